What follows belongs to an exercise in optimizing a design on an open flow for small area and a short achievable clock period; a production flow would make more cautious choices. Only simulation tests tie the RTL to the original design; equivalence was not proved. Runs are listed by start time; runs that overlapped did not see each other's results, and the first one shown may already differ from the original design. The series may have gaps, and a smaller design here may also do less where the tests do not look. No activity file was given, so power comes from the tool's default toggle rates.

**flow/config.mk**
```make
export PLATFORM = sky130hd
export DESIGN_NAME = mac_learn_table_top
export DESIGN_NICKNAME = mac_learn_table_top
export VERILOG_FILES = /design/flow/design.v
export SDC_FILE = /design/flow/constraint.sdc
export NUM_CORES = 4
export LEC_CHECK = 0
export CAP_MARGIN = 20
export CORE_MARGIN = 2
export CORE_UTILIZATION = 40
export SLEW_MARGIN = 20
```
**flow/constraint.sdc**
```tcl
create_clock -name core_clock -period 10.0 [get_ports {clk}]
set_input_delay 2.0000 -clock core_clock [delete_from_list [all_inputs] [get_ports {clk}]]
set_output_delay 2.0000 -clock core_clock [all_outputs]
set_load 0.01 [all_outputs]
```
**flow/design.v**
```verilog
module mac_learn_table_top (
    input  logic        clk,
    input  logic        rst,
    input  logic        lrn_valid,
    output logic        lrn_ready,
    input  logic [47:0] lrn_mac,
    input  logic [7:0]  lrn_port,
    input  logic        lkp_valid,
    input  logic [47:0] lkp_mac,
    input  logic [7:0]  lkp_src_port,
    output logic        res_valid,
    output logic        res_hit,
    output logic [7:0]  res_port_mask,
    output logic [5:0]  entry_count,
    output logic        table_full,
    output logic        lrn_drop
);
    mac_learn_table #(
        .PORT_NUMBER(8),
        .TABLE_DEPTH(32)
    ) u_tbl (
        .clk          (clk),
        .rst          (rst),
        .lrn_valid    (lrn_valid),
        .lrn_ready    (lrn_ready),
        .lrn_mac      (lrn_mac),
        .lrn_port     (lrn_port),
        .lkp_valid    (lkp_valid),
        .lkp_mac      (lkp_mac),
        .lkp_src_port (lkp_src_port),
        .res_valid    (res_valid),
        .res_hit      (res_hit),
        .res_port_mask(res_port_mask),
        .entry_count  (entry_count),
        .table_full   (table_full),
        .lrn_drop     (lrn_drop)
    );
endmodule

module mac_learn_table #(
    parameter int PORT_NUMBER = 4,
    parameter int TABLE_DEPTH = 16,
    parameter int AGE_PERIOD  = 1000000,
    parameter int AGE_MAX     = 3
) (
    input  logic                           clk,
    input  logic                           rst,
    input  logic                           lrn_valid,
    output logic                           lrn_ready,
    input  logic [47:0]                    lrn_mac,
    input  logic [PORT_NUMBER-1:0]         lrn_port,
    input  logic                           lkp_valid,
    input  logic [47:0]                    lkp_mac,
    input  logic [PORT_NUMBER-1:0]         lkp_src_port,
    output logic                           res_valid,
    output logic                           res_hit,
    output logic [PORT_NUMBER-1:0]         res_port_mask,
    output logic [$clog2(TABLE_DEPTH+1)-1:0] entry_count,
    output logic                           table_full,
    output logic                           lrn_drop
);
    localparam int IDX_W = (TABLE_DEPTH > 1) ? $clog2(TABLE_DEPTH) : 1;
    localparam int CNT_W = $clog2(TABLE_DEPTH + 1);
    typedef enum logic [1:0] {
        IDLE  = 2'd0,
        CMP   = 2'd1,
        WRITE = 2'd2
    } lrn_state_t;
    lrn_state_t state, state_nxt;
    logic [TABLE_DEPTH-1:0] ent_valid;
    logic [47:0]            ent_mac  [TABLE_DEPTH];
    logic [PORT_NUMBER-1:0] ent_port [TABLE_DEPTH];
    logic [47:0]            lrn_mac_q;
    logic [PORT_NUMBER-1:0] lrn_port_q;
    logic                   cmp_hit_q, cmp_free_q;
    logic [IDX_W-1:0]       cmp_hit_idx_q, cmp_free_idx_q;
    logic                   cmp_hit_c, cmp_free_c;
    logic [IDX_W-1:0]       cmp_hit_idx_c, cmp_free_idx_c;
    logic                   wr_en;
    logic [IDX_W-1:0]       wr_idx;
    logic                   lrn_accept;
    assign lrn_accept = lrn_valid && !lrn_mac[40];
    always_comb begin
        cmp_hit_c      = 1'b0;
        cmp_free_c     = 1'b0;
        cmp_hit_idx_c  = '0;
        cmp_free_idx_c = '0;
        for (int i = TABLE_DEPTH - 1; i >= 0; i--) begin
            if (ent_valid[i] && (ent_mac[i] == lrn_mac_q)) begin
                cmp_hit_c     = 1'b1;
                cmp_hit_idx_c = IDX_W'(i);
            end
            if (!ent_valid[i]) begin
                cmp_free_c     = 1'b1;
                cmp_free_idx_c = IDX_W'(i);
            end
        end
    end
    always_ff @(posedge clk or posedge rst) begin
        if (rst) begin
            state <= IDLE;
        end else begin
            state <= state_nxt;
        end
    end
    always_comb begin
        state_nxt = state;
        lrn_ready = 1'b0;
        lrn_drop  = 1'b0;
        wr_en     = 1'b0;
        wr_idx    = '0;
        case (state)
            IDLE: begin
                lrn_ready = 1'b1;
                if (lrn_accept) begin
                    state_nxt = CMP;
                end
            end
            CMP: begin
                state_nxt = WRITE;
            end
            WRITE: begin
                state_nxt = IDLE;
                if (cmp_hit_q) begin
                    wr_en  = 1'b1;
                    wr_idx = cmp_hit_idx_q;
                end else if (cmp_free_q) begin
                    wr_en  = 1'b1;
                    wr_idx = cmp_free_idx_q;
                end else begin
                    lrn_drop = 1'b1;
                end
            end
            default: begin
                state_nxt = IDLE;
            end
        endcase
    end
    always_ff @(posedge clk or posedge rst) begin
        if (rst) begin
            lrn_mac_q      <= '0;
            lrn_port_q     <= '0;
            cmp_hit_q      <= 1'b0;
            cmp_free_q     <= 1'b0;
            cmp_hit_idx_q  <= '0;
            cmp_free_idx_q <= '0;
        end else begin
            if (state == IDLE && lrn_accept) begin
                lrn_mac_q  <= lrn_mac;
                lrn_port_q <= lrn_port;
            end
            if (state == CMP) begin
                cmp_hit_q      <= cmp_hit_c;
                cmp_free_q     <= cmp_free_c;
                cmp_hit_idx_q  <= cmp_hit_idx_c;
                cmp_free_idx_q <= cmp_free_idx_c;
            end
        end
    end
    always_ff @(posedge clk) begin
        if (wr_en) begin
            ent_mac[wr_idx]  <= lrn_mac_q;
            ent_port[wr_idx] <= lrn_port_q;
        end
    end
    always_ff @(posedge clk or posedge rst) begin
        if (rst) begin
            ent_valid <= '0;
        end else begin
            for (int i = 0; i < TABLE_DEPTH; i++) begin
                if (wr_en && (wr_idx == IDX_W'(i))) begin
                    ent_valid[i] <= 1'b1;
                end
            end
        end
    end
    always_comb begin
        entry_count = '0;
        for (int i = 0; i < TABLE_DEPTH; i++) begin
            entry_count = entry_count + CNT_W'(ent_valid[i]);
        end
    end
    assign table_full = (entry_count == CNT_W'(TABLE_DEPTH));
    logic                   lk_hit_c;
    logic [PORT_NUMBER-1:0] lk_port_c;
    always_comb begin
        lk_hit_c  = 1'b0;
        lk_port_c = '0;
        for (int i = TABLE_DEPTH - 1; i >= 0; i--) begin
            if (ent_valid[i] && (ent_mac[i] == lkp_mac)) begin
                lk_hit_c  = 1'b1;
                lk_port_c = ent_port[i];
            end
        end
    end
    logic                   s1_vld, s1_hit;
    logic [PORT_NUMBER-1:0] s1_port, s1_src;
    always_ff @(posedge clk or posedge rst) begin
        if (rst) begin
            s1_vld  <= 1'b0;
            s1_hit  <= 1'b0;
            s1_port <= '0;
            s1_src  <= '0;
        end else begin
            s1_vld  <= lkp_valid;
            s1_hit  <= lkp_valid && !lkp_mac[40] && lk_hit_c;
            s1_port <= lk_port_c;
            s1_src  <= lkp_src_port;
        end
    end
    always_ff @(posedge clk or posedge rst) begin
        if (rst) begin
            res_valid     <= 1'b0;
            res_hit       <= 1'b0;
            res_port_mask <= '0;
        end else begin
            res_valid <= s1_vld;
            res_hit   <= s1_vld && s1_hit;
            if (!s1_vld) begin
                res_port_mask <= '0;
            end else if (s1_hit) begin
                res_port_mask <= s1_port & ~s1_src;
            end else begin
                res_port_mask <= ~s1_src;
            end
        end
    end
endmodule
```
**flow/run.sh**
```bash
#!/bin/bash
# synth_recipe.tcl (not shown) runs the flow's synth.tcl, then flattens the netlist and writes it again
# the make line also repeats each setting of config.mk as NAME=value (left out here)
make -C /OpenROAD-flow-scripts/flow DESIGN_CONFIG=/design/flow/config.mk WORK_HOME=/design/flow/orfs CLKGATE_MAP_FILE= SYNTH_SCRIPT=/design/flow/synth_recipe.tcl finish
```
==> results of run 1 <==
==> cell usage in the layout, fill, tap and decap left out, types with 23 or more instances in the layout <==
cell type,n
edfxtp_1,1792
xor2_1,1483
xnor2_1,1227
nor4_1,431
nand4_1,395
buf_4,339
inv_1,235
clkbuf_16,211
nand2_1,179
o21ai_0,158
o22ai_1,108
a21oi_1,95
nor2_1,95
clkdlybuf4s50_1,86
dfrtp_1,82
nor3_1,74
nand3_1,74
a221oi_1,49
dfrtp_4,48
clkinv_2,43
clkinv_1,39
o2bb2ai_1,39
bufinv_16,35
clkbuf_1,34
nor2_4,32
nor2b_1,30
nand2b_1,30
a22o_1,28
o2111ai_1,27
mux2_2,26
a22oi_1,26
fa_1,24
o221ai_1,23
buf_12,23
==> cell type report <==
type,count,area share [%]
timing repair buffer,453,3.47
inverter,253,0.850
tap,3220,3.59
multi-input combinational,4986,34.5
sequential,1922,51.0
clock inverter,136,1.60
clock buffer,260,5.00
antenna,17,0.0379
==> power breakdown <==
part / internal (mW) / total [mW] / switching (mW)
clock network: 4.91 / 8.48 / 3.57
registers: 9.23 / 9.79 / 0.562
logic: 1.09 / 4.09 / 3.01
total: 15.2 / 22.4 / 7.14
==> worst paths after layout <==
path,end,slack [ps],cells after the start
min in group asynchronous,u_tbl.lrn_mac_q[6],1590,2
worst min register to register,u_tbl.res_port_mask[4],400,1
worst max-delay path,table_full,400,21
max in group asynchronous,u_tbl.lrn_mac_q[34],6940,3
worst max register to register,u_tbl.cmp_hit_idx_q[1],4440,10
worst min-delay path,u_tbl.res_port_mask[4],400,1
==> per-layer routing <==
layer	routed length, um	part of all wire, %	up-vias
li1	-	-	28100
met1	178000	38	37000
met2	200000	42	5893
met4	35300	7.5	8
met3	59800	13	1346
met5	64	0.014	-
==> worst max-delay path: stages (launching register included) <==
cell and delay, ps:
dfrtp_1 430, ha_1 350, inv_1 80, fa_1 450
fa_1 550, fa_1 450, fa_1 540, fa_1 440
fa_1 500, inv_1 50, fa_1 380, inv_1 90
fa_1 230, inv_1 60, a21o_1 150, a21oi_1 170
xnor2_1 170, nor2_1 140, nand2_1 100, nor4_2 620
buf_4 230, clkdlybuf4s50_1 540
==> cells in the mapped netlist, types with 19 or more instances <==
library cell,count
xor2_1,1483
fa_1,24
nand2_1,180
a22oi_1,26
inv_1,237
o21ai_0,159
nor2b_1,30
nor2_1,127
clkbuf_1,105
a22o_1,28
nor4_1,440
buf_4,70
a222oi_1,20
edfxtp_1,1792
or4_1,21
a21oi_1,95
or2_2,21
mux2_2,26
dfrtp_1,130
a221oi_1,49
buf_1,70
nor3_1,78
nand4_1,395
o221ai_1,23
mux2i_1,19
xnor2_1,1227
o22ai_1,108
nand2b_1,30
o2bb2ai_1,39
buf_2,151
nand3_1,74
o2111ai_1,27
==> cell families (layout without fill, tap and decap cells) <==
logic type      count (synthesis)  count (layout)  synth area share (%)
mux                            46              46                 0.506
xor+xnor                     2711            2711                  24.2
other cells                     0              17                     0
flops                        1922            1922                  58.0
buf+inv                       654            1102                  2.99
simple gates                 1466            1466                  8.53
fa+ha+maj                      32              32                 0.590
compound gates                731             731                  5.20
==> flip-flops by register name, summed over array words and instances (netlist names), 2 cells and up <==
name / count
u_tbl.cmp_free_idx_q: 5
u_tbl.cmp_hit_idx_q: 5
u_tbl.ent_mac: 1536
u_tbl.ent_port: 256
u_tbl.ent_valid: 32
u_tbl.lrn_mac_q: 48
u_tbl.lrn_port_q: 8
u_tbl.res_port_mask: 8
u_tbl.s1_port: 8
u_tbl.s1_src: 8
u_tbl.state: 2
==> per-stage QoR <==
| step | hold WS, ps | std cells |
|---|---|---|
| finish | 401 | 11200 |
| global route | 410 | 11200 |
| CTS | 402 | 11200 |
| detailed placement | 393 | 10800 |
| global placement | 390 | 10800 |
| floorplan | 383 | 7562 |
==> results.txt, run 1 <==
Run status
The run finished with no timing, DRC or antenna violations.

Yosys
The cell area after synthesis is ~0.098 mm2. Dividing the synthesized area by the synthesized cell count gives about 13 um2. The cell taking the most area after synthesis is edfxtp_1. The async set-or-reset flop fraction in the synthesized netlist is a little under 7%. The number of register bits inferred by synthesis is 1922.

The share of the yosys chip area belonging to registers is 58.0%. For this run, the number of Yosys warnings is 1. The synthesized design contains roughly 1800 enable-type register cells. In the synthesized netlist the dominant register cell turns out to be edfxtp_1. The top cell type by area accounts for between 50% and 60% of the synthesized area. In the synthesized netlist, the number of instances is 7562.

Synthesis produced a netlist with a net count of 7710. The post-synthesis cell type count is 82. Yosys attributes the largest share of cell area to edfxtp_1 (55%), xor2_1 (13%), xnor2_1 (11%), dfrtp_1 (3.3%), nor4_1 (2.8%).

Job
The max capacitance violation total is 0.

Floorplan
The site row count is ~180. The initial utilization of the core area, before any placement, comes to about two fifths. The top-level I/O count is around 140. The die boundary width is 500 um. The core region is about 0.25 mm2. In this run the vertical extent of the chip is roughly 500 um.

The die covers roughly 0.25 mm2.

Power
The total power per unit cell area is between 150 and 200 mW/mm2. IR analysis of the VDD net gives a maximum drop of approximately 0.17 mV. Summed over all cells, the static leakage comes to around 37 nW. The total power is around 22 mW.

Placement
The instance area at placement is about 0.10 mm2. The count of port buffers added during placement is roughly 130. The half-perimeter wire length after placement is about 310 mm. The pre-CTS setup slack is approximately 1300 ps. The final weighted congestion of routability-driven global placement is roughly 0.99.

Min path
In this run the worst hold path is classified as reg2reg. The startpoint of the worst hold path is u_tbl.s1_src[4].

Timing
The worst slew margin relative to its limit is about 14%. The transition at the pin with the smallest max-transition slack is ~1300 ps. The final count of hold timing violations is 0. Setup slack on the critical path of the routed design comes to roughly 400 ps. The worst setup skew after layout is ~65 ps. Setup violations remaining at the end of the flow were counted as 0. The clock period minus final worst setup slack is slightly below 10000 ps. Setup repair after global routing left no endpoint under its margin. Static timing analysis puts the maximum clock frequency at between 0.1 and 0.15 GHz. The summed negative setup slack over all endpoints is 0 ps. The share of the clock period used by the worst path is 96.0%. The number of max-slew violations in the final report was 0.

Clock network
The number of setup buffers added after CTS is 0. In this run, post-CTS hold repair placed 0 buffers. The buffer cell driving the clock tree root is clkbuf_16. In this run, CTS created clock tree buffers numbering 210.

The clock network latency to the later pin of the worst-skew pair is roughly 930 ps. The TritonCTS clock tree is built. The maximum clock path buffer count is 3. Clock-pin slew was measured on the worst setup and hold paths at 60 ps. The number of sinks driven by the clock tree is around 1900. Once the clock tree was built, the resizer swapped 0 gates to a different size.

CTS built an H-tree with a depth of 4.

Detailed routing
The first detailed-routing pass ran for 8 iterations. After detailed routing, the number of remaining DRC violations is 0. In the routed layout, each cell is associated on average with a via count of 6.43. Summed over all layers, the routed wires come to ~470 mm.

The number of routed nets with antenna violations is 0. The post-detailed-route wirelength per cell is between 40 and 50 um. The via count is 72300. The detailed router's first-iteration violation count is between 10000 and 15000.

GRT
The global-route met2 utilization is a little over half. The most used routing layer is met2. The global routing usage on met3 is under 10%. The total track usage is ~37%.

The global-route wire length before repair is 623 mm. The number of antenna violations at the first check in global routing is 33. Entering global routing, the biggest net connects 61 pins. Global routing used 48.9% of the available met1 tracks.

The number of global-route vias before repair is approximately 69000. After global routing the overflow that remains totals 0.

Worst setup path
The kind of end point of the critical path is an output port. At the worst endpoint, the required time is approximately 8000 ps. In this run the worst path has a maximum fanout of 6. The type of element launching the critical path is a flip-flop. The start-to-end type of the worst setup path is reg2out. The worst register-to-register path begins at u_tbl.lrn_mac_q[46]. The startpoint of the worst setup timing path is u_tbl.ent_valid[0]. STA puts the critical path data arrival time at roughly 7600 ps.

Cells and area
The count of fill cells added during filler insertion is 22000. The layout overhead on the synthesized area is 14.2%. The post-route core utilization is a little under half. Of the cells placed in the final design, the portion with a size suffix greater than 1 is 10.9%. The area of all placed cells without fillers is ~0.11 mm2. In the final layout, the multi-input gates occupy around 0.039 mm2. The sequential cells in the finished layout cover a total of between 0.05 and 0.06 mm2.

The layout net count is ~8000.
==> inputs of run 2 (changes only) <==
==> flow/design.v (replaced) <==
module mac_learn_table_top (
    input  logic        clk,
    input  logic        rst,
    input  logic        lrn_valid,
    output logic        lrn_ready,
    input  logic [47:0] lrn_mac,
    input  logic [7:0]  lrn_port,
    input  logic        lkp_valid,
    input  logic [47:0] lkp_mac,
    input  logic [7:0]  lkp_src_port,
    output logic        res_valid,
    output logic        res_hit,
    output logic [7:0]  res_port_mask,
    output logic [5:0]  entry_count,
    output logic        table_full,
    output logic        lrn_drop
);
    mac_learn_table #(
        .PORT_NUMBER(8),
        .TABLE_DEPTH(32)
    ) u_tbl (
        .clk          (clk),
        .rst          (rst),
        .lrn_valid    (lrn_valid),
        .lrn_ready    (lrn_ready),
        .lrn_mac      (lrn_mac),
        .lrn_port     (lrn_port),
        .lkp_valid    (lkp_valid),
        .lkp_mac      (lkp_mac),
        .lkp_src_port (lkp_src_port),
        .res_valid    (res_valid),
        .res_hit      (res_hit),
        .res_port_mask(res_port_mask),
        .entry_count  (entry_count),
        .table_full   (table_full),
        .lrn_drop     (lrn_drop)
    );
endmodule

module mac_learn_table #(
    parameter int PORT_NUMBER = 4,
    parameter int TABLE_DEPTH = 16,
    parameter int AGE_PERIOD  = 1000000,
    parameter int AGE_MAX     = 3
) (
    input  logic                           clk,
    input  logic                           rst,
    input  logic                           lrn_valid,
    output logic                           lrn_ready,
    input  logic [47:0]                    lrn_mac,
    input  logic [PORT_NUMBER-1:0]         lrn_port,
    input  logic                           lkp_valid,
    input  logic [47:0]                    lkp_mac,
    input  logic [PORT_NUMBER-1:0]         lkp_src_port,
    output logic                           res_valid,
    output logic                           res_hit,
    output logic [PORT_NUMBER-1:0]         res_port_mask,
    output logic [$clog2(TABLE_DEPTH+1)-1:0] entry_count,
    output logic                           table_full,
    output logic                           lrn_drop
);
    localparam int CNT_W = $clog2(TABLE_DEPTH + 1);
    localparam int KW    = 47;
    wire [KW-1:0] lrn_key_in = {lrn_mac[47:41], lrn_mac[39:0]};
    wire [KW-1:0] lkp_key_in = {lkp_mac[47:41], lkp_mac[39:0]};
    logic rdy, s_cmp, s_wr, s_pw;
    logic drop_q, hit_q;
    logic [CNT_W-1:0] cnt, cnt_p;
    logic full;
    logic [KW-1:0]          lrn_key_q;
    logic [PORT_NUMBER-1:0] lrn_port_q;
    logic [KW-1:0]          ent_mac  [TABLE_DEPTH];
    logic [PORT_NUMBER-1:0] ent_port [TABLE_DEPTH];
    logic [TABLE_DEPTH-1:0] valid_p, alloc_p, lrn_match, lk_match;
    logic                   lrn_hit;
    generate
        if ((1 << (CNT_W - 1)) == TABLE_DEPTH) begin : g_full_pow2
            assign full = cnt[CNT_W-1];
        end else begin : g_full_cmp
            assign full = (cnt == CNT_W'(TABLE_DEPTH));
        end
    endgenerate
    always_comb begin
        for (int i = 0; i < TABLE_DEPTH; i++) begin
            valid_p[i] = (cnt_p > CNT_W'(i));
            alloc_p[i] = (cnt_p == CNT_W'(i));
        end
    end
    always_comb begin
        for (int i = 0; i < TABLE_DEPTH; i++) begin
            lrn_match[i] = valid_p[i] && (ent_mac[i] == lrn_key_q);
        end
    end
    assign lrn_hit = |lrn_match;
    wire accept_in = lrn_valid && !lrn_mac[40];
    always_ff @(posedge clk or posedge rst) begin
        if (rst) begin
            rdy    <= 1'b1;
            s_cmp  <= 1'b0;
            s_wr   <= 1'b0;
            s_pw   <= 1'b0;
            drop_q <= 1'b0;
            cnt    <= '0;
            cnt_p  <= '0;
        end else begin
            rdy    <= (rdy && !accept_in) || s_wr;
            s_cmp  <= rdy && accept_in;
            s_wr   <= s_cmp;
            s_pw   <= s_wr;
            drop_q <= s_cmp && !lrn_hit && full;
            if (s_wr && !hit_q && !full) cnt <= cnt + 1'b1;
            cnt_p  <= cnt;
        end
    end
    always_ff @(posedge clk) begin
        hit_q <= lrn_hit;
        if (rdy) begin
            lrn_key_q  <= lrn_key_in;
            lrn_port_q <= lrn_port;
        end
    end
    always_ff @(posedge clk) begin
        for (int i = 0; i < TABLE_DEPTH; i++) begin
            if (s_pw && !hit_q && alloc_p[i]) ent_mac[i] <= lrn_key_q;
            if (s_pw && (lrn_match[i] || (!hit_q && alloc_p[i]))) ent_port[i] <= lrn_port_q;
        end
    end
    assign lrn_ready   = rdy;
    assign lrn_drop    = drop_q;
    assign entry_count = cnt;
    assign table_full  = full;
    logic                   lk_v, lk_e;
    logic [KW-1:0]          lk_key;
    logic [PORT_NUMBER-1:0] lk_src;
    always_ff @(posedge clk or posedge rst) begin
        if (rst) lk_v <= 1'b0;
        else     lk_v <= lkp_valid;
    end
    always_ff @(posedge clk) begin
        lk_e   <= !lkp_mac[40];
        lk_key <= lkp_key_in;
        lk_src <= lkp_src_port;
    end
    logic                   lk_hit;
    logic [PORT_NUMBER-1:0] lk_port;
    always_comb begin
        lk_port = '0;
        for (int i = 0; i < TABLE_DEPTH; i++) begin
            lk_match[i] = valid_p[i] && (ent_mac[i] == lk_key);
            lk_port     = lk_port | ({PORT_NUMBER{lk_match[i]}} & ent_port[i]);
        end
    end
    assign lk_hit = lk_e && (|lk_match);
    always_ff @(posedge clk or posedge rst) begin
        if (rst) begin
            res_valid     <= 1'b0;
            res_hit       <= 1'b0;
            res_port_mask <= '0;
        end else begin
            res_valid     <= lk_v;
            res_hit       <= lk_v && lk_hit;
            res_port_mask <= {PORT_NUMBER{lk_v}} & ~lk_src & (lk_port | {PORT_NUMBER{!lk_hit}});
        end
    end
endmodule
==> run 2 against run 1 <==
  * Critical path type is now reg2reg
  * Fmax grew 97%
  * Sequential power shrank 6.2%
  * Final area shrank 5.1%
  * Flip-flop and latch count shrank 22
  * Still clean
  * Global-route usage shrank 5.2 points
  * Register-to-register slack gained 680 ps
  * Via count shrank 13%
  * Wire length shrank 17%
==> results.txt, run 2 <==
Timing
The transition at the pin with the smallest max-transition slack is 1260 ps (-14.4 ps). Setup repair after global routing left no endpoint under its margin. The final worst hold slack came to 392 ps (-8.41 ps). The maximum frequency from static timing analysis is 0.205 GHz (+97%). The clock period minus final worst setup slack came to 4880 ps (-4720 ps). The worst setup skew after layout is 78.9 ps (+14.2 ps). The summed negative setup slack over all endpoints is 0 ps (unchanged). The count of final setup violators came to 0 (unchanged).

The share of the clock period used by the worst path is 48.8% (-47 points). The worst slew margin relative to its limit is 15.2% (+0.98 points). The final count of hold timing violations was 0 (unchanged). The number of max-slew violations in the final report is 0 (unchanged).

Worst setup path
The data required time of the worst path is 10460 ps (+2460 ps). The peak fanout along the critical path is 29 (+23). The critical path goes through buf_4 > xnor2_1 > nand4_1 > a21oi_1 > nand4_1 > o22ai_1. The start-to-end type of the worst setup path is reg2reg.

STA classifies the critical path endpoint as a flip-flop. The cell at the slowest stage of the critical path is o22ai_1. The worst setup path is launched from a flip-flop. The startpoint of the worst-slack reg-to-reg timing path is u_tbl.lrn_key_q[46]. By instance count, the cell type seen most on the critical path is nand4_1. The register-to-register setup slack came to 5120 ps (+680 ps). The worst flop-to-flop path endpoint is u_tbl.ent_port[9][0]. The depth of the worst register-to-register path is 6 (-4). The data arrival time at the worst-slack endpoint is 5350 ps (-2250 ps). The delay of the slowest cell on the worst path is 1110 ps (+490 ps).

Clock network
The clock transition at the registers of the reported paths is 60 ps (about the same). The number of buffers created by CTS is 203 (-3.3%). The tree is rooted in a clkbuf_16. The number of H-tree branching levels is 4 (unchanged).

The clock network latency to the later pin of the worst-skew pair is 920 ps (about the same). The maximum clock path buffer count is 3 (unchanged). The number of buffers added to fix hold violations after cts is 0 (unchanged). TritonCTS built the clock tree. The number of setup buffers added after CTS was 0 (unchanged). The number of cells upsized or downsized after cts is 0 (unchanged). The number of sinks driven by the clock tree came to 1900 (-1.1%).

Cells and area
The largest registers in the layout are u_tbl.ent_mac: 1504 flops, u_tbl.ent_port: 256 flops. The fraction of final layout cells with drive strength greater than 1 came to 9.41% (-1.5 points). From synthesis to final layout, the design area changed by 12.3%. The number of flip-flops in the largest register was 1504 (-2.1%). The layout net count is 7014 (-12%). Leaving out fill and tap cells, the most frequent cells in the layout are edfxtp_1 (1815), xor2_1 (1711), xnor2_1 (1289), nor4_1 (471), nand4_1 (409). Leaving out fill and tap cells, the most frequent cell in the layout is edfxtp_1. The register with the most flip-flops in the final layout is u_tbl.ent_mac.

GRT
The number of antenna violations at the first check in global routing is 23 (-30%). The global-route met2 utilization came to 48.3% (-6.0 points). The global-route wire length before repair is 527 mm (-15%). The total track usage came to 31.7% (-5.2 points). The global routing usage on met3 is 6.90% (-2.3 points). The leftover overflow at the end of global routing is 0 (unchanged). The global-route met1 utilization is 42.2% (-6.7 points). The number of global-route vias before repair was 60800 (-12%). The most used routing layer is met2. The maximum number of pins on one net before global-route repair came to 66 (+8.2%).

Yosys
The top cell type's share of synthesized area is 57.4% (+2.7 points). The share of the yosys chip area belonging to registers is 59.4% (+1.3 points). After synthesis, the cell types taking the most area are edfxtp_1 (57%), xor2_1 (16%), xnor2_1 (12%), nor4_1 (3.1%), nand4_1 (2.7%). The synthesized area per cell is 14.1 um2 (+8.5%). The net count after synthesis was 6845 (-11%).

The cell area after synthesis was 0.0949 mm2 (-3.5%). The gate count after technology mapping was 6728 (-11%). In the post-synthesis netlist, the cell with the most instances is edfxtp_1. The post-synthesis cell type count came to 64 (-22%).

The count of flip-flops with a built-in enable after synthesis came to 1815 (+1.3%). By count the netlist is led by edfxtp_1 (1815), xor2_1 (1711), xnor2_1 (1289). The largest total area in the synthesized netlist belongs to edfxtp_1. The async set-or-reset flop fraction in the synthesized netlist is 1.47% (-5.3 points).

The number of register bits inferred by synthesis is 1900 (-1.1%). Among all flip-flop cells after synthesis, the most frequent one is edfxtp_1. The number of warnings printed during yosys synthesis came to 3 (+2).

Job
The max capacitance violation total is 0 (unchanged).

Placement
The final weighted congestion of routability-driven global placement is 0.954 (-3.3%). The count of port buffers added during placement is 134 (unchanged). The half-perimeter wire length after placement is 230 mm (-26%).

Detailed routing
The mean number of vias per cell is 6.18 (-4.0%). The detailed router's first-iteration violation count came to 10200 (-20%). The via count is 63100 (-13%). The length of the first detailed-routing pass in iterations was 6 (-2).

The post-detailed-route wirelength per cell is 38.5 um (-8.4%). The total length of routed wires was 394 mm (-17%). The number of remaining DRC errors was 0 (unchanged). The number of routed nets with antenna violations is 0 (unchanged).

Floorplan
The die height is 491 um (-1.7%). The die boundary width was 491 um (-1.7%). The core region area was 0.236 mm2 (-3.9%).

The initial core utilization is 40.3% (+0.18 points). The full die area came to 0.241 mm2 (-3.5%). The site row count came to 178 (-2.2%). The top-level I/O count is 135 (unchanged).

Power
The total internal power was 13.9 mW (-8.8%). The largest vdd supply drop is 0.193 mV (+10%). The static leakage power is 34.0 nW (-8.3%).

The sequential group share of total power is 47.6% (+3.8 points). The net switching power figure came to 5.37 mW (-25%). The combinational power share is 12.2% (-6.1 points). The share of total power consumed by net switching is 27.9% (-4.0 points).

The total power per unit cell area is 181 mW/mm2 (-9.2%). The clock network power share is 40.2% (+2.3 points).

Run status
The flow ran to the end and the layout has no timing, DRC or antenna violations.

Min path
The worst hold path terminates at u_tbl.res_port_mask[2]. The type of the most critical hold path is reg2reg. The worst hold path stage count is 1 (unchanged). In this run the most critical hold path is launched from u_tbl.lk_src[2].
-- run 2: routing by layer --
metal / routed length (um) / part of all wire, %
met5: 130 / 0.033
met4: 26200 / 6.7
met3: 47000 / 12
met2: 171000 / 44
met1: 149000 / 38
-- run 2: layout make-up --
cell class                      instances  area (um2)
Antenna cell                            4        10.0
Clock buffer                          247        5290
Clock inverter                        131        1420
Fill cell                           21000      129000
Inverter                               24        90.1
Multi-Input combinational cell       4406       35900
Sequential cell                      1900       56500
Tap cell                             3150        3940
Timing Repair Buffer                  362        3350
-- run 2: worst max-delay path, delay by kind of cell (launching register included) --
kind | cells | cell delay (ps)
AO/OA/AOI/OAI | 2 | 1920
XOR/XNOR | 1 | 190
buffers and inverters | 1 | 590
flip-flops | 1 | 320
AND/OR/NAND/NOR | 2 | 1280
-- run 2: stage by stage --
stage / total power [mW] / cell area, um2 / cells / util, % / worst slack [ps]
after global routing: 19.6 / 107000 / 10200 / 45.2 / 5160
after detailed placement: 11.6 / 99800 / 9839 / 42.3 / 5240
after CTS: 19.2 / 106000 / 10200 / 45.2 / 5220
after global placement: 11.6 / 99700 / 9837 / 42.3 / 5260
final: 19.3 / 107000 / 10200 / 45.2 / 5120
after floorplan: 10.5 / 94900 / 6728 / - / 6140
-- run 2: how the worst max path moves through the flow --
stage	from	to	slack [ps]	cells past startpoint
final	u_tbl.lrn_key_q[46]	u_tbl.ent_port[9][0]	5120	6
after global routing	u_tbl.lrn_key_q[46]	u_tbl.ent_port[9][0]	5160	6
after CTS	u_tbl.lrn_key_q[33]	u_tbl.ent_port[22][0]	5220	7
after detailed placement	u_tbl.lrn_key_q[33]	u_tbl.ent_port[22][0]	5240	7
after global placement	u_tbl.lrn_key_q[33]	u_tbl.ent_port[22][0]	5260	7
after floorplan	u_tbl.cnt_p[4]	u_tbl.ent_port[2][0]	6140	5
-- run 2: cell families after synthesis --
| kind of cell | share of synthesized area, % |
|---|---|
| simple gates | 7.97 |
| fa+ha+maj | 0.0132 |
| mux | 0.0119 |
| buf+inv | 3.13 |
| flops | 59.4 |
| xor+xnor | 27.7 |
| compound gates | 1.83 |
-- run 2: power groups by stage --
stage / sequential, mW / combinational, mW / clock (mW)
after floorplan: 9.23 / 1.23 / 0
after global placement: 9.33 / 2.27 / 0
after detailed placement: 9.33 / 2.27 / 0
after CTS: 9.17 / 2.28 / 7.78
after global routing: 9.16 / 2.38 / 8.07
final: 9.18 / 2.35 / 7.74
==> inputs of run 3 (changes only) <==
--- a/flow/design.v
+++ b/flow/design.v
@@ -112,8 +112,10 @@
             cnt_p  <= cnt;
         end
     end
+    logic [TABLE_DEPTH-1:0] lrn_match_q;
     always_ff @(posedge clk) begin
-        hit_q <= lrn_hit;
+        hit_q       <= lrn_hit;
+        lrn_match_q <= lrn_match;
         if (rdy) begin
             lrn_key_q  <= lrn_key_in;
             lrn_port_q <= lrn_port;
@@ -122,7 +124,7 @@
     always_ff @(posedge clk) begin
         for (int i = 0; i < TABLE_DEPTH; i++) begin
             if (s_pw && !hit_q && alloc_p[i]) ent_mac[i] <= lrn_key_q;
-            if (s_pw && (lrn_match[i] || (!hit_q && alloc_p[i]))) ent_port[i] <= lrn_port_q;
+            if (s_pw && (lrn_match_q[i] || (!hit_q && alloc_p[i]))) ent_port[i] <= lrn_port_q;
         end
     end
     assign lrn_ready   = rdy;
==> run 3 against run 2 <==
  * Still clean
  * Synthesized area rose by 0.76%
  * Setup slack better by 190 ps
  * Worst hold slack better by 14 ps
  * Critical endpoint is now u_tbl.res_port_mask[1]
  * Largest cell class unchanged
==> results.txt, run 3 <==
Worst setup path
STA classifies the critical path startpoint as a flip-flop. The peak fanout along the critical path came to 16 (-45%). The kind of end point of the critical path is a flip-flop. The data required time of the worst path is 10760 ps (+300 ps). The start-to-end type of the worst setup path is reg2reg. The data arrival time at the worst-slack endpoint is 5450 ps (+100 ps).

Yosys
The number of warnings printed during yosys synthesis is 3 (unchanged). The cell area after synthesis is 0.0956 mm2 (+0.76%). The number of register bits inferred by synthesis was 1932 (+1.7%).

Sorting the synthesized cells by area gives the leading types as edfxtp_1 (57%), xor2_1 (18%), xnor2_1 (9.7%), nor4_1 (3.3%), nand4_1 (2.3%). The gate count after technology mapping is 6769 (+0.61%). The cell with the most instances after synthesis is xor2_1. The net count after synthesis is 6886 (+0.60%). The top cell type's share of synthesized area was 57.0% (-0.43 points). The async set-or-reset flop fraction in the synthesized netlist is 1.45% (-0.024 points). Sorting the synthesized cells by how often they occur yields xor2_1 (1916), edfxtp_1 (1815), xnor2_1 (1060). The count of flip-flops with a built-in enable after synthesis is 1815 (unchanged). The top flip-flop cell by instance count after synthesis is edfxtp_1. The share of the yosys chip area belonging to registers came to 59.6% (+0.22 points). The cell taking the most area after synthesis is edfxtp_1.

The post-synthesis cell type count is 69 (+7.8%). The synthesized area per cell came to 14.1 um2 (+0.15%).

GRT
The number of antenna violations at the first check in global routing came to 28 (+22%). The leftover overflow at the end of global routing is 0 (unchanged). The number of global-route vias before repair was 61600 (+1.4%). The total track usage came to 31.8% (+0.13 points). The global-route wire length before repair was 530 mm (+0.47%). The maximum number of pins on one net before global-route repair is 66 (unchanged).

Timing
The final count of hold timing violations came to 0 (unchanged). The share of the clock period used by the worst path is 46.9% (-1.9 points). The maximum frequency from static timing analysis is 0.213 GHz (+4.0%).

The transition at the pin with the smallest max-transition slack was 1270 ps (+5.61 ps). Setup repair after global routing left no endpoint under its margin. The count of final setup violators was 0 (unchanged). The summed negative setup slack over all endpoints was 0 ps (unchanged). The worst slew margin relative to its limit was 14.8% (-0.38 points). The clock period minus final worst setup slack is 4690 ps (-189 ps). The worst setup skew after layout is 39.9 ps (-39.0 ps). The number of max-slew violations in the final report is 0 (unchanged).

Min path
The min-delay analysis places its worst path in the category reg2reg.

Clock network
The clock transition at the registers of the reported paths is 60 ps (about the same). The buffer cell driving the clock tree root is clkbuf_16. The number of setup buffers added after CTS came to 0 (unchanged). The TritonCTS clock tree is built.

The number of sinks driven by the clock tree is 1932 (+1.7%). The number of H-tree branching levels is 4 (unchanged). The maximum clock path buffer count is 3 (unchanged). The number of buffers added to fix hold violations after cts is 0 (unchanged). The number of cells upsized or downsized after cts is 0 (unchanged).

The clock network latency to the later pin of the worst-skew pair is 890 ps (-30 ps). The number of buffers created by CTS is 204 (+0.49%).

Floorplan
The die boundary width is 493 um (+0.38%). The core region area came to 0.238 mm2 (+0.94%). The initial core utilization is 40.2% (-0.073 points). The full die area is 0.243 mm2 (+0.75%). The site row count is 179 (+0.56%). The top-level I/O count is 135 (unchanged).

The die height came to 493 um (+0.38%).

Detailed routing
The length of the first detailed-routing pass in iterations is 6 (unchanged). The detailed router's first-iteration violation count is 10800 (+6.0%). The mean number of vias per cell is 6.21 (+0.59%). The post-detailed-route wirelength per cell is 38.6 um (+0.25%). The total length of routed wires is 398 mm (+1.0%). The via count is 64000 (+1.4%).

The number of routed nets with antenna violations is 0 (unchanged). The number of remaining DRC errors is 0 (unchanged).

Cells and area
The top cell types in the final layout, fill and taps aside, are xor2_1 (1916), edfxtp_1 (1815), xnor2_1 (1060), nor4_1 (508), nand4_1 (356). The area of all placed cells without fillers is 0.107 mm2 (+0.79%). The fraction of final layout cells with drive strength greater than 1 is 9.43% (+0.023 points). The number of flip-flops in the largest register is 1504 (unchanged).

The layout overhead on the synthesized area is 12.3% (about the same). The layout net count is 7067 (+0.76%). The count of fill cells added during filler insertion is 21200 (+0.99%). The register with the most flip-flops is u_tbl.ent_mac. The most common cell after layout, fill and taps aside is xor2_1. In the final layout, the registers with the most flip-flops are u_tbl.ent_mac: 1504 flops, u_tbl.ent_port: 256 flops.

Power
The total power per unit cell area is 180 mW/mm2 (-0.63%). The largest vdd supply drop came to 0.141 mV (-27%). The static leakage power came to 35.2 nW (+3.6%).

Placement
The final weighted congestion of routability-driven global placement was 0.957 (+0.34%). The half-perimeter wire length after placement was 240 mm (+4.6%). The instance area at placement is 0.101 mm2 (+1.0%). The count of port buffers added during placement came to 134 (unchanged).

Run status
The run finished with no timing, DRC or antenna violations.

Job
The max capacitance violation total is 0 (unchanged).
-- run 3: power by group --
group / total [mW] / leakage [nW] / switching (mW) / internal, mW
logic: 2.38 / 14.6 / 1.70 / 0.673
clock network: 7.62 / 3.18 / 3.40 / 4.23
registers: 9.30 / 17.4 / 0.275 / 9.02
total: 19.3 / 35.2 / 5.38 / 13.9
-- run 3: layout make-up --
class                   instances  area (um2)  area share [%]
diodes                          8        20.0          0.0186
clock buffers                 260        5430            5.06
clock inverters               123        1080            1.00
inverters                      48         180           0.168
multi-input cells            4395       36000            33.5
flip-flops and latches       1932       57200            53.2
well taps                    3167        3960            3.69
repair buffers                369        3560            3.32
-- run 3: metal layers --
metal / wire, um / track usage [%] / vias up
li1: - / - / 24900
met1: 150000 / 42.4 / 32800
met2: 175000 / 48.6 / 5089
met3: 46100 / 6.69 / 1162
met4: 26100 / 17.5 / 8
met5: 173 / 0 / -
-- run 3: stage by stage --
step | std cells | setup WS [ps] | hold slack (ps) | power [mW] | utilization (%)
floorplan | 6769 | 4650 | 354 | 10.6 | -
global placement | 9903 | 5140 | 397 | 11.7 | 42.3
detailed placement | 9906 | 5440 | 402 | 11.7 | 42.4
CTS | 10300 | 5430 | 409 | 19.2 | 45.1
global route | 10300 | 5390 | 421 | 19.6 | 45.1
finish | 10300 | 5310 | 406 | 19.3 | 45.2
-- run 3: final timing paths --
check,start,endpoint,slack (ps),cells past startpoint
worst max-delay path,u_tbl.cnt_p[1],u_tbl.res_port_mask[1],5310,8
worst min-delay path,u_tbl.lk_src[4],u_tbl.res_port_mask[4],410,1
worst max register to register,u_tbl.cnt_p[1],u_tbl.res_port_mask[1],5310,8
worst min register to register,u_tbl.lk_src[4],u_tbl.res_port_mask[4],410,1
max in group asynchronous,rst,u_tbl.s_pw,8120,3
min in group asynchronous,rst,u_tbl.res_port_mask[5],1530,3
-- run 3: kinds of logic (layout without fill, tap and decap cells) --
logic type,count (synthesis),in the layout,share of synthesized area (%)
xor gates and xnor gates,2979,2979,27.3
DFF,1932,1932,59.6
and+or+nand+nor,1175,1175,7.95
buffers and inverters,442,800,3.07
AOI/OAI and AO/OA,239,239,2.07
adders and majority gates,1,1,0.0131
muxes,1,1,0.0118
other,0,8,0
-- run 3: critical path, stage by stage, from the launching register on --
cell	delay, ps
dfrtp_2	870
and2_1	610
a21oi_1	480
or4_4	680
nor4_4	960
a22o_1	250
a221oi_1	60
and4_4	270
a311oi_1	330
==> inputs of run 4 (changes only) <==
==> flow/flow/run.sh (new file) <==
#!/bin/bash
set -euo pipefail
bash standard.sh SETUP_SLACK_MARGIN=6.5 finish > standard_finish.log 2>&1
==> flow/standard.sh (new file) <==
#!/bin/bash
# synth_recipe.tcl (not shown) runs the flow's synth.tcl, then flattens the netlist and writes it again
# the make line also repeats each setting of config.mk as NAME=value (left out here)
make -C /OpenROAD-flow-scripts/flow DESIGN_CONFIG=/design/flow/config.mk WORK_HOME=/design/flow/orfs CLKGATE_MAP_FILE= SYNTH_SCRIPT=/design/flow/synth_recipe.tcl "${@:-finish}"
--- a/flow/config.mk
+++ b/flow/config.mk
@@ -7,5 +7,5 @@
 export LEC_CHECK = 0
 export CAP_MARGIN = 20
 export CORE_MARGIN = 2
-export CORE_UTILIZATION = 40
+export CORE_UTILIZATION = 50
 export SLEW_MARGIN = 20
removed: flow/run.sh
==> run 4 against run 3 <==
  * Still clean
  * Flip-flop and latch count unchanged
  * Combinational power up 11%
  * Final cell count fell by 4.9%
  * Sequential power is 2% lower
  * Critical endpoint is now u_tbl.drop_q
  * Largest cell class unchanged
==> results.txt, run 4 <==
Placement
The half-perimeter wire length after placement came to 233 mm (-3.1%). The instance area at placement is 0.0998 mm2 (-0.99%). The count of port buffers added during placement is 134 (unchanged).

The final weighted congestion of routability-driven global placement was 0.965 (+0.80%). The instance count after placement with tap cells included is 9230 (-6.8%).

Timing
The share of the clock period used by the worst path is 36.9% (-10 points). The worst slew margin relative to its limit is 23.9% (+9.1 points). The number of max-slew violations in the final report is 0 (unchanged). The final count of hold timing violations is 0 (unchanged).

The worst setup skew after layout is 52.0 ps (+12.0 ps). Setup repair after global routing could not meet its margin everywhere. The clock period minus final worst setup slack is 3690 ps (-1010 ps).

The count of final setup violators came to 0 (unchanged). The transition at the pin with the smallest max-transition slack was 1140 ps (-128 ps). The maximum frequency from static timing analysis came to 0.271 GHz (+27%). The summed negative setup slack over all endpoints is 0 ps (unchanged).

Cells and area
The post-route core utilization is 57.2% (+12 points). Counting flops per register, the top entry is u_tbl.ent_mac. In the layout the commonest cells are xor2_1 (1916), edfxtp_1 (1815), xnor2_1 (1060), nor4_1 (499), nand4_1 (356). The largest registers in the layout are u_tbl.ent_mac: 1504 flops, u_tbl.ent_port: 256 flops. The layout overhead on the synthesized area is 13.7%.

The fraction of final layout cells with drive strength greater than 1 is 12.0% (+2.6 points). The area taken by multi-input logic gates is 0.0361 mm2 (+0.42%). The final instance count without filler cells came to 9800 (-4.9%). The area of all placed cells without fillers was 0.109 mm2 (+1.3%). The number of flip-flops in the largest register is 1504 (unchanged). The total area of sequential cells was 0.0572 mm2 (about the same). The layout net count is 7217 (+2.1%). The count of fill cells added during filler insertion was 15300 (-28%). The most common cell after layout, fill and taps aside is xor2_1.

Floorplan
The die boundary width was 441 um (-10%). The die height was 441 um (-10%). The top-level I/O count was 135 (unchanged). The core region area was 0.190 mm2 (-20%).

The site row count is 160 (-11%). The full die area came to 0.195 mm2 (-20%). The initial core utilization is 50.3% (+10 points).

Clock network
TritonCTS built the clock tree. The number of sinks driven by the clock tree is 1932 (unchanged). The number of buffers added to fix hold violations after cts came to 0 (unchanged). The number of H-tree branching levels was 4 (unchanged).

The number of buffers created by CTS is 206 (+0.98%). CTS placed an instance of clkbuf_16 at the clock tree root. The clock transition at the registers of the reported paths is 60 ps (about the same).

The maximum clock path buffer count is 3 (unchanged). The clock network latency to the later pin of the worst-skew pair was 880 ps (about the same).

Yosys
The cell area after synthesis was 0.0956 mm2 (unchanged). The synthesized area per cell is 14.1 um2 (unchanged). The async set-or-reset flop fraction in the synthesized netlist was 1.45% (unchanged). The number of register bits inferred by synthesis came to 1932 (unchanged). The top cell type's share of synthesized area is 57.0% (unchanged). The count of flip-flops with a built-in enable after synthesis is 1815 (unchanged). The gate count after technology mapping was 6769 (unchanged). The number of warnings printed during yosys synthesis is 3 (unchanged).

By area the synthesized netlist is led by edfxtp_1 (57%), xor2_1 (18%), xnor2_1 (9.7%), nor4_1 (3.3%), nand4_1 (2.3%). The cell with the most instances after synthesis is xor2_1. The share of the yosys chip area belonging to registers is 59.6% (unchanged). In the synthesized netlist, the cells that appear most often are xor2_1 (1916), edfxtp_1 (1815), xnor2_1 (1060). The top flip-flop cell by instance count after synthesis is edfxtp_1.

The post-synthesis cell type count is 69 (unchanged). The net count after synthesis came to 6886 (unchanged). Summed over all instances, the cell type with the most area after synthesis is edfxtp_1.

Detailed routing
The total length of routed wires is 404 mm (+1.6%). The number of remaining DRC errors is 0 (unchanged). The via count is 64900 (+1.4%). The post-detailed-route wirelength per cell was 41.2 um (+6.8%). The detailed router's first-iteration violation count came to 11600 (+7.0%).

The length of the first detailed-routing pass in iterations is 6 (unchanged). The mean number of vias per cell was 6.62 (+6.6%). The number of routed nets with antenna violations is 0 (unchanged).

GRT
The total track usage is 40.9% (+9.1 points). The number of global-route vias before repair was 61700 (+0.22%). The leftover overflow at the end of global routing is 0 (unchanged). The global-route wire length before repair is 536 mm (+1.2%).

The number of antenna violations at the first check in global routing is 20 (-29%). The maximum number of pins on one net before global-route repair was 66 (unchanged).

Min path
The worst hold path belongs to the class reg2reg. The endpoint of the worst hold-timing path is u_tbl.res_port_mask[2]. The startpoint of the worst hold path is u_tbl.lk_src[2].

The worst hold path stage count is 1 (unchanged).

Power
The total power per unit cell area is 179 mW/mm2 (-0.54%). The largest vdd supply drop is 0.194 mV (+37%). The total power is 19.4 mW (+0.74%). The static leakage power was 36.4 nW (+3.2%).

Worst setup path
The register-to-register setup slack came to 6310 ps (+1010 ps). The peak fanout along the critical path is 27 (+11). The depth of the worst register-to-register path came to 10 (+2).

The worst setup path is launched from a flip-flop. In this run the critical register-to-register path is launched from u_tbl.lrn_key_q[34]. The kind of end point of the critical path is a flip-flop. The data required time of the worst path was 10750 ps (about the same). The worst setup path is of the reg2reg kind. In this run the critical register-to-register path is captured at u_tbl.drop_q. The data arrival time at the worst-slack endpoint came to 4440 ps (-1010 ps).

Run status
The flow ran to the end and the layout has no timing, DRC or antenna violations.

Job
The max capacitance violation total came to 0 (unchanged).
[run 4: cell counts after synthesis]
No cell type changed its count.
[run 4: power by group]
group	internal [mW]	switching (mW)	total, mW
Sequential	9.03	0.131	9.16
Clock	4.28	3.36	7.64
Combinational	0.736	1.91	2.64
Total	14.0	5.40	19.4
[run 4: worst max-delay path, cell delays in order (launching register included)]
cell and delay (ps):
edfxtp_1 330, buf_4 520, buf_6 470, xnor2_1 180
nand4_1 110, nor4_1 510, nand4_1 260, nor4_4 610
nor4_1 240, nand4_1 190, nor2_1 60
[run 4: how the worst max path moves through the flow]
stage	slack, ps	cells after the start	startpoint	endpoint
floorplan	6180	6	u_tbl.cnt_p[4]	u_tbl.ent_port[16][0]
global placement	5340	8	u_tbl.cnt_p[5]	u_tbl.res_port_mask[0]
detailed placement	5660	9	u_tbl.lk_key[15]	u_tbl.res_port_mask[6]
CTS	6390	1	u_tbl.rdy	lrn_ready
global route	6390	1	u_tbl.rdy	lrn_ready
finish	6310	10	u_tbl.lrn_key_q[34]	u_tbl.drop_q
[run 4: metrics by stage]
stage               setup slack [ps]  hold slack (ps)
detailed placement              5660              369
finish                          6310              373
global route                    6390              391
global placement                5340              361
CTS                             6390              372
floorplan                       6180              354
[run 4: logic make-up after synthesis]
kind of cell | synth area share (%)
multiplexers | 0.0118
XOR/XNOR | 27.3
AND/OR/NAND/NOR | 7.95
adder cells (fa/ha/maj) | 0.0131
AO/OA/AOI/OAI | 2.07
flip-flops | 59.6
buffers and inverters | 3.07
[run 4: layout make-up]
class	count	area share [%]
clock buffers	274	5.10
multi-input cells	4396	33.2
diodes	10	0.0230
clock inverters	113	0.951
well taps	2511	2.89
inverters	48	0.166
flip-flops and latches	1932	52.6
repair buffers	516	5.09
[run 4: timing repair]
| item | in CTS | in global routing |
|---|---|---|
| endpoints found under the setup margin | 404 | 39 |
| cloned | 0 | 1 |
| pin swaps | 15 | 3 |
| resized for setup | 212 | 30 |
| setup buffers | 148 | 20 |
[run 4: per-layer routing]
metal	global-route usage, %	share of wire, %	vias up
li1	-	-	25200
met1	56.1	38	33300
met2	59.8	42	5152
met3	9.29	13	1143
met4	23.7	7.0	8
met5	0	0.014	-
==> inputs of run 5 (changes only) <==
--- a/flow/design.v
+++ b/flow/design.v
@@ -60,18 +60,23 @@
     output logic                           lrn_drop
 );
     localparam int CNT_W = $clog2(TABLE_DEPTH + 1);
-    localparam int KW    = 47;
-    wire [KW-1:0] lrn_key_in = {lrn_mac[47:41], lrn_mac[39:0]};
-    wire [KW-1:0] lkp_key_in = {lkp_mac[47:41], lkp_mac[39:0]};
+    localparam int LW    = 23;
+    localparam int HW    = 24;
+    wire [LW-1:0] lrn_l = lrn_mac[22:0];
+    wire [HW-1:0] lrn_h = {lrn_mac[47:41], lrn_mac[39:23]};
+    wire [LW-1:0] lkp_l = lkp_mac[22:0];
+    wire [HW-1:0] lkp_h = {lkp_mac[47:41], lkp_mac[39:23]};
     logic rdy, s_cmp, s_wr, s_pw;
     logic drop_q, hit_q;
     logic [CNT_W-1:0] cnt, cnt_p;
     logic full;
-    logic [KW-1:0]          lrn_key_q;
+    logic [LW-1:0]          lq_l;
+    logic [HW-1:0]          lq_h;
     logic [PORT_NUMBER-1:0] lrn_port_q;
-    logic [KW-1:0]          ent_mac  [TABLE_DEPTH];
+    logic [LW-1:0]          ent_l    [TABLE_DEPTH];
+    logic [HW-1:0]          ent_h    [TABLE_DEPTH];
     logic [PORT_NUMBER-1:0] ent_port [TABLE_DEPTH];
-    logic [TABLE_DEPTH-1:0] valid_p, alloc_p, lrn_match, lk_match;
+    logic [TABLE_DEPTH-1:0] valid_p, alloc, lrn_pm, lrn_match, lrn_match_q, lk_pm, lk_match;
     logic                   lrn_hit;
     generate
         if ((1 << (CNT_W - 1)) == TABLE_DEPTH) begin : g_full_pow2
@@ -83,12 +88,12 @@
     always_comb begin
         for (int i = 0; i < TABLE_DEPTH; i++) begin
             valid_p[i] = (cnt_p > CNT_W'(i));
-            alloc_p[i] = (cnt_p == CNT_W'(i));
+            alloc[i]   = (cnt == CNT_W'(i));
         end
     end
     always_comb begin
         for (int i = 0; i < TABLE_DEPTH; i++) begin
-            lrn_match[i] = valid_p[i] && (ent_mac[i] == lrn_key_q);
+            lrn_match[i] = valid_p[i] && lrn_pm[i] && (ent_h[i] == lq_h);
         end
     end
     assign lrn_hit = |lrn_match;
@@ -112,19 +117,27 @@
             cnt_p  <= cnt;
         end
     end
-    logic [TABLE_DEPTH-1:0] lrn_match_q;
     always_ff @(posedge clk) begin
-        hit_q       <= lrn_hit;
-        lrn_match_q <= lrn_match;
+        for (int i = 0; i < TABLE_DEPTH; i++) begin
+            lrn_pm[i] <= (ent_l[i] == lrn_l);
+        end
+        if (s_cmp) begin
+            hit_q       <= lrn_hit;
+            lrn_match_q <= lrn_match;
+        end
         if (rdy) begin
-            lrn_key_q  <= lrn_key_in;
+            lq_l       <= lrn_l;
+            lq_h       <= lrn_h;
             lrn_port_q <= lrn_port;
         end
     end
     always_ff @(posedge clk) begin
         for (int i = 0; i < TABLE_DEPTH; i++) begin
-            if (s_pw && !hit_q && alloc_p[i]) ent_mac[i] <= lrn_key_q;
-            if (s_pw && (lrn_match_q[i] || (!hit_q && alloc_p[i]))) ent_port[i] <= lrn_port_q;
+            if (s_wr && !hit_q && alloc[i]) begin
+                ent_l[i] <= lq_l;
+                ent_h[i] <= lq_h;
+            end
+            if ((s_wr && !hit_q && alloc[i]) || (s_pw && lrn_match_q[i])) ent_port[i] <= lrn_port_q;
         end
     end
     assign lrn_ready   = rdy;
@@ -132,7 +145,7 @@
     assign entry_count = cnt;
     assign table_full  = full;
     logic                   lk_v, lk_e;
-    logic [KW-1:0]          lk_key;
+    logic [HW-1:0]          lk_h;
     logic [PORT_NUMBER-1:0] lk_src;
     always_ff @(posedge clk or posedge rst) begin
         if (rst) lk_v <= 1'b0;
@@ -140,15 +153,18 @@
     end
     always_ff @(posedge clk) begin
         lk_e   <= !lkp_mac[40];
-        lk_key <= lkp_key_in;
+        lk_h   <= lkp_h;
         lk_src <= lkp_src_port;
+        for (int i = 0; i < TABLE_DEPTH; i++) begin
+            lk_pm[i] <= (ent_l[i] == lkp_l);
+        end
     end
     logic                   lk_hit;
     logic [PORT_NUMBER-1:0] lk_port;
     always_comb begin
         lk_port = '0;
         for (int i = 0; i < TABLE_DEPTH; i++) begin
-            lk_match[i] = valid_p[i] && (ent_mac[i] == lk_key);
+            lk_match[i] = valid_p[i] && lk_pm[i] && (ent_h[i] == lk_h);
             lk_port     = lk_port | ({PORT_NUMBER{lk_match[i]}} & ent_port[i]);
         end
     end
==> run 5 against run 4 <==
  * Global-route usage down 1.5 points
  * Sequential power grew 2%
  * Wire length increased by 0.63%
  * Worst hold slack better by 8.2 ps
  * Combinational power is 14% lower
  * Clock power rose by 6.5%
  * Via count up 5.9%
  * Critical path depth fell by 4
  * Final area grew 3.5%
  * Synthesized area is 3.5% higher
  * Synthesized cell count up 11%
  * Register-to-register slack better by 40 ps
  * Critical path type is now in2reg
  * Largest cell class unchanged
==> results.txt, run 5 <==
Run status
The run finished with no timing, DRC or antenna violations.

Detailed routing
The number of remaining DRC errors is 0 (unchanged). The total length of routed wires was 406 mm (+0.63%). The uppermost signal routing layer after detailed routing is met5.

The met1 wire length is 150 mm (-1.8%). The length of the first detailed-routing pass in iterations is 6 (unchanged). The mean number of vias per cell is 6.48 (-2.1%). The detailed route wirelength on metal3 is 42.3 mm (-17%). The sum of met2 wire segment lengths after detailed routing is 184 mm (+7.4%). The number of routed nets with antenna violations was 0 (unchanged). The post-detailed-route wirelength per cell came to 38.3 um (-7.0%). The via count is 68700 (+5.9%). The detailed router's first-iteration violation count is 9611 (-17%).

Floorplan
The full die area is 0.202 mm2 (+3.5%). The core region area is 0.197 mm2 (+3.6%). The top-level I/O count is 135 (unchanged).

The site row count is 163 (+1.9%). The initial core utilization was 50.3% (about the same). The die height is 449 um (+1.7%). The die boundary width is 449 um (+1.7%).

Timing
Setup repair after global routing could not meet its margin everywhere. The slack of the critical path is 6360 ps (+44.6 ps). The share of the clock period used by the worst path came to 36.4% (-0.45 points). The worst slew margin relative to its limit was 21.1% (-2.8 points). The maximum frequency from static timing analysis came to 0.275 GHz (+1.2%).

The transition at the pin with the smallest max-transition slack is 1170 ps (+32.6 ps). The final count of hold timing violations is 0 (unchanged). The number of max-slew violations in the final report came to 0 (unchanged). The worst setup skew after layout is 27.5 ps (-24.4 ps). The summed negative setup slack over all endpoints is 0 ps (unchanged).

The count of final setup violators is 0 (unchanged). The clock period minus final worst setup slack is 3640 ps (-44.6 ps).

Yosys
edfxtp_1 is the most common cell in the netlist. The complex-gate fraction of the synthesized area is 1.38% (-0.68 points). The cell taking the most area after synthesis is edfxtp_1. The multiplexer share of the synthesized area is 0% (-0.012 points). The cell area after synthesis is 0.0990 mm2 (+3.5%).

The post-synthesis cell type count is 78 (+13%). By area the synthesized netlist is led by edfxtp_1 (56%), xnor2_1 (14%), xor2_1 (13%), nand4_1 (4.4%), nor4_1 (2.5%). The simple-gate share of the synthesized area is 11.1% (+3.2 points).

The share of the yosys chip area belonging to registers is 58.7% (-0.87 points). The synthesized-area fraction occupied by adder cells is 0.0505% (+0.037 points). The top cell type's share of synthesized area came to 56.0% (-0.94 points). The async set-or-reset flop fraction in the synthesized netlist is 1.42% (-0.030 points). The number of warnings printed during yosys synthesis is 4 (+1). The gate count after technology mapping is 7520 (+11%). The combinational family with the most area after synthesis is XOR/XNOR gates.

Sorting the synthesized cells by how often they occur yields edfxtp_1 (1848), xnor2_1 (1536), xor2_1 (1468). The XOR/XNOR share of the synthesized area is 26.6% (-0.73 points). The synthesized area per cell was 13.2 um2 (-6.8%). The net count after synthesis is 7640 (+11%). The most used flip-flop cell after synthesis is edfxtp_1. The count of flip-flops with a built-in enable after synthesis is 1848 (+1.8%). The number of register bits inferred by synthesis was 1973 (+2.1%).

Cells and area
The fraction of final layout cells with drive strength greater than 1 is 10.9% (-1.1 points). The count of fill cells added during filler insertion is 16100 (+4.8%). The layout overhead on the synthesized area was 13.7% (about the same). The post-route core utilization is 57.2% (about the same). The layout net count is 7903 (+9.5%).

In the layout the commonest cells are edfxtp_1 (1848), xnor2_1 (1536), xor2_1 (1468), nand4_1 (704), nor4_1 (356). The register with the most flip-flops is u_tbl.ent_h. The number of flip-flops in the largest register was 768 (-49%). The most common cell after layout, fill and taps aside is edfxtp_1. The largest registers in the layout are u_tbl.ent_h: 768 flops, u_tbl.ent_l: 736 flops, u_tbl.ent_port: 256 flops.

Min path
The type of the most critical hold path is reg2reg. The worst hold path stage count is 1 (unchanged).

Power
The combinational power share came to 11.5% (-2.1 points). The net switching power figure is 5.17 mW (-4.2%). The clock network power share is 41.3% (+2.0 points). The static leakage power came to 36.1 nW (-0.60%).

The total power per unit cell area is 175 mW/mm2 (-2.0%). The share of total power consumed by net switching came to 26.2% (-1.5 points). The largest vdd supply drop came to 0.210 mV (+8.6%). The sequential group share of total power was 47.2% (about the same).

The total internal power is 14.6 mW (+3.6%).

Worst setup path
The data arrival time at the worst-slack endpoint is 4340 ps (-100 ps). The data required time of the worst path is 10700 ps (-50 ps). The kind of end point of the critical path is a flip-flop.

The type of element launching the critical path is an input pin. The peak fanout along the critical path is 21 (-22%). The depth of the worst register-to-register path is 9 (-1). The critical path in this run is classified as in2reg.

Placement
The half-perimeter wire length after placement is 250 mm (+7.6%). The final weighted congestion of routability-driven global placement came to 1.03 (+6.9%). The count of port buffers added during placement came to 134 (unchanged).

The pre-CTS setup slack is 5260 ps (-400 ps).

GRT
The leftover overflow at the end of global routing was 0 (unchanged). The global-route wire length before repair is 549 mm (+2.4%). The number of antenna violations at the first check in global routing came to 20 (unchanged). The maximum number of pins on one net before global-route repair is 65 (-1.5%). The total track usage is 39.4% (-1.5 points). The number of global-route vias before repair is 67200 (+8.8%).

Clock network
The TritonCTS clock tree is built. In this run the clock root is driven by a clkbuf_16. The clock transition at the registers of the reported paths is 60 ps (about the same). The number of H-tree branching levels came to 4 (unchanged). The clock network latency to the later pin of the worst-skew pair is 890 ps (about the same). The number of sinks driven by the clock tree is 1973 (+2.1%). The number of buffers created by CTS is 215 (+4.4%). The maximum clock path buffer count is 3 (unchanged).

Job
The max capacitance violation total came to 0 (unchanged).
==> run 5: area by class of cell <==
type	instances	area, um2	area share [%]
Tap cell	2640	3300	2.93
Timing Repair Buffer	454	4120	3.66
Clock buffer	282	5920	5.26
Multi-Input combinational cell	5084	39600	35.2
Inverter	55	206	0.183
Clock inverter	112	1150	1.03
Sequential cell	1973	58200	51.7
Antenna cell	5	12.5	0.0111
==> run 5: critical path, stage by stage <==
cell and delay, ps:
buf_2 550, buf_6 480, xor2_1 150, nor4_1 360, nand4_1 150, nor3_1 580
==> run 5: repair_timing <==
| item | in CTS | in global routing |
|---|---|---|
| setup buffers | 71 | 14 |
| setup endpoints to repair | 232 | 117 |
| gates resized for setup | 220 | 49 |
| pin swaps | 9 | 8 |
| hold buffers | 0 | 0 |
| gates cloned | 3 | 1 |
==> run 5: worst paths after layout <==
path	start	to	slack, ps
worst max register to register	u_tbl.lk_h[19]	u_tbl.res_port_mask[6]	6360
max in group asynchronous	rst	u_tbl.cnt[4]	8050
worst max-delay path	lrn_mac[20]	u_tbl.lrn_pm[11]	6360
min in group asynchronous	rst	u_tbl.res_port_mask[6]	1560
worst min register to register	u_tbl.lk_src[2]	u_tbl.res_port_mask[2]	380
worst min-delay path	u_tbl.lk_src[2]	u_tbl.res_port_mask[2]	380
==> run 5: cell families (layout without fill, tap and decap cells) <==
kind of cell | count (synthesis) | after routing
other cells | 0 | 5
flops | 1973 | 1973
fa+ha+maj | 4 | 4
buf+inv | 466 | 903
simple gates | 1901 | 1904
compound gates | 172 | 172
xor+xnor | 3004 | 3004
==> run 5: metrics by stage <==
step | instance area, um2 | cells | hold WS [ps] | total power [mW]
global placement | 104000 | 10100 | 373 | 11.6
detailed placement | 104000 | 10100 | 374 | 11.6
finish | 113000 | 10600 | 381 | 19.7
floorplan | 99100 | 7520 | 364 | 10.6
global route | 113000 | 10600 | 383 | 20.1
CTS | 112000 | 10600 | 382 | 19.7
==> run 5: power groups by stage <==
stage | logic [mW] | registers, mW | clock network (mW)
finish | 2.28 | 9.31 | 8.14
global route | 2.31 | 9.31 | 8.51
CTS | 2.20 | 9.31 | 8.20
detailed placement | 2.07 | 9.54 | 0
global placement | 2.06 | 9.54 | 0
floorplan | 1.07 | 9.54 | 0
==> run 5: metal layers <==
| metal | GRT usage, % | vias up |
|---|---|---|
| li1 | - | 28000 |
| met2 | 62.1 | 4565 |
| met4 | 24.0 | 8 |
| met5 | 0 | - |
| met3 | 8.38 | 1286 |
| met1 | 50.0 | 34900 |
==> inputs of run 6 (changes only) <==
--- a/flow/config.mk
+++ b/flow/config.mk
@@ -8,4 +8,6 @@
 export CAP_MARGIN = 20
 export CORE_MARGIN = 2
 export CORE_UTILIZATION = 50
+export CTS_CLUSTER_DIAMETER = 60
+export CTS_CLUSTER_SIZE = 25
 export SLEW_MARGIN = 20
==> run 6 against run 5 <==
  * Combinational power is essentially flat
  * Clock skew rose by 11 ps
  * Non-clock buffer count down 23
  * Clock power decreased by 13%
  * Final cell count shrank 1.0%
  * Register-to-register slack hardly changed
  * Die area is the same
  * Power fell by 5.5%
  * Global-route usage down 0.15 points
  * Worst hold slack worse by 2.6 ps
  * Critical path type is now reg2reg
  * Highest routed layer unchanged
==> results.txt, run 6 <==
Run status
The run finished with no timing, DRC or antenna violations.

Power
The total power is 18.6 mW (-5.5%). The largest vdd supply drop was 0.193 mV (-8.4%). The total power per unit cell area was 168 mW/mm2 (-4.3%).

The static leakage power is 35.3 nW (-2.2%).

Worst setup path
The cell at the slowest stage of the critical path is dfxtp_4. The critical path is of the reg2reg type. The depth of the worst register-to-register path is 9 (unchanged). The peak fanout along the critical path was 23 (+9.5%).

STA classifies the critical path startpoint as a flip-flop. The data arrival time at the worst-slack endpoint is 4300 ps (-40 ps). The register-to-register setup slack is 6370 ps (about the same). The delay of the slowest cell on the worst path is 590 ps (about the same). The worst setup path is captured at a flip-flop.

The startpoint of the worst-slack reg-to-reg timing path is u_tbl.lk_h[10]. In this run the critical register-to-register path is captured at u_tbl.res_port_mask[6]. The data required time of the worst path is 10670 ps (-30 ps). Walking the worst path, the cells encountered are buf_8 > xnor2_1 > nand4_1 > nor4_1 > and4_2 > nand4b_1 > nor4_4 > a41oi_2 > a41oi_1.

Yosys
The number of register bits inferred by synthesis is 1973 (unchanged). The async set-or-reset flop fraction in the synthesized netlist is 1.42% (unchanged). After synthesis, the largest family of logic cells by area is XOR/XNOR gates. The top flip-flop cell by instance count after synthesis is edfxtp_1. The gate count after technology mapping is 7520 (unchanged). The number of warnings printed during yosys synthesis was 4 (unchanged). The net count after synthesis is 7640 (unchanged). The complex-gate fraction of the synthesized area is 1.38% (unchanged). The synthesized area per cell is 13.2 um2 (unchanged). The top cell type's share of synthesized area is 56.0% (unchanged). The share of the yosys chip area belonging to registers was 58.7% (unchanged).

The cell area after synthesis is 0.0990 mm2 (unchanged). The count of flip-flops with a built-in enable after synthesis is 1848 (unchanged). Ranked by total cell area, the synthesized netlist is headed by edfxtp_1 (56%), xnor2_1 (14%), xor2_1 (13%), nand4_1 (4.4%), nor4_1 (2.5%).

The XOR/XNOR share of the synthesized area was 26.6% (unchanged). The multiplexer share of the synthesized area is 0% (unchanged). The post-synthesis cell type count was 78 (unchanged). The simple-gate share of the synthesized area was 11.1% (unchanged).

The synthesized-area fraction occupied by adder cells came to 0.0505% (unchanged). The cell taking the most area after synthesis is edfxtp_1. The cell with the most instances after synthesis is edfxtp_1. In the synthesized netlist, the cells that appear most often are edfxtp_1 (1848), xnor2_1 (1536), xor2_1 (1468).

GRT
The leftover overflow at the end of global routing is 0 (unchanged). The number of global-route vias before repair was 66500 (-1.1%). The global-route wire length before repair is 546 mm (-0.47%). The number of antenna violations at the first check in global routing is 21 (+5.0%). The maximum number of pins on one net before global-route repair came to 65 (unchanged). The total track usage was 39.3% (-0.15 points).

Timing
The number of max-slew violations in the final report is 0 (unchanged). Setup repair after global routing could not meet its margin everywhere. The summed negative setup slack over all endpoints is 0 ps (unchanged). The maximum frequency from static timing analysis is 0.275 GHz (+0.28%). The final count of hold timing violations is 0 (unchanged).

The worst setup skew after layout is 38.9 ps (+11.4 ps). The worst slew margin relative to its limit is 25.3% (+4.2 points). The share of the clock period used by the worst path is 36.3% (-0.10 points). The count of final setup violators is 0 (unchanged). The clock period minus final worst setup slack is 3630 ps (-10.1 ps). The transition at the pin with the smallest max-transition slack is 1120 ps (-53.2 ps).

Floorplan
The die boundary width is 449 um (unchanged). The core region area is 0.197 mm2 (unchanged). The top-level I/O count came to 135 (unchanged). The die height is 449 um (unchanged). The site row count is 163 (unchanged). The initial core utilization was 50.3% (unchanged).

The full die area is 0.202 mm2 (unchanged).

Min path
The type of the most critical hold path is reg2reg. The path with the worst hold slack has its endpoint at u_tbl.res_port_mask[7]. The startpoint of the worst hold path is u_tbl.lk_src[7]. The worst hold path stage count came to 1 (unchanged).

Clock network
The clock network latency to the later pin of the worst-skew pair is 860 ps (-30 ps). The TritonCTS clock tree is built. The number of buffers created by CTS is 164 (-24%). The number of buffers added to fix hold violations after cts came to 0 (unchanged). The number of sinks driven by the clock tree was 1973 (unchanged). The tree is rooted in a clkbuf_16. The clock transition at the registers of the reported paths is 80 ps (+20 ps).

The number of H-tree branching levels is 4 (unchanged). The maximum clock path buffer count is 3 (unchanged).

Cells and area
The area of all placed cells without fillers is 0.111 mm2 (-1.3%). Leaving out fill and tap cells, the most frequent cell in the layout is edfxtp_1. In the final layout, the registers with the most flip-flops are u_tbl.ent_h: 768 flops, u_tbl.ent_l: 736 flops, u_tbl.ent_port: 256 flops. The post-route core utilization is 56.4% (-0.75 points).

Counting flops per register, the top entry is u_tbl.ent_h. The number of flip-flops in the largest register came to 768 (unchanged). The layout net count is 7829 (-0.94%). The library cells used most frequently in the layout, excluding fill and tap cells, are edfxtp_1 (1848), xnor2_1 (1536), xor2_1 (1468), nand4_1 (704), nor4_1 (355).

The fraction of final layout cells with drive strength greater than 1 is 10.4% (-0.55 points). The area growth from synthesis to layout is 12.2%.

Detailed routing
The number of remaining DRC errors is 0 (unchanged). The number of routed nets with antenna violations is 0 (unchanged). The length of the first detailed-routing pass in iterations is 6 (unchanged).

The detailed router's first-iteration violation count is 9797 (+1.9%). The post-detailed-route wirelength per cell came to 38.6 um (+0.72%). The mean number of vias per cell is 6.53 (+0.69%).

The total length of routed wires is 405 mm (-0.34%). The via count is 68500 (-0.36%).

Job
The max capacitance violation total is 0 (unchanged).

Placement
The half-perimeter wire length after placement was 250 mm (unchanged). The count of port buffers added during placement is 134 (unchanged). The final weighted congestion of routability-driven global placement is 1.03 (unchanged). The instance area at placement was 0.104 mm2 (unchanged).
[run 6: cell families (layout without fill, tap and decap cells)]
group,count (synthesis),after routing
AOI/OAI and AO/OA,172,172
xor gates and xnor gates,3004,3004
buffers and inverters,466,788
other,0,9
and+or+nand+nor,1901,1904
DFF,1973,1973
adders and majority gates,4,4
[run 6: area by class of cell]
type | count | area, um2
antenna | 9 | 22.5
clock buffer | 190 | 4420
clock inverter | 112 | 1340
fill | 16100 | 85900
inverter | 55 | 206
multi-input combinational | 5084 | 39600
sequential | 1973 | 58200
tap | 2640 | 3300
timing repair buffer | 431 | 3950
[run 6: power breakdown]
group / switching (mW) / internal (mW)
sequential: 0.0928 / 9.21
clock: 3.49 / 3.59
combinational: 1.64 / 0.617
total: 5.22 / 13.4
[run 6: how the worst max path moves through the flow]
stage,cells after the start,endpoint,from
floorplan,5,u_tbl.ent_port[16][0],u_tbl.cnt[5]
global placement,9,u_tbl.res_port_mask[6],u_tbl.lk_h[18]
detailed placement,9,u_tbl.res_port_mask[6],u_tbl.lk_h[18]
CTS,9,u_tbl.res_port_mask[6],u_tbl.lk_h[7]
global route,1,lrn_ready,u_tbl.rdy
finish,9,u_tbl.res_port_mask[6],u_tbl.lk_h[10]
[run 6: per-stage QoR]
stage	hold WS, ps	std cells	setup WS, ps
finish	379	10500	6370
global route	388	10500	6390
CTS	385	10500	6320
detailed placement	374	10100	5260
global placement	373	10100	5300
floorplan	364	7520	5960
[run 6: critical path: cells and delay by family (launching register included)]
kind,cells,cell delay [ps]
XOR/XNOR,1,250
flip-flops,1,590
AND/OR/NAND/NOR,5,1410
AO/OA/AOI/OAI,2,680
buffers and inverters,1,430
[run 6: routing by layer]
metal | routed length, um | global-route usage [%] | up-vias | part of all wire, %
met5 | 59 | 0 | - | 0.015
met4 | 28900 | 23.3 | 8 | 7.1
met3 | 41700 | 7.56 | 1232 | 10
met2 | 184000 | 62.0 | 4703 | 45
met1 | 151000 | 50.4 | 34800 | 37
li1 | - | - | 27800 | -
[run 6: repair_timing]
item | CTS | global route
resized for setup | 218 | 47
endpoints found under the setup margin | 234 | 108
gates cloned | 3 | 0
setup buffers | 56 | 7
pin swaps | 9 | 6
==> inputs of run 7 (changes only) <==
--- a/flow/design.v
+++ b/flow/design.v
@@ -75,7 +75,7 @@
     logic [PORT_NUMBER-1:0] lrn_port_q;
     logic [LW-1:0]          ent_l    [TABLE_DEPTH];
     logic [HW-1:0]          ent_h    [TABLE_DEPTH];
-    logic [PORT_NUMBER-1:0] ent_port [TABLE_DEPTH];
+    logic [PORT_NUMBER-1:0] ent_portn [TABLE_DEPTH];   
     logic [TABLE_DEPTH-1:0] valid_p, alloc, lrn_pm, lrn_match, lrn_match_q, lk_pm, lk_match;
     logic                   lrn_hit;
     generate
@@ -137,7 +137,7 @@
                 ent_l[i] <= lq_l;
                 ent_h[i] <= lq_h;
             end
-            if ((s_wr && !hit_q && alloc[i]) || (s_pw && lrn_match_q[i])) ent_port[i] <= lrn_port_q;
+            if ((s_wr && !hit_q && alloc[i]) || (s_pw && lrn_match_q[i])) ent_portn[i] <= ~lrn_port_q;
         end
     end
     assign lrn_ready   = rdy;
@@ -160,12 +160,12 @@
         end
     end
     logic                   lk_hit;
-    logic [PORT_NUMBER-1:0] lk_port;
+    logic [PORT_NUMBER-1:0] lk_clr;
     always_comb begin
-        lk_port = '0;
+        lk_clr = '0;
         for (int i = 0; i < TABLE_DEPTH; i++) begin
             lk_match[i] = valid_p[i] && lk_pm[i] && (ent_h[i] == lk_h);
-            lk_port     = lk_port | ({PORT_NUMBER{lk_match[i]}} & ent_port[i]);
+            lk_clr      = lk_clr | ({PORT_NUMBER{lk_match[i]}} & ent_portn[i]);
         end
     end
     assign lk_hit = lk_e && (|lk_match);
@@ -177,7 +177,7 @@
         end else begin
             res_valid     <= lk_v;
             res_hit       <= lk_v && lk_hit;
-            res_port_mask <= {PORT_NUMBER{lk_v}} & ~lk_src & (lk_port | {PORT_NUMBER{!lk_hit}});
+            res_port_mask <= {PORT_NUMBER{lk_v}} & ~lk_src & ~({PORT_NUMBER{lk_e}} & lk_clr);
         end
     end
 endmodule
==> run 7 against run 6 <==
  * Still clean on timing, DRC and antenna
  * Die area rose by 0.48%
  * Final cell count about the same
  * Utilization is essentially flat
  * Via count grew 0.37%
  * Highest routed layer is now met4
==> results.txt, run 7 <==
Run status
The flow ran to the end and the layout has no timing, DRC or antenna violations.

Power
The combinational power share is 12.1% (about the same). The net switching power figure is 5.18 mW (-0.82%). The largest vdd supply drop is 0.241 mV (+25%). The sequential group share of total power is 49.9% (about the same). The share of total power consumed by net switching is 27.8% (-0.27 points). The clock network power share came to 38.0% (about the same).

The total internal power is 13.5 mW (+0.54%). The total power per unit cell area came to 168 mW/mm2 (about the same). The static leakage power is 35.5 nW (+0.36%).

Yosys
The top cell type's share of synthesized area was 55.8% (-0.27 points). The cell area after synthesis is 0.0995 mm2 (+0.48%). Summed over all instances, the cell type with the most area after synthesis is edfxtp_1. The post-synthesis cell type count came to 83 (+6.4%). The cell with the most instances after synthesis is edfxtp_1. The synthesized area per cell is 13.2 um2 (+0.49%). The number of register bits inferred by synthesis is 1973 (unchanged). Yosys attributes the largest share of cell area to edfxtp_1 (56%), xnor2_1 (13%), xor2_1 (13%), nand4_1 (3.7%), nor4_1 (2.7%). The net count after synthesis is 7639 (-0.013%). The gate count after technology mapping is 7519 (-0.013%). The async set-or-reset flop fraction in the synthesized netlist came to 1.42% (unchanged). The count of flip-flops with a built-in enable after synthesis is 1848 (unchanged). The top flip-flop cell by instance count after synthesis is edfxtp_1. The share of the yosys chip area belonging to registers is 58.4% (-0.28 points). The number of warnings printed during yosys synthesis is 4 (unchanged).

By count the netlist is led by edfxtp_1 (1848), xnor2_1 (1529), xor2_1 (1482).

Worst setup path
The endpoint identified for the worst register-to-register timing path is u_tbl.res_port_mask[5]. The peak fanout along the critical path was 2 (-91%). The capturing element of the worst setup path is lrn_ready.

The worst setup path is captured at an output port. The data required time of the worst path was 8000 ps (-2670 ps). The number of buffer and inverter stages on the critical path is 1 (unchanged). The worst setup path is launched from a flip-flop. The depth of the worst register-to-register path is 9 (unchanged).

The cell at the slowest stage of the critical path is dfstp_4. The number of stages on the worst setup path is 1 (-8). The delay of the slowest cell on the worst path is 780 ps (+190 ps). In this run the critical register-to-register path is launched from u_tbl.lk_h[22].

The startpoint of the worst setup timing path is u_tbl.rdy. The register-to-register setup slack is 6370 ps (about the same). The signal on the critical path passes through buf_6.

The data arrival time at the worst-slack endpoint is 1780 ps (-2520 ps). The family with the most delay on the worst path is flip-flops. The start-to-end type of the worst setup path is reg2out.

GRT
The leftover overflow at the end of global routing came to 0 (unchanged). The maximum number of pins on one net before global-route repair is 65 (unchanged). The global-route wire length before repair is 547 mm (about the same).

The number of antenna violations at the first check in global routing is 16 (-24%). The total track usage came to 39.2% (-0.067 points). The number of global-route vias before repair is 66000 (-0.76%).

Placement
The count of port buffers added during placement is 134 (unchanged). The instance count after placement with tap cells included came to 10100 (unchanged). The half-perimeter wire length after placement is 250 mm (about the same). The pre-CTS setup slack came to 5520 ps (+263 ps).

The final weighted congestion of routability-driven global placement is 1.00 (-2.8%).

Clock network
The number of buffers created by CTS is 160 (-2.4%). The clock transition at the registers of the reported paths came to 80 ps (about the same). The clock network latency to the later pin of the worst-skew pair came to 860 ps (about the same). The maximum clock path buffer count came to 3 (unchanged). The buffer cell driving the clock tree root is clkbuf_16. The TritonCTS clock tree is built. The number of H-tree branching levels was 4 (unchanged). The number of sinks driven by the clock tree is 1973 (unchanged).

Floorplan
The die boundary width is 450 um (+0.24%). The core region area came to 0.198 mm2 (+0.31%). The full die area is 0.203 mm2 (+0.48%). The top-level I/O count is 135 (unchanged). The initial core utilization is 50.3% (+0.086 points). The site row count came to 163 (unchanged). The die height is 450 um (+0.24%).

Timing
The count of final setup violators is 0 (unchanged). Setup repair after global routing could not meet its margin everywhere. The number of max-slew violations in the final report is 0 (unchanged). The clock period minus final worst setup slack is 3780 ps (+145 ps). The final worst hold slack came to 459 ps (+80.5 ps).

The share of the clock period used by the worst path is 37.8% (+1.5 points). The summed negative setup slack over all endpoints was 0 ps (unchanged). The worst slew margin relative to its limit is 16.3% (-9.0 points). The maximum frequency from static timing analysis is 0.265 GHz (-3.8%). The transition at the pin with the smallest max-transition slack is 1260 ps (+135 ps).

The worst setup skew after layout came to 47.4 ps (+8.52 ps). The slack of the critical path is 6220 ps (-145 ps). The final count of hold timing violations is 0 (unchanged).

Detailed routing
The detailed router's first-iteration violation count is 10100 (+2.8%). The total length of routed wires is 406 mm (+0.26%). The mean number of vias per cell came to 6.56 (+0.46%). The number of remaining DRC errors is 0 (unchanged). The number of routed nets with antenna violations is 0 (unchanged). The post-detailed-route wirelength per cell is 38.7 um (+0.35%). The via count is 68700 (+0.37%). The length of the first detailed-routing pass in iterations is 17 (+11).

Cells and area
The layout net count is 7826 (-0.038%). The total area of sequential cells is 0.0582 mm2 (about the same). The register with the most flip-flops in the final layout is u_tbl.ent_h. The library cell used most frequently in the layout, excluding fill and tap cells, is edfxtp_1. The fraction of final layout cells with drive strength greater than 1 was 10.1% (-0.25 points). The count of fill cells added during filler insertion is 16000 (-0.79%). The largest registers in the layout are u_tbl.ent_h: 768 flops, u_tbl.ent_l: 736 flops, u_tbl.ent_portn: 256 flops. The area taken by multi-input logic gates is 0.0399 mm2 (+0.53%).

The top cell types in the final layout, fill and taps aside, are edfxtp_1 (1848), xnor2_1 (1529), xor2_1 (1482), nand4_1 (583), nor4_1 (396). The number of flip-flops in the largest register came to 768 (unchanged). The final instance count without filler cells is 10500 (-0.086%). The area growth from synthesis to layout is 12.0%.

Min path
The type of the most critical hold path is reg2reg.

Job
The max capacitance violation total is 0 (unchanged).
## run 7: changes by cell type after synthesis, sizes merged, moves of 17 or more
| cell | change |
|---|---|
| and4 | +23 |
| buf | -17 |
| clkbuf | +22 |
| nand3 | -18 |
| nand4 | -121 |
| nor2 | -44 |
| nor4 | +28 |
| o32ai | +20 |
| or4 | +48 |
## run 7: logic make-up after synthesis
| group | share of synthesized area (%) |
|---|---|
| flops | 58.4 |
| xor+xnor | 26.5 |
| fa+ha+maj | 0.0503 |
| buf+inv | 2.28 |
| compound gates | 1.80 |
| simple gates | 10.9 |
## run 7: repair_timing
action / CTS / global route
hold buffers: 0 / 0
resized for setup: 174 / 49
pin swaps: 4 / 2
endpoints found under the setup margin: 271 / 75
setup buffers: 53 / 10
cloned: 3 / 1
## run 7: worst min path at each step
stage / start / end / cells after the start
after floorplan: u_tbl.s_wr / u_tbl.s_pw / 0
after global placement: u_tbl.lq_l[11] / u_tbl.ent_l[31][11] / 0
after detailed placement: u_tbl.lq_l[11] / u_tbl.ent_l[31][11] / 0
after CTS: u_tbl.lq_l[11] / u_tbl.ent_l[31][11] / 0
after global routing: u_tbl.lk_src[7] / u_tbl.res_port_mask[7] / 1
final: u_tbl.lq_l[11] / u_tbl.ent_l[31][11] / 0
## run 7: power groups by stage
stage	sequential [mW]	clock [mW]	combinational, mW
floorplan	9.53	0	1.09
global placement	9.55	0	2.06
detailed placement	9.55	0	2.07
CTS	9.32	7.13	2.18
global route	9.32	7.41	2.29
finish	9.32	7.10	2.25
## run 7: metal layers
| metal | vias to the layer above | track usage, % | part of all wire, % |
|---|---|---|---|
| li1 | 27900 | - | - |
| met1 | 35000 | 50.7 | 37 |
| met2 | 4692 | 60.4 | 44 |
| met3 | 1145 | 8.17 | 11 |
| met4 | 0 | 24.3 | 7.5 |
| met5 | - | 0 | 0 |
## run 7: through the flow
stage                     power (mW)  cell area [um2]  utilization (%)
final                           18.7           111000             56.4
after global routing            19.0           111000             56.4
after CTS                       18.6           111000             56.2
after detailed placement        11.6           104000             52.8
after global placement          11.6           104000             52.8
after floorplan                 10.6            99500                -
## run 7: area by class of cell
cell class,count,share of cell area (%)
Clock buffer,187,3.85
Antenna cell,6,0.0135
Inverter,70,0.236
Sequential cell,1973,52.3
Clock inverter,108,1.31
Multi-Input combinational cell,5064,35.8
Tap cell,2640,2.97
Timing Repair Buffer,437,3.57
==> inputs of run 8 (changes only) <==
==> flow/design.v: back to that of run 3 <==
==> run 8 against run 7 <==
  * Power down 1.3%
  * First-iteration DRC count grew 11%
  * Worst hold slack got worse by 89 ps
  * Critical endpoint is now u_tbl.drop_q
==> results.txt, run 8 <==
Clock network
The number of H-tree branching levels was 4 (unchanged). The clock network latency to the later pin of the worst-skew pair is 850 ps (about the same). The number of sinks driven by the clock tree was 1932 (-2.1%).

The clock transition at the registers of the reported paths is 90 ps (about the same). The number of buffers added to fix hold violations after cts is 0 (unchanged). TritonCTS built the clock tree.

The number of buffers created by CTS is 156 (-2.5%). The maximum clock path buffer count is 3 (unchanged). The buffer cell driving the clock tree root is clkbuf_16.

Placement
The instance area at placement is 0.0998 mm2 (-4.3%). The final weighted congestion of routability-driven global placement is 0.965 (-3.8%). The instance count after placement with tap cells included is 9230 (-8.8%).

The half-perimeter wire length after placement came to 233 mm (-6.9%). The count of port buffers added during placement is 134 (unchanged).

Power
The total power per unit cell area was 171 mW/mm2 (+2.2%). The static leakage power came to 35.7 nW (+0.73%). The largest vdd supply drop is 0.183 mV (-24%).

Yosys
The net count after synthesis is 6886 (-9.9%). The cell area after synthesis is 0.0956 mm2 (-3.9%). The gate count after technology mapping is 6769 (-10%). By count the netlist is led by xor2_1 (1916), edfxtp_1 (1815), xnor2_1 (1060). The synthesized area per cell is 14.1 um2 (+6.8%). Of all cell types, the one taking the most synthesized area is edfxtp_1.

The share of the yosys chip area belonging to registers is 59.6% (+1.2 points). The async set-or-reset flop fraction in the synthesized netlist is 1.45% (+0.030 points). Yosys attributes the largest share of cell area to edfxtp_1 (57%), xor2_1 (18%), xnor2_1 (9.7%), nor4_1 (3.3%), nand4_1 (2.3%). The number of register bits inferred by synthesis is 1932 (-2.1%). The post-synthesis cell type count is 69 (-17%).

xor2_1 is the most common cell in the netlist. The top cell type's share of synthesized area was 57.0% (+1.2 points). The top flip-flop cell by instance count after synthesis is edfxtp_1.

The number of warnings printed during yosys synthesis is 3 (-1). The count of flip-flops with a built-in enable after synthesis is 1815 (-1.8%).

GRT
The global-route wire length before repair is 535 mm (-2.2%). The total track usage was 40.8% (+1.6 points). The global-route met2 utilization was 59.9% (-0.51 points). In this run the most used layer during global routing was met2.

The leftover overflow at the end of global routing is 0 (unchanged). The global-route met1 utilization is 56.2% (+5.5 points). The maximum number of pins on one net before global-route repair is 66 (+1.5%). The number of antenna violations at the first check in global routing is 15 (-1). The number of global-route vias before repair came to 61200 (-7.2%).

The global routing usage on met3 is 9.32% (+1.1 points).

Floorplan
The top-level I/O count is 135 (unchanged). The initial core utilization is 50.3% (-0.058 points). The core region area is 0.190 mm2 (-3.8%).

The die boundary width is 441 um (-1.9%). The die height is 441 um (-1.9%). The full die area came to 0.195 mm2 (-3.8%). The site row count is 160 (-1.8%).

Cells and area
Leaving out fill and tap cells, the most frequent cells in the layout are xor2_1 (1916), edfxtp_1 (1815), xnor2_1 (1060), nor4_1 (500), nand4_1 (356). In the final layout, the registers with the most flip-flops are u_tbl.ent_mac: 1504 flops, u_tbl.ent_port: 256 flops. The fraction of final layout cells with drive strength greater than 1 is 11.7% (+1.6 points). The register with the most flip-flops is u_tbl.ent_mac.

Compared with the post-synthesis result, the final layout area differs by 12.5%. The layout net count was 7174 (-8.3%). The count of fill cells added during filler insertion came to 15400 (-3.8%). The final instance count without filler cells is 9706 (-7.4%). The most common cell after layout, fill and taps aside is xor2_1. The area of all placed cells without fillers is 0.108 mm2 (-3.4%). The number of flip-flops in the largest register is 1504 (+96%).

Worst setup path
The data required time of the worst path is 10720 ps (+2720 ps). The peak fanout along the critical path is 27 (+25). The kind of end point of the critical path is a flip-flop. The cell at the slowest stage of the critical path is nor4_4. The type of element launching the critical path is a flip-flop. By startpoint and endpoint, the worst setup path is classified as reg2reg. The delay of the slowest cell on the worst path is 620 ps (-160 ps). In this design, the largest share of critical-path delay is due to simple AND/OR/NAND/NOR gates. The number of buffer and inverter stages on the critical path is 2 (+1). The most frequent cell on the critical path is nand4_1.

The data arrival time at the worst-slack endpoint is 4420 ps (+2640 ps). The critical path goes through buf_4 > buf_6 > xnor2_1 > nand4_1 > nor4_1 > nand4_1 > nor4_4 > nor4_1 > nand4_1 > nor2_1.

Timing
The final count of hold timing violations is 0 (unchanged). The number of max-slew violations in the final report came to 0 (unchanged). The clock period minus final worst setup slack came to 3700 ps (-75.9 ps). The share of the clock period used by the worst path is 37.0% (-0.76 points).

The worst slew margin relative to its limit is 22.8% (+6.5 points). Setup repair after global routing could not meet its margin everywhere. The transition at the pin with the smallest max-transition slack is 1160 ps (-97.3 ps). The summed negative setup slack over all endpoints is 0 ps (unchanged).

The worst setup skew after layout was 44.9 ps (-2.53 ps). The maximum frequency from static timing analysis came to 0.270 GHz (+2.1%). The count of final setup violators is 0 (unchanged).

Detailed routing
The mean number of vias per cell is 6.66 (+1.6%). The number of remaining DRC errors is 0 (unchanged). The detailed router's first-iteration violation count was 11200 (+11%). The post-detailed-route wirelength per cell came to 41.5 um (+7.2%). The via count is 64700 (-5.9%). The number of routed nets with antenna violations was 0 (unchanged). The total length of routed wires is 403 mm (-0.74%).

The length of the first detailed-routing pass in iterations is 6 (-11).

Run status
The run finished with no timing, DRC or antenna violations.

Job
The max capacitance violation total is 0 (unchanged).

Min path
The type of the most critical hold path is reg2reg.
## run 8: what timing repair did
action | CTS | global route
setup buffers | 143 | 32
setup endpoints to repair | 421 | 40
gates cloned | 0 | 1
pin swaps | 15 | 4
resized for setup | 203 | 33
## run 8: layout make-up
type | instances | area (um2) | share of cell area, %
inverters | 48 | 180 | 0.167
multi-input cells | 4396 | 36100 | 33.6
repair buffers | 523 | 5620 | 5.22
diodes | 6 | 15.0 | 0.0140
clock inverters | 113 | 1200 | 1.11
clock buffers | 177 | 4110 | 3.82
well taps | 2511 | 3140 | 2.92
flip-flops and latches | 1932 | 57200 | 53.1
## run 8: worst paths after layout
| kind | start | slack, ps | depth (start not counted) | end |
|---|---|---|---|---|
| worst max-delay path | u_tbl.lrn_key_q[34] | 6300 | 10 | u_tbl.drop_q |
| worst min-delay path | u_tbl.lk_src[2] | 370 | 1 | u_tbl.res_port_mask[2] |
| worst max register to register | u_tbl.lrn_key_q[34] | 6300 | 10 | u_tbl.drop_q |
| worst min register to register | u_tbl.lk_src[2] | 370 | 1 | u_tbl.res_port_mask[2] |
| max in group asynchronous | rst | 7940 | 3 | u_tbl.res_hit |
| min in group asynchronous | rst | 1630 | 3 | u_tbl.cnt[3] |
## run 8: logic make-up after synthesis
| kind of cell | after synthesis | synth area share (%) |
|---|---|---|
| compound gates | 239 | 2.07 |
| xor+xnor | 2979 | 27.3 |
| fa+ha+maj | 1 | 0.0131 |
| buf+inv | 442 | 3.07 |
| flops | 1932 | 59.6 |
| mux | 1 | 0.0118 |
| simple gates | 1175 | 7.95 |
## run 8: report_power, final
| group | switching, mW | total, mW | internal [mW] |
|---|---|---|---|
| combinational | 1.91 | 2.65 | 0.738 |
| sequential | 0.126 | 9.14 | 9.02 |
| clock | 3.34 | 6.64 | 3.30 |
## run 8: through the flow
| step | setup WS [ps] | hold slack (ps) | total power, mW | utilization [%] |
|---|---|---|---|---|
| detailed placement | 5660 | 369 | 11.7 | 52.5 |
| finish | 6300 | 370 | 18.4 | 56.6 |
| global route | 6400 | 380 | 18.7 | 56.6 |
| CTS | 6400 | 372 | 18.3 | 56.3 |
| global placement | 5340 | 361 | 11.7 | 52.4 |
| floorplan | 6180 | 354 | 10.6 | - |
## run 8: layer usage
| layer | vias up | share of wire [%] | wire length (um) |
|---|---|---|---|
| met4 | 2 | 6.9 | 27600 |
| met5 | - | 0.0032 | 13 |
| met1 | 33200 | 38 | 152000 |
| li1 | 25100 | - | - |
| met3 | 1111 | 13 | 51500 |
| met2 | 5250 | 43 | 172000 |
## run 8: worst register-to-register path, delay by kind of cell (launching register included)
family                 cells  cell delay (ps)
buffers and inverters      2              970
flip-flops                 1              330
XOR/XNOR                   1              270
AND/OR/NAND/NOR            7             2040
==> inputs of run 9 (changes only) <==
--- a/flow/design.v
+++ b/flow/design.v
@@ -67,11 +67,11 @@
     logic drop_q, hit_q;
     logic [CNT_W-1:0] cnt, cnt_p;
     logic full;
-    logic [KW-1:0]          lrn_key_q;
+    logic [KW-1:0]          lrn_in_q;
     logic [PORT_NUMBER-1:0] lrn_port_q;
     logic [KW-1:0]          ent_mac  [TABLE_DEPTH];
     logic [PORT_NUMBER-1:0] ent_port [TABLE_DEPTH];
-    logic [TABLE_DEPTH-1:0] valid_p, alloc_p, lrn_match, lk_match;
+    logic [TABLE_DEPTH-1:0] valid_p, alloc, lrn_match, lk_match;
     logic                   lrn_hit;
     generate
         if ((1 << (CNT_W - 1)) == TABLE_DEPTH) begin : g_full_pow2
@@ -83,12 +83,12 @@
     always_comb begin
         for (int i = 0; i < TABLE_DEPTH; i++) begin
             valid_p[i] = (cnt_p > CNT_W'(i));
-            alloc_p[i] = (cnt_p == CNT_W'(i));
+            alloc[i]   = (cnt == CNT_W'(i));
         end
     end
     always_comb begin
         for (int i = 0; i < TABLE_DEPTH; i++) begin
-            lrn_match[i] = valid_p[i] && (ent_mac[i] == lrn_key_q);
+            lrn_match[i] = valid_p[i] && (ent_mac[i] == lrn_in_q);
         end
     end
     assign lrn_hit = |lrn_match;
@@ -114,17 +114,17 @@
     end
     logic [TABLE_DEPTH-1:0] lrn_match_q;
     always_ff @(posedge clk) begin
-        hit_q       <= lrn_hit;
-        lrn_match_q <= lrn_match;
-        if (rdy) begin
-            lrn_key_q  <= lrn_key_in;
-            lrn_port_q <= lrn_port;
+        lrn_in_q <= lrn_key_in;
+        if (s_cmp) begin
+            hit_q       <= lrn_hit;
+            lrn_match_q <= lrn_match;
         end
+        if (rdy) lrn_port_q <= lrn_port;
     end
     always_ff @(posedge clk) begin
         for (int i = 0; i < TABLE_DEPTH; i++) begin
-            if (s_pw && !hit_q && alloc_p[i]) ent_mac[i] <= lrn_key_q;
-            if (s_pw && (lrn_match_q[i] || (!hit_q && alloc_p[i]))) ent_port[i] <= lrn_port_q;
+            if (rdy && alloc[i]) ent_mac[i] <= lrn_key_in;
+            if ((s_wr && !hit_q && alloc[i]) || (s_pw && lrn_match_q[i])) ent_port[i] <= lrn_port_q;
         end
     end
     assign lrn_ready   = rdy;
==> flow/flow/run.sh (replaced) <==
#!/bin/bash
set -euo pipefail
bash standard.sh SETUP_SLACK_MARGIN=6.5 "BUFFER_PORTS_ARGS=-buffer_cell sky130_fd_sc_hd__buf_2" finish > standard_finish.log 2>&1
--- a/flow/config.mk
+++ b/flow/config.mk
@@ -7,7 +7,7 @@
 export LEC_CHECK = 0
 export CAP_MARGIN = 20
 export CORE_MARGIN = 2
-export CORE_UTILIZATION = 50
+export CORE_UTILIZATION = 60
 export CTS_CLUSTER_DIAMETER = 60
 export CTS_CLUSTER_SIZE = 25
 export SLEW_MARGIN = 20
==> run 9 against run 8 <==
  * The layout now fails its checks (antenna violations)
  * Synthesized area down 0.44%
  * Final area decreased by 1.4%
  * Flip-flop and latch count did not move
  * Clock power down 3.9%
  * Fmax is 3.4% lower
  * Synthesized cell count is 1.1% higher
  * Critical path type unchanged
  * Sequential power increased by 2%
  * Critical path depth fell by 1
==> results.txt, run 9 <==
Worst setup path
The data required time of the worst path is 10710 ps (about the same). The type of element launching the critical path is a flip-flop. The kind of end point of the critical path is a flip-flop.

The peak fanout along the critical path is 19 (-30%). The data arrival time at the worst-slack endpoint is 4540 ps (+120 ps). The worst setup path is of the reg2reg kind.

Yosys
The post-synthesis cell type count is 60 (-13%). By area the synthesized netlist is led by edfxtp_1 (57%), xor2_1 (17%), xnor2_1 (10%), nor4_1 (3.3%), nand4_1 (2.5%). The top cell type's share of synthesized area is 56.8% (-0.19 points).

The count of flip-flops with a built-in enable after synthesis is 1801 (-0.77%). The share of the yosys chip area belonging to registers is 59.7% (+0.12 points). The gate count after technology mapping is 6841 (+1.1%). The net count after synthesis is 6961 (+1.1%). The synthesized area per cell is 13.9 um2 (-1.5%).

The number of register bits inferred by synthesis is 1932 (unchanged). By count the netlist is led by xor2_1 (1896), edfxtp_1 (1801), xnor2_1 (1103). By instance count, the leading cell after synthesis is xor2_1. The async set-or-reset flop fraction in the synthesized netlist is 1.45% (unchanged).

edfxtp_1 takes more of the synthesized area than any other cell. The top flip-flop cell by instance count after synthesis is edfxtp_1. The number of warnings printed during yosys synthesis is 3 (unchanged). The cell area after synthesis is 0.0952 mm2 (-0.44%).

Power
The static leakage power is 35.1 nW (-1.8%). The largest vdd supply drop is 0.201 mV (+9.8%). The total power per unit cell area is 167 mW/mm2 (-2.3%).

Timing
The maximum frequency from static timing analysis is 0.261 GHz (-3.4%). The transition at the pin with the smallest max-transition slack is 1440 ps (+284 ps). The summed negative setup slack over all endpoints is 0 ps (unchanged). Setup repair after global routing could not meet its margin everywhere. The final count of hold timing violations is 0 (unchanged).

The number of max-slew violations in the final report is 0 (unchanged). The worst slew margin relative to its limit was 3.89% (-19 points). The worst setup skew after layout came to 34.4 ps (-10.5 ps).

The clock period minus final worst setup slack is 3830 ps (+128 ps). The count of final setup violators was 0 (unchanged). The share of the clock period used by the worst path came to 38.3% (+1.3 points).

Floorplan
The initial core utilization is 60.3% (+10 points). The full die area is 0.162 mm2 (-17%). The core region area was 0.158 mm2 (-17%). The site row count came to 146 (-8.8%). The top-level I/O count is 135 (unchanged). The die boundary width came to 402 um (-8.8%). The die height is 402 um (-8.8%).

Cells and area
The most common cell after layout, fill and taps aside is xor2_1. The fraction of final layout cells with drive strength greater than 1 is 13.6% (+1.9 points). In the final layout, the registers with the most flip-flops are u_tbl.ent_mac: 1504 flops, u_tbl.ent_port: 256 flops. The total area of sequential cells is 0.0572 mm2 (about the same). The top cell types in the final layout, fill and taps aside, are xor2_1 (1896), edfxtp_1 (1801), xnor2_1 (1103), nor4_1 (495), nand4_1 (384). The area taken by multi-input logic gates is 0.0362 mm2 (+0.17%).

The area of all placed cells without fillers is 0.106 mm2 (-1.4%). The number of flip-flops in the largest register is 1504 (unchanged). The layout net count came to 7244 (+0.98%). The post-route core utilization was 67.1% (+11 points). From synthesis to final layout, the design area changed by 11.4%. The register with the most flip-flops is u_tbl.ent_mac. The count of fill cells added during filler insertion came to 11400 (-26%).

GRT
The leftover overflow at the end of global routing is 0 (unchanged). The maximum number of pins on one net before global-route repair is 48 (-27%). The total track usage is 57.3% (+16 points). The global-route wire length before repair was 605 mm (+13%). The number of global-route vias before repair was 64500 (+5.4%).

The number of antenna violations at the first check in global routing was 55 (+40).

Min path
The path class of the tightest hold or removal check is reg2reg.

Clock network
The number of buffers added to fix hold violations after cts is 0 (unchanged). The number of H-tree branching levels came to 4 (unchanged). TritonCTS built the clock tree.

The number of buffers created by CTS is 145 (-7.1%). The buffer cell driving the clock tree root is clkbuf_16. The clock network latency to the later pin of the worst-skew pair is 840 ps (about the same). The number of sinks driven by the clock tree is 1932 (unchanged). The clock transition at the registers of the reported paths was 90 ps (about the same). The maximum clock path buffer count is 3 (unchanged).

Run status
The layout checks failed on antenna violations. The flow ran to the end, but the layout failed its checks.

Placement
The half-perimeter wire length after placement is 263 mm (+13%). The final weighted congestion of routability-driven global placement came to 1.02 (+5.5%). The count of port buffers added during placement was 134 (unchanged). The instance area at placement is 0.0984 mm2 (-1.4%).

Detailed routing
The mean number of vias per cell is 7.73 (+16%). The number of routed nets with antenna violations is 3 (+3). The total length of routed wires came to 473 mm (+17%).

The detailed router's first-iteration violation count came to 17900 (+60%). The number of remaining DRC errors is 0 (unchanged). The length of the first detailed-routing pass in iterations is 9 (+3). The post-detailed-route wirelength per cell is 50.3 um (+21%).

The via count is 72700 (+12%).

Job
The max capacitance violation total is 0 (unchanged).
==> run 9: cell types whose count changed after synthesis, moves of 21 or more <==
| cell | change |
|---|---|
| a21o_1 | -35 |
| a22oi_1 | +67 |
| nand2_1 | +59 |
| o21ai_0 | +34 |
| nor2_1 | +21 |
| buf_1 | +43 |
| a221oi_1 | -45 |
| xnor2_1 | +43 |
| a22o_1 | -37 |
| nand4_1 | +28 |
==> run 9: worst paths after layout <==
check,to,cells after the start,slack [ps],start
setup / recovery,u_tbl.drop_q,9,6170,u_tbl.lrn_in_q[37]
hold / removal,u_tbl.s_pw,0,410,u_tbl.s_wr
setup reg to reg,u_tbl.drop_q,9,6170,u_tbl.lrn_in_q[37]
hold reg to reg,u_tbl.s_pw,0,410,u_tbl.s_wr
max in group asynchronous,u_tbl.cnt_p[3],3,8360,rst
min in group asynchronous,u_tbl.cnt[3],3,1260,rst
==> run 9: timing repair <==
item	CTS	global route
endpoints found under the setup margin	21	12
gates cloned	0	0
setup buffers	103	70
resized for setup	136	56
pin swaps	17	4
==> run 9: power breakdown <==
group	internal [mW]	switching, mW	total [mW]
logic	0.521	1.57	2.09
registers	8.96	0.329	9.29
clock network	3.08	3.30	6.38
total	12.6	5.20	17.8
==> run 9: cells by family after synthesis <==
kind of cell / after synthesis / share of synthesized area (%)
fa+ha+maj: 4 / 0.0526
compound gates: 211 / 1.66
buf+inv: 433 / 2.81
simple gates: 1260 / 8.15
flops: 1932 / 59.7
xor+xnor: 3001 / 27.6
==> run 9: layer usage <==
layer	vias to the layer above	routed length [um]	global-route usage, %	share of wire (%)
met1	35000	148000	70.9	31
met4	12	53000	47.8	11
met5	-	294	1.52	0.062
met3	2878	90900	26.6	19
li1	25300	-	-	-
met2	9541	181000	75.4	38
==> run 9: critical path: stages (launching register included) <==
cell	delay (ps)
dfxtp_4	760
buf_6	580
xnor2_1	220
nand4_1	130
nor4_1	370
nand4_1	620
o2111ai_2	510
nor4_2	160
nand4_1	220
nor2_1	70
==> run 9: final cells by class <==
type | instances | area share, %
antenna | 91 | 0.215
clock buffer | 157 | 3.54
clock inverter | 106 | 1.14
inverter | 42 | 0.149
multi-input combinational | 4476 | 34.1
sequential | 1932 | 54.0
tap | 2072 | 2.45
timing repair buffer | 527 | 4.40
==> run 9: stage by stage <==
step                      instances  power [mW]  worst slack (ps)  hold WS, ps
after detailed placement       8873        11.2              5730          387
final                          9403        17.8              6170          408
after global routing           9316        17.8              6370          424
after global placement         8870        11.2              5760          381
after CTS                      9239        17.4              6350          409
after floorplan                6841        10.1              6430          366
==> inputs of run 10 (changes only) <==
--- a/flow/config.mk
+++ b/flow/config.mk
@@ -7,7 +7,7 @@
 export LEC_CHECK = 0
 export CAP_MARGIN = 20
 export CORE_MARGIN = 2
-export CORE_UTILIZATION = 60
+export CORE_UTILIZATION = 50
 export CTS_CLUSTER_DIAMETER = 60
 export CTS_CLUSTER_SIZE = 25
 export SLEW_MARGIN = 20
==> run 10 against run 9 <==
  * Clock skew is 4.3 ps higher
  * Sequential share of layout area down 0.72 points
  * Combinational power about the same
  * Worst hold slack worse by 13 ps
  * The run now finishes clean
  * First-iteration DRC count shrank 12%
  * Critical endpoint unchanged
  * Register-to-register slack worse by 40 ps
  * Largest power group unchanged
==> results.txt, run 10 <==
Yosys
The number of register bits inferred by synthesis is 1932 (unchanged). The count of flip-flops with a built-in enable after synthesis is 1801 (unchanged). The simple-gate share of the synthesized area is 8.15% (unchanged). The post-synthesis cell type count is 60 (unchanged). Sorting the synthesized cells by area gives the leading types as edfxtp_1 (57%), xor2_1 (17%), xnor2_1 (10%), nor4_1 (3.3%), nand4_1 (2.5%).

Counting instances in the post-synthesis netlist gives the leading cell types as xor2_1 (1896), edfxtp_1 (1801), xnor2_1 (1103). The synthesized-area fraction occupied by adder cells was 0.0526% (unchanged). The number of warnings printed during yosys synthesis was 3 (unchanged). In the synthesized netlist the dominant register cell turns out to be edfxtp_1.

The synthesized area per cell was 13.9 um2 (unchanged). The cell area after synthesis is 0.0952 mm2 (unchanged). The gate count after technology mapping was 6841 (unchanged). The top cell type's share of synthesized area is 56.8% (unchanged). The cell with the most instances after synthesis is xor2_1. The complex-gate fraction of the synthesized area is 1.66% (unchanged). The net count after synthesis is 6961 (unchanged). The multiplexer share of the synthesized area was 0% (unchanged). The async set-or-reset flop fraction in the synthesized netlist came to 1.45% (unchanged). By area, the combinational part of the netlist is dominated by XOR/XNOR gates.

The share of the yosys chip area belonging to registers is 59.7% (unchanged). The XOR/XNOR share of the synthesized area came to 27.6% (unchanged). The cell taking the most area after synthesis is edfxtp_1.

Worst setup path
The startpoint of the worst setup timing path is u_tbl.lrn_in_q[28]. The endpoint identified for the worst register-to-register timing path is u_tbl.drop_q. The data required time of the worst path is 10760 ps (+50 ps).

The worst register-to-register path begins at u_tbl.lrn_in_q[28]. The worst setup path is of the reg2reg kind. The data arrival time at the worst-slack endpoint was 4640 ps (+100 ps). The worst setup path is captured at a flip-flop. The depth of the worst register-to-register path was 9 (unchanged). The register-to-register setup slack is 6130 ps (-40 ps).

In this run the worst setup path terminates at u_tbl.drop_q. The type of element launching the critical path is a flip-flop. The peak fanout along the critical path is 22 (+3).

Detailed routing
The total length of routed wires is 489 mm (+3.5%). The mean number of vias per cell is 7.18 (-7.1%). The via count came to 70900 (-2.5%). The detailed router's first-iteration violation count is 15700 (-12%). The post-detailed-route wirelength per cell came to 49.6 um (-1.4%).

The number of remaining DRC errors is 0 (unchanged). The number of routed nets with antenna violations was 0 (-3). The length of the first detailed-routing pass in iterations came to 8 (-1).

Timing
The worst setup skew after layout was 38.7 ps (+4.34 ps). The final worst hold slack is 395 ps (-13.2 ps). The transition at the pin with the smallest max-transition slack was 1420 ps (-24.3 ps). The final count of hold timing violations is 0 (unchanged). Setup repair after global routing could not meet its margin everywhere. The number of max-slew violations in the final report was 0 (unchanged). The worst slew margin relative to its limit is 5.51% (+1.6 points). The share of the clock period used by the worst path is 38.7% (+0.43 points). The summed negative setup slack over all endpoints is 0 ps (unchanged). The count of final setup violators is 0 (unchanged). The clock period minus final worst setup slack is 3870 ps (+42.7 ps). The maximum frequency from static timing analysis is 0.258 GHz (-1.1%).

Cells and area
The final instance count without filler cells is 9870 (+5.0%). The register with the most flip-flops is u_tbl.ent_mac. The count of fill cells added during filler insertion is 15400 (+35%). The most common cell after layout, fill and taps aside is xor2_1. The top cell types in the final layout, fill and taps aside, are xor2_1 (1895), edfxtp_1 (1801), xnor2_1 (1103), nor4_1 (493), nand4_1 (384). The fraction of final layout cells with drive strength greater than 1 is 14.1% (+0.53 points). The total area of sequential cells is 0.0572 mm2 (about the same). The largest registers in the layout are u_tbl.ent_mac: 1504 flops, u_tbl.ent_port: 256 flops. The number of flip-flops in the largest register came to 1504 (unchanged). The area of all placed cells without fillers is 0.107 mm2 (+1.4%). The area taken by multi-input logic gates is 0.0363 mm2 (+0.18%). The area growth from synthesis to layout is 12.9%.

The layout net count is 7264 (+0.28%).

GRT
The total track usage was 49.7% (-7.6 points). The maximum number of pins on one net before global-route repair is 48 (unchanged). The number of antenna violations at the first check in global routing came to 61 (+11%).

The global-route wire length before repair is 623 mm (+3.0%). The leftover overflow at the end of global routing was 0 (unchanged). The number of global-route vias before repair is 63800 (-1.1%).

Power
The static leakage power is 35.5 nW (+1.2%). The clock network power share is 38.0% (+2.1 points). The net switching power figure is 5.37 mW (+3.3%). The total internal power was 12.9 mW (+2.8%). The largest vdd supply drop is 0.148 mV (-26%). The share of total power consumed by net switching is 29.4% (+0.094 points). The total power per unit cell area was 170 mW/mm2 (+1.6%). The combinational power share is 11.5% (-0.3 points). The total power is 18.3 mW (+3.0%).

The sequential group share of total power came to 50.5% (-1.8 points).

Clock network
The maximum clock path buffer count is 3 (unchanged). The clock transition at the registers of the reported paths is 90 ps (about the same). TritonCTS built the clock tree. The number of buffers added to fix hold violations after cts is 0 (unchanged). The number of sinks driven by the clock tree is 1932 (unchanged).

The buffer cell driving the clock tree root is clkbuf_16. The number of buffers created by CTS is 157 (+8.3%). The number of H-tree branching levels is 4 (unchanged). The clock network latency to the later pin of the worst-skew pair is 900 ps (+60 ps).

Floorplan
The top-level I/O count is 135 (unchanged). The core region area is 0.190 mm2 (+20%). The die boundary width is 440 um (+9.5%).

The initial core utilization came to 50.2% (-10 points). The die height is 440 um (+9.5%). The full die area is 0.194 mm2 (+20%). The site row count is 160 (+9.6%).

Min path
The type of the most critical hold path is reg2reg. The startpoint of the worst hold path is u_tbl.lk_src[1].

Placement
The instance area at placement came to 0.0990 mm2 (+0.63%). The final weighted congestion of routability-driven global placement is 1.03 (+1.1%). The count of port buffers added during placement was 134 (unchanged). The instance count after placement with tap cells included is 9311 (+4.9%). The half-perimeter wire length after placement is 279 mm (+5.8%).

Job
The max capacitance violation total is 0 (unchanged).

Run status
The flow ran to the end and the layout has no timing, DRC or antenna violations.
==> run 10: worst min-delay path by stage <==
stage | slack [ps] | cells past startpoint | to
5_1_grt | 400 | 1 | u_tbl.res_port_mask[7]
4_1_cts | 390 | 1 | u_tbl.res_port_mask[7]
3_3_place_gp | 380 | 1 | u_tbl.res_port_mask[4]
6_report | 390 | 1 | u_tbl.res_port_mask[1]
2_1_floorplan | 370 | 0 | u_tbl.res_valid
3_5_place_dp | 380 | 1 | u_tbl.res_port_mask[7]
==> run 10: kinds of logic (layout without fill, tap and decap cells) <==
family                     count (synthesis)  in the layout
other                                      0             81
DFF                                     1932           1932
buffers and inverters                    433            869
adders and majority gates                  4              4
xor gates and xnor gates                3001           3001
AOI/OAI and AO/OA                        211            212
and+or+nand+nor                         1260           1260
==> run 10: through the flow <==
step / utilization (%) / worst slack [ps]
global placement: 52.1 / 5410
global route: 56.5 / 6360
finish: 56.6 / 6130
floorplan: - / 6430
detailed placement: 52.2 / 5540
CTS: 56.1 / 6350
==> run 10: final cells by class <==
cell class	instances	share of cell area, %
Clock inverter	118	1.32
Inverter	42	0.147
Multi-Input combinational cell	4477	33.7
Timing Repair Buffer	534	4.56
Antenna cell	81	0.189
Clock buffer	175	3.88
Tap cell	2511	2.92
Sequential cell	1932	53.2
==> run 10: timing repair <==
item / 4_1_cts / 5_1_grt
endpoints found under the setup margin: 24 / 12
resized for setup: 143 / 58
gates cloned: 0 / 2
setup buffers: 115 / 66
pin swaps: 21 / 8
==> run 10: layer usage <==
layer	vias to the layer above	global-route usage, %	wire (um)
met5	-	0.943	363
met4	16	39.3	49900
met3	2423	18.3	81000
met2	8263	69.3	198000
met1	34800	61.9	160000
li1	25400	-	-
==> run 10: power groups by stage <==
| stage | sequential, mW | combinational [mW] | clock, mW |
|---|---|---|---|
| after floorplan | 9.22 | 0.912 | 0 |
| after global placement | 9.54 | 1.67 | 0 |
| after detailed placement | 9.54 | 1.67 | 0 |
| after CTS | 9.25 | 1.88 | 6.90 |
| after global routing | 9.22 | 2.04 | 7.17 |
| final | 9.24 | 2.10 | 6.94 |
==> run 10: worst max-delay path: stages (launching register included) <==
cell	delay, ps
dfxtp_4	690
buf_6	620
xnor2_1	190
nand4_1	140
nor4_1	480
nand4_1	240
nor4_2	780
nor4_1	210
nand4_1	190
nor2_1	70

-- static timing again, ports no longer ideal --
Ports are ideal in the flow. The routed layouts listed here were re-timed in OpenROAD. Step 1 sets driving cells, clkbuf_16 on the clock port and buf_2 on the other inputs (assumed; they add their load-dependent delay and slew). Step 2 also shifts input and output timing later by t, the mid clock arrival at the registers, as if the neighbouring blocks saw the same clock. Slacks: ideal / step 1 / step 2; pairs: ideal / step 1.
run	t, ns	slack for setup (ns)	worst slew at a driven data input, ns
run 1	0.988	0.400 / 0.303 / 1.291	0.06
run 2	0.975	5.116 / 5.116 / 5.116	0.09
run 3	0.973	5.305 / 5.305 / 5.305	0.09
run 4	0.961	6.313 / 6.313 / 6.313	0.08
run 5	0.966	6.358 / 6.344 / 5.463	0.06
run 6	0.936	6.368 / 6.360 / 5.552	0.06
run 7	0.934	6.223 / 6.128 / 5.612	0.06
run 8	0.925	6.299 / 6.299 / 6.299	0.08
run 9	0.914	6.170 / 6.170 / 6.170	0.05
run 10	0.964	6.128 / 6.128 / 6.128	0.14
For run 5, which loses most, drivers alone change the setup slack by -0.014 ns; drivers and shift together by -0.895 ns.
